Background: an optimization exercise with open tools, aiming at small area, a short achievable clock period and few clock cycles. Do not read the settings as production practice. The RTL was checked by simulation tests, not by an equivalence proof against the original design. Runs are listed by start time; runs that overlapped did not see each other's results, and the first one shown may already differ from the original design. Some runs may be left out. An edit can pass the tests and still lose a function that they never use. Power figures rest on the tool's default switching activity, not on a simulated workload.

==> flow/config.mk <==
export PLATFORM = sky130hd
export DESIGN_NAME = ls1u_subsys
export DESIGN_NICKNAME = ls1u_subsys
export VERILOG_FILES = /design/flow/design.v
export SDC_FILE = /design/flow/constraint.sdc
export NUM_CORES = 4
export LEC_CHECK = 0
export CAP_MARGIN = 20
export CORE_MARGIN = 2
export CORE_UTILIZATION = 40
export SLEW_MARGIN = 20
==> flow/constraint.sdc <==
create_clock -name core_clock -period 10.0 [get_ports {clk}]
set_input_delay 2.0000 -clock core_clock [delete_from_list [all_inputs] [get_ports {clk}]]
set_output_delay 2.0000 -clock core_clock [all_outputs]
set_load 0.01 [all_outputs]
==> flow/design.v <==
`timescale 1ns/100ps
package ls1u_pkg;
    localparam int ADDR_W    = 24;               
    localparam int DATA_W    = 8;
    localparam int INSTR_W   = 16;
    localparam int RAM_AW    = 8;                
    localparam int RAM_DEPTH = 1 << RAM_AW;
    localparam int RAM_LAT   = 2;                
    localparam int LAT_W     = $clog2(RAM_LAT + 1);
    typedef enum logic [4:0] {
        FN_NOP    = 5'd0,
        FN_JMP    = 5'd1,
        FN_ALU    = 5'd2,
        FN_MOVX   = 5'd3,                        
        FN_LOAD   = 5'd4,
        FN_MOVC   = 5'd5,
        FN_LDI    = 5'd6,
        FN_MOVD   = 5'd7,
        FN_TOX    = 5'd8,                        
        FN_SHL_A  = 5'd13,
        FN_ROL_AB = 5'd16,
        FN_SHR_A  = 5'd18,
        FN_SAR_A  = 5'd20,
        FN_SHL_B  = 5'd22,
        FN_SHR_B  = 5'd24,
        FN_SAR_B  = 5'd26,
        FN_ROR_AB = 5'd28
    } funct_e;
    typedef enum logic [2:0] {
        JC_RET    = 3'd0,
        JC_APOS   = 3'd1,
        JC_BPOS   = 3'd2,
        JC_NEQ    = 3'd3,
        JC_NC     = 3'd4,
        JC_ALWAYS = 3'd5
    } jcond_e;
    typedef enum logic [2:0] {
        C   = 3'd0,
        A   = 3'd1,
        B   = 3'd2,
        A0  = 3'd3,
        A1  = 3'd4,
        A2  = 3'd5,
        D   = 3'd6,
        MDR = 3'd7                               
    } dst_e;
    typedef enum logic [3:0] {
        SRC_C, SRC_ALU, SRC_RAM, SRC_IMM, SRC_D, SRC_XREG,
        SRC_SHL_A, SRC_ROL_AB, SRC_SHR_A, SRC_SAR_A,
        SRC_SHL_B, SRC_SHR_B, SRC_SAR_B, SRC_ROR_AB,
        SRC_NONE
    } wbsrc_e;
    typedef struct packed {
        logic              read;
        logic              write;
        logic [ADDR_W-1:0] addr;
        logic [DATA_W-1:0] wdata;
    } dmem_req_t;
    typedef struct packed {
        logic              finish;               
        logic [DATA_W-1:0] rdata;
    } dmem_rsp_t;
endpackage
`timescale 1ns/100ps
module alu_slice_181 (
    input  logic [3:0] a,
    input  logic [3:0] b,
    input  logic [3:0] s,
    input  logic       m,
    input  logic       cin,
    output logic [3:0] f,
    output logic       cout,
    output logic       eqv,
    output logic       g,
    output logic       p
);
    logic [3:0] x, y;                            
    logic [3:0] lf;                              
    logic [4:0] sum;
    logic [3:0] gi, pi;
    always_comb
    begin
        case (s)
            4'h0:    {x, y} = {a, 4'h0};
            4'h1:    {x, y} = {a | b, 4'h0};
            4'h2:    {x, y} = {a | ~b, 4'h0};
            4'h3:    {x, y} = {4'h0, 4'hf};      
            4'h4:    {x, y} = {a, a & ~b};
            4'h5:    {x, y} = {a | b, a & ~b};
            4'h6:    {x, y} = {a, ~b};           
            4'h7:    {x, y} = {a & ~b, 4'hf};
            4'h8:    {x, y} = {a, a & b};
            4'h9:    {x, y} = {a, b};
            4'ha:    {x, y} = {a | ~b, a & b};
            4'hb:    {x, y} = {a & b, 4'hf};
            4'hc:    {x, y} = {a, a};            
            4'hd:    {x, y} = {a | b, a};
            4'he:    {x, y} = {a | ~b, a};
            default: {x, y} = {a, 4'hf};
        endcase
    end
    always_comb
    begin
        case (s)
            4'h0:    lf = ~a;
            4'h1:    lf = ~(a | b);
            4'h2:    lf = ~a & b;
            4'h3:    lf = 4'h0;
            4'h4:    lf = ~(a & b);
            4'h5:    lf = ~b;
            4'h6:    lf = a ^ b;
            4'h7:    lf = a & ~b;
            4'h8:    lf = ~a | b;
            4'h9:    lf = ~(a ^ b);
            4'ha:    lf = b;
            4'hb:    lf = a & b;
            4'hc:    lf = 4'hf;
            4'hd:    lf = a | ~b;
            4'he:    lf = a | b;
            default: lf = a;
        endcase
    end
    assign sum  = {1'b0, x} + {1'b0, y} + {4'b0, cin};
    assign f    = m ? lf : sum[3:0];
    assign cout = sum[4];                        
    assign eqv  = &f;
    assign gi = x & y;
    assign pi = x | y;
    assign g  = gi[3] | (pi[3] & gi[2]) | (&pi[3:2] & gi[1]) | (&pi[3:1] & gi[0]);
    assign p  = &pi;
endmodule
`timescale 1ns/100ps
import ls1u_pkg::*;
module ls1u_core (
    input  logic                         clk,
    input  logic                         WAIT,
    input  logic                         int_req,
    input  logic [ls1u_pkg::ADDR_W-1:0]  ivec_addr,
    output logic                         in_isr,
    output logic [ls1u_pkg::ADDR_W-1:0]  iaddr,
    output logic [ls1u_pkg::ADDR_W-1:0]  iaddr_next,
    input  logic [ls1u_pkg::INSTR_W-1:0] instr,
    output ls1u_pkg::dmem_req_t          dreq,
    input  ls1u_pkg::dmem_rsp_t          drsp
);
    ls1u_pkg::funct_e  funct;
    ls1u_pkg::jcond_e  jcond;
    ls1u_pkg::dst_e    dst;
    ls1u_pkg::wbsrc_e  wb_src;
    logic [DATA_W-1:0] imm;
    logic [2:0]        xreg_sel;
    logic              reg_en, jmp_en, xreg_en;
    logic [ADDR_W-1:0] pc, pc_next, pc_inc, jaddr;
    logic [DATA_W-1:0] a, b, c, d, a0, a1, a2, mdr;
    logic [DATA_W-1:0] ret0, ret1, ret2;         
    logic [DATA_W-1:0] rta0, rta1, rta2;         
    logic [DATA_W-1:0] xreg, wb;
    logic [DATA_W-1:0] a0_new, a1_new, a2_new;
    logic              req_rd, req_wr, stall;
    logic              load_done, advance, take_int, reg_we;
    logic              jmp, ret_sel;
    logic [DATA_W-1:0] alu_f;
    logic              alu_c1, alu_co, eq_lo, eq_hi, alu_eq;
    assign funct    = ls1u_pkg::funct_e'(instr[15:11]);
    assign jcond    = ls1u_pkg::jcond_e'(instr[10:8]);
    assign dst      = ls1u_pkg::dst_e'(instr[10:8]);
    assign imm      = instr[7:0];
    assign xreg_sel = instr[2:0];
    always_comb
    begin
        case (funct)
            FN_ALU, FN_TOX: wb_src = SRC_ALU;
            FN_MOVX:        wb_src = SRC_XREG;
            FN_LOAD:        wb_src = SRC_RAM;
            FN_MOVC:        wb_src = SRC_C;
            FN_LDI:         wb_src = SRC_IMM;
            FN_MOVD:        wb_src = SRC_D;
            FN_SHL_A:       wb_src = SRC_SHL_A;
            FN_ROL_AB:      wb_src = SRC_ROL_AB;
            FN_SHR_A:       wb_src = SRC_SHR_A;
            FN_SAR_A:       wb_src = SRC_SAR_A;
            FN_SHL_B:       wb_src = SRC_SHL_B;
            FN_SHR_B:       wb_src = SRC_SHR_B;
            FN_SAR_B:       wb_src = SRC_SAR_B;
            FN_ROR_AB:      wb_src = SRC_ROR_AB;
            default:        wb_src = SRC_NONE;   
        endcase
    end
    assign xreg_en = (funct == FN_TOX);
    assign jmp_en  = (funct == FN_JMP);
    assign reg_en  = (wb_src != SRC_NONE) && !xreg_en;
    assign stall     = req_rd | req_wr;
    assign load_done = req_rd & drsp.finish;
    assign advance   = (!stall && funct != FN_LOAD) || load_done;
    assign reg_we    = advance & reg_en;
    assign take_int  = advance & int_req & ~in_isr;
    alu_slice_181 u_alu_lo (
        .a    (a[3:0]),
        .b    (b[3:0]),
        .s    (instr[7:4]),
        .m    (instr[3]),
        .cin  (instr[2]),
        .f    (alu_f[3:0]),
        .cout (alu_c1),
        .eqv  (eq_lo),
        .g    (),
        .p    ()
    );
    alu_slice_181 u_alu_hi (
        .a    (a[7:4]),
        .b    (b[7:4]),
        .s    (instr[7:4]),
        .m    (instr[3]),
        .cin  (alu_c1),                          
        .f    (alu_f[7:4]),
        .cout (alu_co),
        .eqv  (eq_hi),
        .g    (),
        .p    ()
    );
    assign alu_eq = eq_lo & eq_hi;
    always_comb
    begin
        jmp     = 1'b0;
        ret_sel = 1'b0;
        if (jmp_en)
        begin
            case (jcond)
                JC_RET:
                begin
                    jmp     = 1'b1;
                    ret_sel = 1'b1;
                end
                JC_APOS:   jmp = ~a[7];
                JC_BPOS:   jmp = ~b[7];
                JC_NEQ:    jmp = ~alu_eq;
                JC_NC:     jmp = ~alu_co;
                JC_ALWAYS: jmp = 1'b1;
                default:   jmp = 1'b0;
            endcase
        end
    end
    assign jaddr = ret_sel ? {ret2, ret1, ret0} : {a2, a1, a0};
    always_comb
    begin
        case (xreg_sel)
            3'd0:    xreg = ret0;
            3'd1:    xreg = ret1;
            3'd2:    xreg = ret2;
            3'd3:    xreg = rta0;
            3'd4:    xreg = rta1;
            3'd5:    xreg = rta2;
            default: xreg = '0;
        endcase
    end
    always_comb
    begin
        case (wb_src)
            SRC_C:      wb = c;
            SRC_ALU:    wb = alu_f;
            SRC_RAM:    wb = drsp.rdata;
            SRC_IMM:    wb = imm;
            SRC_D:      wb = d;
            SRC_XREG:   wb = xreg;
            SRC_SHL_A:  wb = {a[6:0], 1'b0};
            SRC_ROL_AB: wb = {a[6:0], b[7]};
            SRC_SHR_A:  wb = {1'b0, a[7:1]};
            SRC_SAR_A:  wb = {a[7], a[7:1]};
            SRC_SHL_B:  wb = {b[6:0], 1'b0};
            SRC_SHR_B:  wb = {1'b0, b[7:1]};
            SRC_SAR_B:  wb = {b[7], b[7:1]};
            SRC_ROR_AB: wb = {a[0], b[7:1]};
            default:    wb = '0;
        endcase
    end
    assign pc_inc = pc + ADDR_W'(1);
    always_comb
    begin
        if (!advance)
            pc_next = pc;
        else if (take_int)
            pc_next = ivec_addr;
        else if (jmp)
            pc_next = jaddr;
        else
            pc_next = pc_inc;
    end
    always_ff @(posedge clk or posedge WAIT)
    begin
        if (WAIT)
            pc <= '0;
        else
            pc <= pc_next;
    end
    always_ff @(posedge clk)
    begin
        if (advance && ret_sel)
        begin
            a0 <= rta0;                          
            a1 <= rta1;
            a2 <= rta2;
        end
        else if (reg_we)
        begin
            case (dst)
                C:   c   <= wb;
                A:   a   <= wb;
                B:   b   <= wb;
                A0:  a0  <= wb;
                A1:  a1  <= wb;
                A2:  a2  <= wb;
                D:   d   <= wb;
                MDR: mdr <= wb;
            endcase
        end
    end
    assign a0_new = (reg_we && dst == A0) ? wb : a0;
    assign a1_new = (reg_we && dst == A1) ? wb : a1;
    assign a2_new = (reg_we && dst == A2) ? wb : a2;
    always_ff @(posedge clk)
    begin
        if (take_int)
        begin
            {ret2, ret1, ret0} <= jmp ? jaddr : pc_inc;
            rta0 <= a0_new;
            rta1 <= a1_new;
            rta2 <= a2_new;
        end
        else if (advance && xreg_en)
        begin
            case (xreg_sel)
                3'd0:    ret0 <= wb;
                3'd1:    ret1 <= wb;
                3'd2:    ret2 <= wb;
                3'd3:    rta0 <= wb;
                3'd4:    rta1 <= wb;
                3'd5:    rta2 <= wb;
                default: ;
            endcase
        end
    end
    always_ff @(posedge clk or posedge WAIT)
    begin
        if (WAIT)
            in_isr <= 1'b0;
        else if (take_int)
            in_isr <= 1'b1;
        else if (advance && ret_sel)
            in_isr <= 1'b0;
    end
    always_ff @(posedge clk or posedge WAIT)
    begin
        if (WAIT)
        begin
            req_rd <= 1'b0;
            req_wr <= 1'b0;
        end
        else
        begin
            if (drsp.finish)
            begin
                req_rd <= 1'b0;
                req_wr <= 1'b0;
            end
            if (!stall && funct == FN_LOAD)
                req_rd <= 1'b1;
            if (reg_we && dst == MDR)
                req_wr <= 1'b1;                  
        end
    end
    assign dreq       = {req_rd, req_wr, a2, a1, a0, mdr};
    assign iaddr      = pc;
    assign iaddr_next = pc_next;
endmodule
`timescale 1ns/100ps
import ls1u_pkg::*;
module data_ram (
    input  logic                clk,
    input  logic                WAIT,
    input  ls1u_pkg::dmem_req_t req,
    output ls1u_pkg::dmem_rsp_t rsp
);
    logic [DATA_W-1:0] mem [RAM_DEPTH];
    logic [RAM_AW-1:0] ram_addr;
    logic [LAT_W-1:0]  cnt;
    logic [DATA_W-1:0] rdata;
    logic              busy, armed, fin;
    logic              req_any, start, done;
    assign req_any  = req.read | req.write;
    assign start    = req_any & armed;
    assign done     = busy && (cnt == LAT_W'(RAM_LAT - 1));
    assign ram_addr = req.addr[RAM_AW-1:0];
    always_ff @(posedge clk or posedge WAIT)
    begin
        if (WAIT)
        begin
            busy  <= 1'b0;
            armed <= 1'b1;
            cnt   <= '0;
            fin   <= 1'b0;
        end
        else
        begin
            fin <= done;
            if (start)
            begin
                busy <= 1'b1;
                cnt  <= '0;
            end
            else if (done)
                busy <= 1'b0;
            else if (busy)
                cnt <= cnt + LAT_W'(1);
            if (start)
                armed <= 1'b0;
            else if (!req_any || fin)
                armed <= 1'b1;
        end
    end
    always_ff @(posedge clk)
    begin
        if (done)
        begin
            if (req.write)
                mem[ram_addr] <= req.wdata;
            rdata <= mem[ram_addr];
        end
    end
    assign rsp = {fin, rdata};
endmodule
`timescale 1ns/100ps
import ls1u_pkg::*;
module ls1u_subsys (
    input  logic                         clk,
    input  logic                         WAIT,
    input  logic                         int_req,
    input  logic [ls1u_pkg::ADDR_W-1:0]  ivec_addr,
    output logic                         in_isr,
    output logic [ls1u_pkg::ADDR_W-1:0]  iaddr,
    output logic [ls1u_pkg::ADDR_W-1:0]  iaddr_next,
    input  logic [ls1u_pkg::INSTR_W-1:0] instr,
    output logic                         st_valid,
    output logic [ls1u_pkg::ADDR_W-1:0]  st_addr,
    output logic [ls1u_pkg::DATA_W-1:0]  st_data
);
    ls1u_pkg::dmem_req_t dreq;
    ls1u_pkg::dmem_rsp_t drsp;
    ls1u_core u_core (
        .clk        (clk),
        .WAIT       (WAIT),
        .int_req    (int_req),
        .ivec_addr  (ivec_addr),
        .in_isr     (in_isr),
        .iaddr      (iaddr),
        .iaddr_next (iaddr_next),
        .instr      (instr),
        .dreq       (dreq),
        .drsp       (drsp)
    );
    data_ram u_ram (
        .clk  (clk),
        .WAIT (WAIT),
        .req  (dreq),
        .rsp  (drsp)
    );
    assign st_valid = dreq.write & drsp.finish;
    assign st_addr  = dreq.addr;
    assign st_data  = dreq.wdata;
endmodule
==> flow/run.sh <==
#!/bin/bash
# synth_recipe.tcl (not shown) runs the flow's synth.tcl, then flattens the netlist and writes it again
# the make line also repeats each setting of config.mk as NAME=value (left out here)
make -C /OpenROAD-flow-scripts/flow DESIGN_CONFIG=/design/flow/config.mk WORK_HOME=/design/flow/orfs CLKGATE_MAP_FILE= SYNTH_SCRIPT=/design/flow/synth_recipe.tcl finish
==> results of run 1 <==
synthesized netlist by cell type (all sizes together) (21+ instances only):
library cell and n:
nand4 21, edfxtp 2168, and3 31, o21ai 65, nor2 355, nand2 123
inv 56, nor3 26, a21oi 80, mux2i 41, ha 40, a22oi 29
a21o 46, nand3 54, o31ai 31, clkbuf 142, nand2b 35, mux4 653
dfrtp 31, nor2b 36, mux2 27, buf 135
cell families after synthesis:
kind of cell	count (synthesis)	synth area share, %
flops	2200	73.2
simple gates	758	3.96
mux	721	17.1
compound gates	391	3.02
buf+inv	333	1.72
fa+ha+maj	44	0.645
xor+xnor	27	0.263
area by class of cell:
class / instances / area (sq um) / area share [%]
inverter: 56 / 210 / 0.205
clock buffer: 277 / 5870 / 5.72
tap: 2992 / 3740 / 3.65
clock inverter: 131 / 1090 / 1.06
timing repair buffer: 321 / 2960 / 2.89
multi-input combinational: 1941 / 22700 / 22.1
antenna: 1 / 2.50 / 0.00244
sequential: 2200 / 65900 / 64.3
metal layers:
metal  vias to the layer above  part of all wire, %  GRT usage [%]
met4                         0                  2.4           5.41
met5                         -                    0              0
met3                       310                  6.6           3.15
met2                      1837                   49           33.2
met1                     24700                   42           29.2
li1                      19100                    -              -
metrics by stage:
step | cells | power, mW | setup WS (ns)
after floorplan | 4474 | 11.5 | 0.780
after global placement | 7507 | 12.3 | -0.104
after detailed placement | 7508 | 12.3 | -0.133
after CTS | 7916 | 20.3 | 0.00504
after global routing | 7918 | 20.7 | 0.000418
final | 7919 | 20.1 | 0.322
worst max path at each step:
stage	to	slack, ns
final	iaddr_next[17]	0.32
after global routing	iaddr_next[5]	0.0004
after floorplan	iaddr_next[19]	0.78
after global placement	iaddr_next[21]	-0.10
after detailed placement	iaddr_next[21]	-0.13
after CTS	iaddr_next[13]	0.005
timing repair:
action	CTS	global route
resized for setup	10	30
setup endpoints to repair	20	24
pin swaps	0	1
endpoints found under the hold margin	0	0
setup buffers	0	2
where the power goes:
part / internal, mW / switching, mW
Clock: 4.48 / 3.50
Combinational: 0.775 / 1.02
Sequential: 10.2 / 0.132
worst max-delay path, delay by kind of cell:
kind / cells / cell delay [ns]
xor gates and xnor gates: 1 / 0.16
buffers and inverters: 6 / 1.34
adders and majority gates: 4 / 1.80
and+or+nand+nor: 6 / 0.98
AOI/OAI and AO/OA: 9 / 1.39
==> results.cfg, run 1 <==
[grt]
grt_pass1_vias = 46100
grt_usage_pct = 20.5
gr-total-overflow = 0
grt_max_degree = 165
grt_pass1_wl_um = 342000
antenna_found_initial = 9

[clock_network]
clock_latency_ns = 0.87
path_clk_slew_ns = 0.06
htree_levels = 4
cts_tree = done
cts_buffer_depth = 3
numCtsBuffers = 219
clock-sinks = 2200
cts_root_buf = clkbuf_16
cts-hold-fix-buffers = 0

[finish]
utilization_pct = 45.7
fillers = 18800
area_growth_pct = 13.9
largest_reg_flops = 2048
largest_registers = u_ram.mem (2048), u_core.pc (24)
mostFrequentLayoutCells = 2168 x edfxtp_1, 653 x mux4_2, 352 x nor2_1
design_area_sq_um = 102000
layout.cells.most_common = edfxtp_1
nNetsFinal = 4826
top_register = u_ram.mem
drive_above_1_share_pct = 25.2

[logic_synthesis]
postSynth.asyncResetShare_pct = 1.45
syn-cell-area_sq_um = 90000
syn_area_per_cell_sq_um = 20.1
synth_seq_cells = 2200
ys.warnings.count = 3
synth_edf_count = 2168
yosysSeqAreaShare_pct = 73.2
ys_top_cells_by_area = edfxtp_1 72%, mux4_2 16%, nor2_1 1.5%, dfrtp_1 0.86%, clkbuf_1 0.59%
netlist.area_leader.share_pct = 72.4
synth_nets = 4561
netlist_instances = 4474
yosys_most_used_dff = edfxtp_1
ys_types = 90
yosysTopAreaCell = edfxtp_1

[drt]
wire_per_inst_um = 29.9
drtAntennaViolNets = 0
firstDrtPassIters = 6
drtIter0Drc = 5169
vias = 45900
viasPerCell = 5.80
drc_errors = 0
wl_um = 236000

[floorplan]
die_area_sq_um = 229000
core_sq_um = 224000
chipHeight_um = 478
start_util_pct = 40.1
io_pins = 125
die_x_um = 478
std_cell_rows = 174

[setup_path]
worstSetupPathType = in2out
startpoint = instr[4]
reg2reg_from = u_core.a[0]
cpMaxStageDelayCell = clkdlybuf4s50_1
worstSetupEndpointType = output port
cp.arrival_ns = 7.68
crit_top_cell = buf_4
worstReg2RegEnd = u_core.ret1[4]
r2r_slack_ns = 3.92
ff2ff_path_depth = 26
crit_path_start_kind = primary input
path_max_fanout = 8
crit_required_ns = 8.00
max_stage_delay_ns = 0.55

[placed_design]
routabilityCongestion = 0.888
hpwl_um = 144000
port_buffers = 124
placed_area_sq_um = 95400

[sta]
hold_viol_final = 0
finalCritPeriodShare_pct = 96.8
max_freq_ghz = 0.103
max-slew-margin-rel_pct = 20.6
fin_skew_ns = 0.0422
rsz0062_at_grt = false
drv_slew = 0
max_slew.worst_pin.slew_ns = 1.19
fin_crit_ns = 9.68
tns_ns = 0
setup_violations = 0
holdWs_ns = 0.546

[power_and_ir_drop]
ir_drop_mv = 0.147
power.leakage_nw = 32.5
powerDensity_nw_per_um2 = 197

[min_path]
hold_end = u_core.a1[6]
hp-class = reg2reg
worstHoldStart = u_core.rta1[6]
hold_depth = 1

[flow_run]
drv_cap = 0

[outcome]
run_status = timing/DRC/antenna clean
Testbench counts, summed over its fixed seeds: cycles 14,847.
==> run 2, diff against run 1 <==
--- a/flow/design.v
+++ b/flow/design.v
@@ -140,8 +140,11 @@
     output logic [ls1u_pkg::ADDR_W-1:0]  iaddr,
     output logic [ls1u_pkg::ADDR_W-1:0]  iaddr_next,
     input  logic [ls1u_pkg::INSTR_W-1:0] instr,
-    output ls1u_pkg::dmem_req_t          dreq,
-    input  ls1u_pkg::dmem_rsp_t          drsp
+    output logic                         st_valid,
+    output logic [ls1u_pkg::ADDR_W-1:0]  st_addr,
+    output logic [ls1u_pkg::DATA_W-1:0]  st_data,
+    output logic [ls1u_pkg::RAM_AW-1:0]  ram_raddr,
+    input  logic [ls1u_pkg::DATA_W-1:0]  ram_rdata
 );
     ls1u_pkg::funct_e  funct;
     ls1u_pkg::jcond_e  jcond;
@@ -151,13 +154,12 @@
     logic [2:0]        xreg_sel;
     logic              reg_en, jmp_en, xreg_en;
     logic [ADDR_W-1:0] pc, pc_next, pc_inc, jaddr;
-    logic [DATA_W-1:0] a, b, c, d, a0, a1, a2, mdr;
+    logic [DATA_W-1:0] a, b, c, d, a0, a1, a2;
     logic [DATA_W-1:0] ret0, ret1, ret2;         
     logic [DATA_W-1:0] rta0, rta1, rta2;         
-    logic [DATA_W-1:0] xreg, wb;
+    logic [DATA_W-1:0] xreg, wb, ld_data;
     logic [DATA_W-1:0] a0_new, a1_new, a2_new;
-    logic              req_rd, req_wr, stall;
-    logic              load_done, advance, take_int, reg_we;
+    logic              advance, take_int, reg_we, slow, jwait, jflag;
     logic              jmp, ret_sel;
     logic [DATA_W-1:0] alu_f;
     logic              alu_c1, alu_co, eq_lo, eq_hi, alu_eq;
@@ -189,11 +191,10 @@
     assign xreg_en = (funct == FN_TOX);
     assign jmp_en  = (funct == FN_JMP);
     assign reg_en  = (wb_src != SRC_NONE) && !xreg_en;
-    assign stall     = req_rd | req_wr;
-    assign load_done = req_rd & drsp.finish;
-    assign advance   = (!stall && funct != FN_LOAD) || load_done;
-    assign reg_we    = advance & reg_en;
-    assign take_int  = advance & int_req & ~in_isr;
+    assign slow     = jmp_en && (jcond == JC_NEQ || jcond == JC_NC) && !jwait;
+    assign advance  = !slow;
+    assign reg_we   = advance & reg_en;
+    assign take_int = advance & int_req & ~in_isr;
     alu_slice_181 u_alu_lo (
         .a    (a[3:0]),
         .b    (b[3:0]),
@@ -219,6 +220,17 @@
         .p    ()
     );
     assign alu_eq = eq_lo & eq_hi;
+    always_ff @(posedge clk or posedge WAIT)
+    begin
+        if (WAIT)
+            jwait <= 1'b0;
+        else
+            jwait <= slow;
+    end
+    always_ff @(posedge clk)
+    begin
+        jflag <= (jcond == JC_NEQ) ? ~alu_eq : ~alu_co;
+    end
     always_comb
     begin
         jmp     = 1'b0;
@@ -233,8 +245,8 @@
                 end
                 JC_APOS:   jmp = ~a[7];
                 JC_BPOS:   jmp = ~b[7];
-                JC_NEQ:    jmp = ~alu_eq;
-                JC_NC:     jmp = ~alu_co;
+                JC_NEQ:    jmp = jflag;
+                JC_NC:     jmp = jflag;
                 JC_ALWAYS: jmp = 1'b1;
                 default:   jmp = 1'b0;
             endcase
@@ -253,12 +265,14 @@
             default: xreg = '0;
         endcase
     end
+    assign ram_raddr = a0;
+    assign ld_data   = (st_valid && st_addr[RAM_AW-1:0] == a0) ? st_data : ram_rdata;
     always_comb
     begin
         case (wb_src)
             SRC_C:      wb = c;
             SRC_ALU:    wb = alu_f;
-            SRC_RAM:    wb = drsp.rdata;
+            SRC_RAM:    wb = ld_data;
             SRC_IMM:    wb = imm;
             SRC_D:      wb = d;
             SRC_XREG:   wb = xreg;
@@ -310,7 +324,7 @@
                 A1:  a1  <= wb;
                 A2:  a2  <= wb;
                 D:   d   <= wb;
-                MDR: mdr <= wb;
+                default: ;                       
             endcase
         end
     end
@@ -351,82 +365,38 @@
     always_ff @(posedge clk or posedge WAIT)
     begin
         if (WAIT)
-        begin
-            req_rd <= 1'b0;
-            req_wr <= 1'b0;
-        end
+            st_valid <= 1'b0;
         else
+            st_valid <= reg_we && dst == MDR;
+    end
+    always_ff @(posedge clk)
+    begin
+        if (reg_we && dst == MDR)
         begin
-            if (drsp.finish)
-            begin
-                req_rd <= 1'b0;
-                req_wr <= 1'b0;
-            end
-            if (!stall && funct == FN_LOAD)
-                req_rd <= 1'b1;
-            if (reg_we && dst == MDR)
-                req_wr <= 1'b1;                  
+            st_data <= wb;
+            st_addr <= {a2, a1, a0};
         end
     end
-    assign dreq       = {req_rd, req_wr, a2, a1, a0, mdr};
     assign iaddr      = pc;
     assign iaddr_next = pc_next;
 endmodule
 `timescale 1ns/100ps
 import ls1u_pkg::*;
 module data_ram (
-    input  logic                clk,
-    input  logic                WAIT,
-    input  ls1u_pkg::dmem_req_t req,
-    output ls1u_pkg::dmem_rsp_t rsp
+    input  logic              clk,
+    input  logic              we,
+    input  logic [RAM_AW-1:0] waddr,
+    input  logic [DATA_W-1:0] wdata,
+    input  logic [RAM_AW-1:0] raddr,
+    output logic [DATA_W-1:0] rdata
 );
     logic [DATA_W-1:0] mem [RAM_DEPTH];
-    logic [RAM_AW-1:0] ram_addr;
-    logic [LAT_W-1:0]  cnt;
-    logic [DATA_W-1:0] rdata;
-    logic              busy, armed, fin;
-    logic              req_any, start, done;
-    assign req_any  = req.read | req.write;
-    assign start    = req_any & armed;
-    assign done     = busy && (cnt == LAT_W'(RAM_LAT - 1));
-    assign ram_addr = req.addr[RAM_AW-1:0];
-    always_ff @(posedge clk or posedge WAIT)
-    begin
-        if (WAIT)
-        begin
-            busy  <= 1'b0;
-            armed <= 1'b1;
-            cnt   <= '0;
-            fin   <= 1'b0;
-        end
-        else
-        begin
-            fin <= done;
-            if (start)
-            begin
-                busy <= 1'b1;
-                cnt  <= '0;
-            end
-            else if (done)
-                busy <= 1'b0;
-            else if (busy)
-                cnt <= cnt + LAT_W'(1);
-            if (start)
-                armed <= 1'b0;
-            else if (!req_any || fin)
-                armed <= 1'b1;
-        end
-    end
     always_ff @(posedge clk)
     begin
-        if (done)
-        begin
-            if (req.write)
-                mem[ram_addr] <= req.wdata;
-            rdata <= mem[ram_addr];
-        end
+        if (we)
+            mem[waddr] <= wdata;
     end
-    assign rsp = {fin, rdata};
+    assign rdata = mem[raddr];
 endmodule
 `timescale 1ns/100ps
 import ls1u_pkg::*;
@@ -443,8 +413,8 @@
     output logic [ls1u_pkg::ADDR_W-1:0]  st_addr,
     output logic [ls1u_pkg::DATA_W-1:0]  st_data
 );
-    ls1u_pkg::dmem_req_t dreq;
-    ls1u_pkg::dmem_rsp_t drsp;
+    logic [RAM_AW-1:0] raddr;
+    logic [DATA_W-1:0] rdata;
     ls1u_core u_core (
         .clk        (clk),
         .WAIT       (WAIT),
@@ -454,16 +424,18 @@
         .iaddr      (iaddr),
         .iaddr_next (iaddr_next),
         .instr      (instr),
-        .dreq       (dreq),
-        .drsp       (drsp)
+        .st_valid   (st_valid),
+        .st_addr    (st_addr),
+        .st_data    (st_data),
+        .ram_raddr  (raddr),
+        .ram_rdata  (rdata)
     );
     data_ram u_ram (
-        .clk  (clk),
-        .WAIT (WAIT),
-        .req  (dreq),
-        .rsp  (drsp)
+        .clk   (clk),
+        .we    (st_valid),
+        .waddr (st_addr[RAM_AW-1:0]),
+        .wdata (st_data),
+        .raddr (raddr),
+        .rdata (rdata)
     );
-    assign st_valid = dreq.write & drsp.finish;
-    assign st_addr  = dreq.addr;
-    assign st_data  = dreq.wdata;
 endmodule
--- a/flow/config.mk
+++ b/flow/config.mk
@@ -7,5 +7,6 @@
 export LEC_CHECK = 0
 export CAP_MARGIN = 20
 export CORE_MARGIN = 2
-export CORE_UTILIZATION = 40
+export CORE_UTILIZATION = 50
+export SETUP_SLACK_MARGIN = 4
 export SLEW_MARGIN = 20
==> results.cfg, run 2 <==
[setup_path]
worstSetupPathType = in2out
crit_required_ns = 8.00
worstPathCellList = buf_12 -> nor3b_4 -> nand2_4 -> or4_4 -> buf_4 -> buf_16 -> nand2_1 -> a31oi_1 -> mux2i_1 -> o21ai_2 -> dlygate4sd2_1
path_depth = 11
worstReg2RegEnd = u_core.c[2]
crit_path_start_kind = primary input
startpoint = instr[14]
path_delay_family = simple AND/OR/NAND/NOR gates
max_stage_delay_ns = 0.50
crit_end = iaddr_next[7]
path_max_fanout = 6
worst-path-buf-inv = 4
worstSetupEndpointType = output port
cp.arrival_ns = 4.03
cpMaxStageDelayCell = or4_4
ff2ff_path_depth = 9
r2r_slack_ns = 4.36

[finish]
design_area_sq_um = 103000
nNetsFinal = 5337
mostFrequentLayoutCells = 2184 x edfxtp_1, 461 x mux4_2, 369 x nor2_1
layout.cells.most_common = edfxtp_1
utilization_pct = 56.7
largest_registers = u_ram.mem (2048), u_core.pc (24), u_core.st_addr (24)
drive_above_1_share_pct = 20.1
final_cell_count_no_fill = 7800
area_growth_pct = 12.4
largest_reg_flops = 2048
top_register = u_ram.mem

[outcome]
run_status = timing/DRC/antenna clean

[floorplan]
start_util_pct = 50.5
die_x_um = 432
std_cell_rows = 156
die_area_sq_um = 186000
io_pins = 125
chipHeight_um = 432
core_sq_um = 181000

[drt]
drc_errors = 0
drtIter0Drc = 6039
wl_met1_um = 105000
viasPerCell = 6.42
wire_per_inst_um = 32.9
vias = 50100
drtAntennaViolNets = 0
firstDrtPassIters = 8
wl_met2_um = 121000
wl_um = 257000
wl_met3_um = 23300
top_layer_used = met4

[grt]
grt_usage_pct = 27.6
grt_max_degree = 210
gr-total-overflow = 0
grt_pass1_wl_um = 367000
antenna_found_initial = 9
grt_pass1_vias = 48900

[clock_network]
clock-sinks = 2220
cts-hold-fix-buffers = 0
htree_levels = 4
clock_latency_ns = 0.90
cts_buffer_depth = 3
path_clk_slew_ns = 0.06
cts_tree = done
numCtsBuffers = 221
cts_root_buf = clkbuf_16

[logic_synthesis]
yosysTopAreaCell = edfxtp_1
yosys_most_used_dff = edfxtp_1
ys_top_cells_by_area = edfxtp_1 72%, mux4_2 11%, mux2i_1 2.8%, nor2_1 1.5%, nand2_1 1.1%
syn_area_per_cell_sq_um = 18.1
ys.warnings.count = 3
postSynth.asyncResetShare_pct = 1.22
synth_seq_cells = 2220
netlist_instances = 5043
ys_types = 86
syn-cell-area_sq_um = 91400
synth_nets = 5129
synth_common_cells = 2184 x edfxtp_1, 461 x mux4_2, 376 x nor2_1, 276 x nand2_1, 257 x mux2i_1
synth_edf_count = 2184
netlist.area_leader.share_pct = 71.8
yosysSeqAreaShare_pct = 72.7
synth_most_common_cell = edfxtp_1

[placed_design]
dp_cells = 7348
placed_area_sq_um = 95100
port_buffers = 124
hpwl_um = 161000
routabilityCongestion = 0.931

[min_path]
hp-class = reg2reg

[power_and_ir_drop]
powerDensity_nw_per_um2 = 194
power.leakage_nw = 33.0
ir_drop_mv = 0.168

[sta]
holdWs_ns = 0.506
max_freq_ghz = 0.166
max_slew.worst_pin.slew_ns = 1.15
drv_slew = 0
tns_ns = 0
finalCritPeriodShare_pct = 60.3
max-slew-margin-rel_pct = 22.3
hold_viol_final = 0
fin_skew_ns = 0.0630
rsz0062_at_grt = true
setup_violations = 0
fin_crit_ns = 6.03

[flow_run]
drv_cap = 0
==> run 2: area by class of cell <==
type | instances | area (sq um)
Clock buffer | 291 | 5810
Tap cell | 2370 | 2970
Timing Repair Buffer | 302 | 2920
Antenna cell | 3 | 7.51
Clock inverter | 108 | 1010
Inverter | 57 | 223
Multi-Input combinational cell | 2449 | 23400
Fill cell | 13800 | 78400
Sequential cell | 2220 | 66500
==> run 2: kinds of logic after synthesis <==
group | synth area share [%]
fa+ha+maj | 0.622
buf+inv | 2.10
xor+xnor | 0.345
simple gates | 4.83
flops | 72.7
compound gates | 4.72
mux | 14.7
==> run 2: repair_timing <==
action / 4_1_cts / 5_1_grt
resized for setup: 182 / 45
pin swaps: 15 / 16
cloned: 6 / 0
endpoints found under the setup margin: 87 / 82
setup buffers: 31 / 10
==> run 2: layer usage <==
metal | track usage (%) | vias to the layer above
met5 | 0 | -
met4 | 8.54 | 0
met3 | 6.10 | 413
met2 | 42.4 | 2358
met1 | 39.6 | 26500
li1 | - | 20800
==> run 2: worst min-delay path by stage <==
| stage | start | end | slack [ns] | depth (start not counted) |
|---|---|---|---|---|
| 2_1_floorplan | u_core.a2[7] | u_core.st_addr[23] | 0.45 | 0 |
| 3_3_place_gp | u_core.a1[3] | u_core.st_addr[11] | 0.51 | 0 |
| 3_5_place_dp | u_core.in_isr | u_core.in_isr | 0.50 | 2 |
| 4_1_cts | u_core.in_isr | u_core.in_isr | 0.51 | 2 |
| 5_1_grt | u_core.a1[2] | u_core.st_addr[10] | 0.55 | 0 |
| 6_report | u_core.in_isr | u_core.in_isr | 0.51 | 2 |
==> run 2: metrics by stage <==
stage          power, mW  setup WS, ns
2_1_floorplan       11.5          3.87
3_3_place_gp        12.2          2.11
3_5_place_dp        12.2          2.02
4_1_cts             20.0          3.89
5_1_grt             20.5          3.92
6_report            19.9          3.97
==> run 2: tightest hold or removal path, stage by stage (launching register included) <==
cell,delay (ns)
dfrtp_1,0.37
nand2_1,0.06
nand2_1,0.05
==> run 2: where the power goes <==
group / switching [mW] / internal [mW] / total, mW
logic: 0.949 / 0.701 / 1.65
registers: 0.135 / 10.2 / 10.4
clock network: 3.56 / 4.36 / 7.92
total: 4.64 / 15.3 / 19.9
Testbench counts for the RTL of run 2, summed over its fixed seeds: cycles 7,711.
==> run 3, diff against run 2 <==
--- a/flow/design.v
+++ b/flow/design.v
@@ -162,7 +162,9 @@
     logic              advance, take_int, reg_we, slow, jwait, jflag;
     logic              jmp, ret_sel;
     logic [DATA_W-1:0] alu_f;
-    logic              alu_c1, alu_co, eq_lo, eq_hi, alu_eq;
+    logic [DATA_W-1:0] alu_x, alu_y, alu_h;
+    logic [DATA_W:0]   alu_c;
+    logic              alu_co, alu_eq;
     assign funct    = ls1u_pkg::funct_e'(instr[15:11]);
     assign jcond    = ls1u_pkg::jcond_e'(instr[10:8]);
     assign dst      = ls1u_pkg::dst_e'(instr[10:8]);
@@ -195,31 +197,21 @@
     assign advance  = !slow;
     assign reg_we   = advance & reg_en;
     assign take_int = advance & int_req & ~in_isr;
-    alu_slice_181 u_alu_lo (
-        .a    (a[3:0]),
-        .b    (b[3:0]),
-        .s    (instr[7:4]),
-        .m    (instr[3]),
-        .cin  (instr[2]),
-        .f    (alu_f[3:0]),
-        .cout (alu_c1),
-        .eqv  (eq_lo),
-        .g    (),
-        .p    ()
-    );
-    alu_slice_181 u_alu_hi (
-        .a    (a[7:4]),
-        .b    (b[7:4]),
-        .s    (instr[7:4]),
-        .m    (instr[3]),
-        .cin  (alu_c1),                          
-        .f    (alu_f[7:4]),
-        .cout (alu_co),
-        .eqv  (eq_hi),
-        .g    (),
-        .p    ()
-    );
-    assign alu_eq = eq_lo & eq_hi;
+    always_comb
+    begin
+        for (int i = 0; i < DATA_W; i++)
+        begin
+            alu_x[i] = a[i] | (b[i] ? instr[4] : instr[5]);
+            alu_y[i] = a[i] & (b[i] ? instr[7] : instr[6]);
+        end
+        alu_h = alu_x ^ alu_y;
+        alu_c[0] = instr[2];
+        for (int i = 0; i < DATA_W; i++)
+            alu_c[i + 1] = (alu_x[i] & alu_y[i]) | (alu_h[i] & alu_c[i]);
+        alu_f  = alu_h ^ (alu_c[DATA_W-1:0] | {DATA_W{instr[3]}});
+        alu_co = alu_c[DATA_W];
+    end
+    assign alu_eq = &alu_f;
     always_ff @(posedge clk or posedge WAIT)
     begin
         if (WAIT)
@@ -382,6 +374,30 @@
 endmodule
 `timescale 1ns/100ps
 import ls1u_pkg::*;
+module ram_bit_next (
+    input  logic q,
+    input  logic d,
+    input  logic w,
+    input  logic h,
+    output logic y
+);
+    assign y = (w & d) | (h & q);
+endmodule
+module ram_rd3 (
+    input  logic s0, d0,
+    input  logic s1, d1,
+    input  logic s2, d2,
+    output logic y_n
+);
+    assign y_n = ~((s0 & d0) | (s1 & d1) | (s2 & d2));
+endmodule
+module ram_rd2 (
+    input  logic s0, d0,
+    input  logic s1, d1,
+    output logic y_n
+);
+    assign y_n = ~((s0 & d0) | (s1 & d1));
+endmodule
 module data_ram (
     input  logic              clk,
     input  logic              we,
@@ -390,13 +406,56 @@
     input  logic [RAM_AW-1:0] raddr,
     output logic [DATA_W-1:0] rdata
 );
-    logic [DATA_W-1:0] mem [RAM_DEPTH];
-    always_ff @(posedge clk)
+    localparam int N3 = (RAM_DEPTH - 4) / 3;     
+    localparam int NL = N3 + 2;                  
+    logic [RAM_DEPTH-1:0] wsel, hold, rsel;
+    always_comb
     begin
-        if (we)
-            mem[waddr] <= wdata;
+        for (int i = 0; i < RAM_DEPTH; i++)
+        begin
+            wsel[i] = we && (waddr == RAM_AW'(i));
+            rsel[i] = (raddr == RAM_AW'(i));
+        end
+    end
+    assign hold = ~wsel;
+    for (genvar i = 0; i < RAM_DEPTH; i++)
+    begin : g_word
+        logic [DATA_W-1:0] q, d;
+        for (genvar j = 0; j < DATA_W; j++)
+        begin : g_bit
+            ram_bit_next u_next (
+                .q (q[j]),
+                .d (wdata[j]),
+                .w (wsel[i]),
+                .h (hold[i]),
+                .y (d[j])
+            );
+        end
+        always_ff @(posedge clk)
+            q <= d;
+    end
+    for (genvar j = 0; j < DATA_W; j++)
+    begin : g_rd
+        logic [NL-1:0] leaf_n;
+        for (genvar k = 0; k < N3; k++)
+        begin : g_l3
+            ram_rd3 u_rd (
+                .s0  (rsel[3*k]),     .d0 (g_word[3*k].q[j]),
+                .s1  (rsel[3*k + 1]), .d1 (g_word[3*k + 1].q[j]),
+                .s2  (rsel[3*k + 2]), .d2 (g_word[3*k + 2].q[j]),
+                .y_n (leaf_n[k])
+            );
+        end
+        for (genvar k = 0; k < 2; k++)
+        begin : g_l2
+            ram_rd2 u_rd (
+                .s0  (rsel[3*N3 + 2*k]),     .d0 (g_word[3*N3 + 2*k].q[j]),
+                .s1  (rsel[3*N3 + 2*k + 1]), .d1 (g_word[3*N3 + 2*k + 1].q[j]),
+                .y_n (leaf_n[N3 + k])
+            );
+        end
+        assign rdata[j] = ~&leaf_n;
     end
-    assign rdata = mem[raddr];
 endmodule
 `timescale 1ns/100ps
 import ls1u_pkg::*;
--- a/flow/config.mk
+++ b/flow/config.mk
@@ -10,3 +10,4 @@
 export CORE_UTILIZATION = 50
 export SETUP_SLACK_MARGIN = 4
 export SLEW_MARGIN = 20
+export SYNTH_HIERARCHICAL = 1
==> results.cfg, run 3 <==
[finish]
largest_registers = u_ram.g_word.q (2048), u_core.pc (24), u_core.st_addr (24)
fillers = 13400
multi_input_area_sq_um = 35100
final_cell_count_no_fill = 9653
design_area_sq_um = 94100
nNetsFinal = 7351
drive_above_1_share_pct = 10.2
top_register = u_ram.g_word.q
layout.cells.most_common = a22o_1
mostFrequentLayoutCells = 2051 x a22o_1, 2049 x dfxtp_1, 672 x a222oi_1
register_area_sq_um = 45800
area_growth_pct = 16.1
largest_reg_flops = 2048

[floorplan]
core_sq_um = 161000
start_util_pct = 50.4
die_area_sq_um = 165000
die_x_um = 407
chipHeight_um = 407
io_pins = 125
std_cell_rows = 147

[min_path]
worstHoldStart = u_ram.g_word[85].q[2]
hold_depth = 1
hold_end = u_ram.g_word[85].q[2]
hp-class = reg2reg

[sta]
finalCritPeriodShare_pct = 61.6
max_slew.worst_pin.slew_ns = 1.14
fin_crit_ns = 6.16
setup_violations = 0
max-slew-margin-rel_pct = 23.6
fin_ws_ns = 3.84
holdWs_ns = 0.469
rsz0062_at_grt = true
hold_viol_final = 0
drv_slew = 0
fin_skew_ns = 0.0319
tns_ns = 0
max_freq_ghz = 0.162

[drt]
wl_met2_um = 136000
vias = 70100
wl_um = 322000
drc_errors = 0
wire_per_inst_um = 33.3
drtIter0Drc = 13700
drtAntennaViolNets = 0
wl_met3_um = 37000
top_layer_used = met5
viasPerCell = 7.26
firstDrtPassIters = 13
wl_met1_um = 132000

[flow_run]
drv_cap = 0

[grt]
grt_pass1_wl_um = 460000
grt_usage_pct = 37.4
grt_pass1_vias = 64900
grt_max_degree = 145
gr-total-overflow = 0
antenna_found_initial = 14

[setup_path]
crit_path_start_kind = flip-flop
cp.arrival_ns = 6.79
r2r_slack_ns = 3.84
worstSetupPathType = reg2reg
crit_required_ns = 10.63
path_max_fanout = 12
worstReg2RegEnd = u_core.rta0[5]
reg2reg_from = u_core.a0[0]
worstSetupEndpointType = flip-flop
ff2ff_path_depth = 13

[placed_design]
routabilityCongestion = 0.984
dp_cells = 9180
post-place-ws_ns = 2.04
port_buffers = 124
placed_area_sq_um = 85500
hpwl_um = 206000

[logic_synthesis]
yosysSeqAreaShare_pct = 56.5
synth_edf_count = 136
ys.warnings.count = 8
netlist_instances = 6936
synth_common_cells = 2051 x a22o_1, 2049 x dfxtp_1, 672 x a222oi_1, 539 x nor2_1, 438 x nand2_1
syn_area_per_cell_sq_um = 11.7
synth_most_common_cell = a22o_1
yosysTopAreaCell = dfxtp_1
synth_nets = 6988
synth_seq_cells = 2212
ys_types = 91
yosys_most_used_dff = dfxtp_1
postSynth.asyncResetShare_pct = 1.22
netlist.area_leader.share_pct = 50.6
ys_top_cells_by_area = dfxtp_1 51%, a22o_1 22%, a222oi_1 8.3%, edfxtp_1 5.0%, nor2_1 2.5%
syn-cell-area_sq_um = 81100

[power_and_ir_drop]
ir_drop_mv = 0.205
powerDensity_nw_per_um2 = 198
power.leakage_nw = 35.0

[clock_network]
htree_levels = 4
numCtsBuffers = 222
cts_buffer_depth = 3
cts_root_buf = clkbuf_16
cts_tree = done
clock_latency_ns = 0.89
path_clk_slew_ns = 0.06
clock-sinks = 2212

[outcome]
run_status = timing/DRC/antenna clean
[run 3: layer usage]
| layer | GRT usage, % | vias up |
|---|---|---|
| met1 | 51.5 | 34800 |
| met4 | 18.0 | 10 |
| met2 | 54.0 | 4700 |
| met3 | 10.1 | 789 |
| li1 | - | 29800 |
| met5 | 0 | - |
[run 3: cell families (layout without fill, tap and decap cells)]
kind of cell	after synthesis	after routing	synth area share [%]
other	0	8	0
and+or+nand+nor	1416	1418	7.95
AOI/OAI and AO/OA	2929	2929	32.4
buffers and inverters	235	782	1.27
xor gates and xnor gates	37	37	0.400
DFF	2212	2212	56.5
adders and majority gates	9	9	0.139
muxes	98	98	1.35
[run 3: worst max path at each step]
stage,slack (ns),to,depth (start not counted),from
floorplan,3.85,st_data[4],0,u_core.st_data[4]
global placement,2.06,iaddr_next[7],9,instr[9]
detailed placement,2.04,iaddr_next[7],9,instr[9]
CTS,3.92,iaddr_next[7],9,instr[15]
global route,3.96,iaddr_next[11],10,instr[15]
finish,3.84,u_core.rta0[5],13,u_core.a0[0]
[run 3: cell type report]
type,count,area share [%]
Tap cell,2160,2.87
Multi-Input combinational cell,4491,37.2
Sequential cell,2212,48.6
Clock buffer,323,6.92
Inverter,72,0.300
Timing Repair Buffer,300,3.03
Antenna cell,8,0.0213
Clock inverter,87,0.980
[run 3: per-stage QoR]
step | utilization (%) | power (mW)
floorplan | - | 9.79
global placement | 53.2 | 10.3
detailed placement | 53.2 | 10.3
CTS | 58.3 | 18.7
global route | 58.5 | 19.1
finish | 58.6 | 18.6
[run 3: per-module statistics from Yosys, one instance, submodules excluded, a selection]
module | flops+latches | cells | area, sq um
data_ram | 2048 | 3304 | 46500
ls1u_core | 164 | 896 | 9690
ram_bit_next | 0 | 1 | 8.76
ram_rd2 | 0 | 1 | 12.5
ram_rd3 | 0 | 1 | 10.0
[run 3: power by group]
group	total, mW	leakage (nW)	internal, mW	switching (mW)
Combinational	0.984	13.2	0.417	0.568
Sequential	9.19	18.1	9.03	0.160
Clock	8.47	3.70	4.81	3.65
Total	18.6	35.0	14.3	4.38
[run 3: what timing repair did]
action,in CTS,in global routing
gates resized for setup,192,55
setup buffers,26,22
setup endpoints to repair,130,77
gates cloned,6,0
pin swaps,22,22
hold buffers,0,0
[run 3: worst max-delay path, cell delays in order, from the launching register on]
cell	delay (ns)
edfxtp_1	0.56
nor2b_1	0.29
nand3_4	0.36
buf_4	0.42
nor2_1	0.22
a222oi_1	0.61
nand4_1	0.39
nor4_1	0.85
nand4_1	0.55
or4_1	0.72
nand2_1	0.09
mux2_2	0.20
o211ai_4	0.25
mux2_2	0.36
Testbench counts for the RTL of run 3, summed over its fixed seeds: cycles 7,711.
==> run 4, diff against run 3 <==
--- a/flow/design.v
+++ b/flow/design.v
@@ -131,6 +131,63 @@
 endmodule
 `timescale 1ns/100ps
 import ls1u_pkg::*;
+module g_nor3  (input logic a, b, c, output logic y);   assign y = ~(a | b | c);     endmodule
+module g_nor3b (input logic a, b, cn, output logic y);  assign y = ~a & ~b & cn;     endmodule
+module g_and3b (input logic an, b, c, output logic y);  assign y = ~an & b & c;      endmodule
+module g_and2b (input logic an, b, output logic y);     assign y = ~an & b;          endmodule
+module g_nand2b(input logic an, b, output logic y);     assign y = ~(~an & b);       endmodule
+module g_nand2 (input logic a, b, output logic y);      assign y = ~(a & b);         endmodule
+module g_nand3b(input logic an, b, c, output logic y);  assign y = ~(~an & b & c);   endmodule
+module g_and2  (input logic a, b, output logic y);      assign y = a & b;            endmodule
+module g_and4  (input logic a, b, c, d, output logic y); assign y = a & b & c & d;   endmodule
+module pc_class (
+    input  logic [15:8] instr,
+    input  logic        int_req,
+    input  logic        in_isr,
+    input  logic        jwait,
+    input  logic        jwait_n,
+    output logic [7:0]  k
+);
+    logic f_lo, f_hi, c0, c1, c2, c3, c4, c5, c67;
+    logic io, io_n, q34, h3, h4, fall_n;
+    g_nor3   u_f_lo (.a (instr[15]), .b (instr[14]), .c (instr[13]), .y (f_lo));
+    g_and2b  u_f_hi (.an (instr[12]), .b (instr[11]), .y (f_hi));
+    g_nor3   u_c0   (.a (instr[10]), .b (instr[9]), .c (instr[8]), .y (c0));
+    g_nor3b  u_c1   (.a (instr[10]), .b (instr[9]), .cn (instr[8]), .y (c1));
+    g_nor3b  u_c2   (.a (instr[10]), .b (instr[8]), .cn (instr[9]), .y (c2));
+    g_and3b  u_c3   (.an (instr[10]), .b (instr[9]), .c (instr[8]), .y (c3));
+    g_nor3b  u_c4   (.a (instr[9]), .b (instr[8]), .cn (instr[10]), .y (c4));
+    g_and3b  u_c5   (.an (instr[9]), .b (instr[10]), .c (instr[8]), .y (c5));
+    g_and2   u_c67  (.a (instr[10]), .b (instr[9]), .y (c67));
+    g_and2b  u_io   (.an (in_isr), .b (int_req), .y (io));
+    g_nand2b u_io_n (.an (in_isr), .b (int_req), .y (io_n));
+    g_nand2  u_q34  (.a (io), .b (jwait), .y (q34));
+    g_and4   u_k0   (.a (f_lo), .b (f_hi), .c (c0), .d (io_n), .y (k[0]));
+    g_and4   u_k1   (.a (f_lo), .b (f_hi), .c (c1), .d (io_n), .y (k[1]));
+    g_and4   u_k2   (.a (f_lo), .b (f_hi), .c (c2), .d (io_n), .y (k[2]));
+    g_and4   u_k3   (.a (f_lo), .b (f_hi), .c (c3), .d (q34), .y (k[3]));
+    g_and4   u_k4   (.a (f_lo), .b (f_hi), .c (c4), .d (q34), .y (k[4]));
+    g_and4   u_k5   (.a (f_lo), .b (f_hi), .c (c5), .d (io_n), .y (k[5]));
+    g_nand3b u_fall (.an (c67), .b (f_lo), .c (f_hi), .y (fall_n));
+    g_and2   u_k6   (.a (fall_n), .b (io_n), .y (k[6]));
+    g_and4   u_h3   (.a (f_lo), .b (f_hi), .c (c3), .d (jwait_n), .y (h3));
+    g_and4   u_h4   (.a (f_lo), .b (f_hi), .c (c4), .d (jwait_n), .y (h4));
+    g_nor3b  u_k7   (.a (h3), .b (h4), .cn (io), .y (k[7]));
+endmodule
+module pc_next_bit (
+    input  logic s0, v0,
+    input  logic s1, v1,
+    input  logic s2, v2,
+    input  logic s3, v3,
+    input  logic s4, v4,
+    input  logic s5, v5,
+    input  logic s6, v6,
+    input  logic s7, v7,
+    output logic y
+);
+    assign y = (s0 & v0) | (s1 & v1) | (s2 & v2) | (s3 & v3) | (s4 & v4) |
+               (s5 & v5) | (s6 & v6) | (s7 & v7);
+endmodule
 module ls1u_core (
     input  logic                         clk,
     input  logic                         WAIT,
@@ -158,8 +215,15 @@
     logic [DATA_W-1:0] ret0, ret1, ret2;         
     logic [DATA_W-1:0] rta0, rta1, rta2;         
     logic [DATA_W-1:0] xreg, wb, ld_data;
-    logic [DATA_W-1:0] a0_new, a1_new, a2_new;
-    logic              advance, take_int, reg_we, slow, jwait, jflag;
+    logic [ADDR_W-1:0] rta_cur;
+    logic [7:0]        jgo, jhold, jfall, cond_oh;
+    logic [ADDR_W-1:0] jaddr_ret, jaddr_a;
+    logic              int_ok;
+    localparam int PCN_GROUPS = 3;
+    localparam int PCN_BITS   = ADDR_W / PCN_GROUPS;
+    logic [ADDR_W-1:0] nx_apos_v, nx_bpos_v, nx_alu_v;
+    logic              take_int, reg_we, slow, jwait, jflag;
+    logic              sel_a, sel_inc, isr_entry;
     logic              jmp, ret_sel;
     logic [DATA_W-1:0] alu_f;
     logic [DATA_W-1:0] alu_x, alu_y, alu_h;
@@ -193,25 +257,47 @@
     assign xreg_en = (funct == FN_TOX);
     assign jmp_en  = (funct == FN_JMP);
     assign reg_en  = (wb_src != SRC_NONE) && !xreg_en;
-    assign slow     = jmp_en && (jcond == JC_NEQ || jcond == JC_NC) && !jwait;
-    assign advance  = !slow;
-    assign reg_we   = advance & reg_en;
-    assign take_int = advance & int_req & ~in_isr;
+    assign reg_we  = reg_en;                     
+    for (genvar i = 0; i < DATA_W; i++)
+    begin : g_alu
+        assign alu_x[i]     = a[i] | (b[i] ? instr[4] : instr[5]);
+        assign alu_y[i]     = a[i] & (b[i] ? instr[7] : instr[6]);
+        assign alu_c[i + 1] = (alu_x[i] & alu_y[i]) | (alu_h[i] & alu_c[i]);
+    end
+    assign alu_h    = alu_x ^ alu_y;
+    assign alu_c[0] = instr[2];
+    assign alu_f    = alu_h ^ (alu_c[DATA_W-1:0] | {DATA_W{instr[3]}});
+    assign alu_co   = alu_c[DATA_W];
+    assign alu_eq = &alu_f;
     always_comb
     begin
-        for (int i = 0; i < DATA_W; i++)
-        begin
-            alu_x[i] = a[i] | (b[i] ? instr[4] : instr[5]);
-            alu_y[i] = a[i] & (b[i] ? instr[7] : instr[6]);
-        end
-        alu_h = alu_x ^ alu_y;
-        alu_c[0] = instr[2];
-        for (int i = 0; i < DATA_W; i++)
-            alu_c[i + 1] = (alu_x[i] & alu_y[i]) | (alu_h[i] & alu_c[i]);
-        alu_f  = alu_h ^ (alu_c[DATA_W-1:0] | {DATA_W{instr[3]}});
-        alu_co = alu_c[DATA_W];
+        jgo      = '0;
+        jhold    = '0;
+        jgo[1]   = ~a[7];                        
+        jgo[2]   = ~b[7];                        
+        jgo[3]   = jwait & jflag;                
+        jgo[4]   = jwait & jflag;                
+        jgo[5]   = 1'b1;                         
+        jhold[3] = ~jwait;
+        jhold[4] = ~jwait;
+        jfall    = ~(jgo | jhold);
+        jfall[0] = 1'b0;                         
     end
-    assign alu_eq = &alu_f;
+    always_comb
+    begin
+        for (int i = 0; i < 8; i++)
+            cond_oh[i] = (jcond == 3'(i));
+    end
+    assign ret_sel  = jmp_en & cond_oh[0];
+    assign sel_a    = jmp_en & |(cond_oh & jgo);
+    assign slow     = jmp_en & |(cond_oh & jhold);
+    assign sel_inc  = ~jmp_en | |(cond_oh & jfall);
+    assign jmp      = ret_sel | sel_a;
+    assign int_ok   = int_req & ~in_isr;
+    assign take_int = int_ok & ~slow;
+    assign nx_apos_v = a[7] ? pc_inc : jaddr_a;
+    assign nx_bpos_v = b[7] ? pc_inc : jaddr_a;
+    assign nx_alu_v  = !jwait ? pc : (jflag ? jaddr_a : pc_inc);
     always_ff @(posedge clk or posedge WAIT)
     begin
         if (WAIT)
@@ -223,42 +309,23 @@
     begin
         jflag <= (jcond == JC_NEQ) ? ~alu_eq : ~alu_co;
     end
-    always_comb
-    begin
-        jmp     = 1'b0;
-        ret_sel = 1'b0;
-        if (jmp_en)
-        begin
-            case (jcond)
-                JC_RET:
-                begin
-                    jmp     = 1'b1;
-                    ret_sel = 1'b1;
-                end
-                JC_APOS:   jmp = ~a[7];
-                JC_BPOS:   jmp = ~b[7];
-                JC_NEQ:    jmp = jflag;
-                JC_NC:     jmp = jflag;
-                JC_ALWAYS: jmp = 1'b1;
-                default:   jmp = 1'b0;
-            endcase
-        end
-    end
-    assign jaddr = ret_sel ? {ret2, ret1, ret0} : {a2, a1, a0};
+    assign jaddr_ret = {ret2, ret1, ret0};
+    assign jaddr_a   = {a2, a1, a0};
+    assign jaddr     = ret_sel ? jaddr_ret : jaddr_a;
     always_comb
     begin
         case (xreg_sel)
             3'd0:    xreg = ret0;
             3'd1:    xreg = ret1;
             3'd2:    xreg = ret2;
-            3'd3:    xreg = rta0;
-            3'd4:    xreg = rta1;
-            3'd5:    xreg = rta2;
+            3'd3:    xreg = rta_cur[7:0];
+            3'd4:    xreg = rta_cur[15:8];
+            3'd5:    xreg = rta_cur[23:16];
             default: xreg = '0;
         endcase
     end
     assign ram_raddr = a0;
-    assign ld_data   = (st_valid && st_addr[RAM_AW-1:0] == a0) ? st_data : ram_rdata;
+    assign ld_data   = st_valid ? st_data : ram_rdata;
     always_comb
     begin
         case (wb_src)
@@ -280,16 +347,31 @@
         endcase
     end
     assign pc_inc = pc + ADDR_W'(1);
-    always_comb
-    begin
-        if (!advance)
-            pc_next = pc;
-        else if (take_int)
-            pc_next = ivec_addr;
-        else if (jmp)
-            pc_next = jaddr;
-        else
-            pc_next = pc_inc;
+    for (genvar g = 0; g < PCN_GROUPS; g++)
+    begin : g_pcn
+        logic [7:0] k;
+        pc_class u_class (
+            .instr   (instr[15:8]),
+            .int_req (int_req),
+            .in_isr  (in_isr),
+            .jwait   (jwait),
+            .jwait_n (~jwait),
+            .k       (k)
+        );
+        for (genvar i = g * PCN_BITS; i < (g + 1) * PCN_BITS; i++)
+        begin : g_bit
+            pc_next_bit u_pcn (
+                .s0 (k[0]), .v0 (jaddr_ret[i]),
+                .s1 (k[1]), .v1 (nx_apos_v[i]),
+                .s2 (k[2]), .v2 (nx_bpos_v[i]),
+                .s3 (k[3]), .v3 (nx_alu_v[i]),
+                .s4 (k[4]), .v4 (nx_alu_v[i]),
+                .s5 (k[5]), .v5 (jaddr_a[i]),
+                .s6 (k[6]), .v6 (pc_inc[i]),
+                .s7 (k[7]), .v7 (ivec_addr[i]),
+                .y  (pc_next[i])
+            );
+        end
     end
     always_ff @(posedge clk or posedge WAIT)
     begin
@@ -298,14 +380,18 @@
         else
             pc <= pc_next;
     end
+    always_ff @(posedge clk or posedge WAIT)
+    begin
+        if (WAIT)
+            isr_entry <= 1'b0;
+        else
+            isr_entry <= take_int;
+    end
+    assign rta_cur = isr_entry ? {a2, a1, a0} : {rta2, rta1, rta0};
     always_ff @(posedge clk)
     begin
-        if (advance && ret_sel)
-        begin
-            a0 <= rta0;                          
-            a1 <= rta1;
-            a2 <= rta2;
-        end
+        if (ret_sel)
+            {a2, a1, a0} <= rta_cur;             
         else if (reg_we)
         begin
             case (dst)
@@ -320,38 +406,36 @@
             endcase
         end
     end
-    assign a0_new = (reg_we && dst == A0) ? wb : a0;
-    assign a1_new = (reg_we && dst == A1) ? wb : a1;
-    assign a2_new = (reg_we && dst == A2) ? wb : a2;
     always_ff @(posedge clk)
     begin
         if (take_int)
-        begin
             {ret2, ret1, ret0} <= jmp ? jaddr : pc_inc;
-            rta0 <= a0_new;
-            rta1 <= a1_new;
-            rta2 <= a2_new;
-        end
-        else if (advance && xreg_en)
+        else if (xreg_en)
         begin
             case (xreg_sel)
                 3'd0:    ret0 <= wb;
                 3'd1:    ret1 <= wb;
                 3'd2:    ret2 <= wb;
-                3'd3:    rta0 <= wb;
-                3'd4:    rta1 <= wb;
-                3'd5:    rta2 <= wb;
                 default: ;
             endcase
         end
     end
+    always_ff @(posedge clk)
+    begin
+        if (!take_int)
+        begin
+            rta0 <= (xreg_en && xreg_sel == 3'd3) ? wb : rta_cur[7:0];
+            rta1 <= (xreg_en && xreg_sel == 3'd4) ? wb : rta_cur[15:8];
+            rta2 <= (xreg_en && xreg_sel == 3'd5) ? wb : rta_cur[23:16];
+        end
+    end
     always_ff @(posedge clk or posedge WAIT)
     begin
         if (WAIT)
             in_isr <= 1'b0;
         else if (take_int)
             in_isr <= 1'b1;
-        else if (advance && ret_sel)
+        else if (ret_sel)
             in_isr <= 1'b0;
     end
     always_ff @(posedge clk or posedge WAIT)
@@ -366,9 +450,9 @@
         if (reg_we && dst == MDR)
         begin
             st_data <= wb;
-            st_addr <= {a2, a1, a0};
         end
     end
+    assign st_addr    = {a2, a1, a0};
     assign iaddr      = pc;
     assign iaddr_next = pc_next;
 endmodule
--- a/flow/config.mk
+++ b/flow/config.mk
@@ -8,6 +8,9 @@
 export CAP_MARGIN = 20
 export CORE_MARGIN = 2
 export CORE_UTILIZATION = 50
-export SETUP_SLACK_MARGIN = 4
+export CTS_BUF_LIST = sky130_fd_sc_hd__clkbuf_16
+export CTS_CLUSTER_DIAMETER = 75
+export CTS_CLUSTER_SIZE = 30
+export SETUP_SLACK_MARGIN = 5
 export SLEW_MARGIN = 20
 export SYNTH_HIERARCHICAL = 1
==> results.cfg, run 4 <==
[drt]
vias = 73900
drtIter0Drc = 16000
viasPerCell = 7.46
wire_per_inst_um = 34.4
drc_errors = 0
wl_um = 340000
firstDrtPassIters = 11
drtAntennaViolNets = 0

[setup_path]
path_delay_family = buffers and inverters
cpMaxStageDelayCell = and4_4
worstPathCellList = buf_6 -> buf_12 -> nor3_4 -> buf_6 -> and4_4 -> nor3b_4 -> buf_6 -> a22oi_2 -> nand4_1 -> buf_2
worst-path-buf-inv = 5
worstSetupEndpointType = output port
crit_top_cell = buf_6
worstSetupPathType = in2out
cp.arrival_ns = 3.47
crit_required_ns = 8.00
path_max_fanout = 5
crit_path_start_kind = primary input
max_stage_delay_ns = 0.24

[min_path]
hp-class = reg2reg

[sta]
rsz0062_at_grt = true
fin_crit_ns = 5.47
max_freq_ghz = 0.183
max-slew-margin-rel_pct = 20.3
max_slew.worst_pin.slew_ns = 1.19
drv_slew = 0
hold_viol_final = 0
fin_skew_ns = 0.0365
finalCritPeriodShare_pct = 54.7
setup_violations = 0
tns_ns = 0

[floorplan]
die_x_um = 409
io_pins = 125
die_area_sq_um = 167000
core_sq_um = 163000
start_util_pct = 50.4
chipHeight_um = 409
std_cell_rows = 148

[flow_run]
drv_cap = 0

[placed_design]
dp_cells = 9441
port_buffers = 124
routabilityCongestion = 0.992
hpwl_um = 214000
placed_area_sq_um = 86600

[clock_network]
clock_latency_ns = 0.82
cts_tree = done
numCtsBuffers = 130
cts_buffer_depth = 3
htree_levels = 4
path_clk_slew_ns = 0.10
cts-hold-fix-buffers = 0
cts_root_buf = clkbuf_16
clock-sinks = 2189

[logic_synthesis]
syn_area_per_cell_sq_um = 11.4
ys.warnings.count = 8
synth_nets = 7239
ys_top_cells_by_area = dfxtp_1 50%, a22o_1 22%, a222oi_1 8.2%, edfxtp_1 4.1%, nor2_1 2.7%
postSynth.asyncResetShare_pct = 1.28
synth_most_common_cell = a22o_1
yosysSeqAreaShare_pct = 55.0
netlist.area_leader.share_pct = 50.0
netlist_instances = 7187
yosysTopAreaCell = dfxtp_1
ys_types = 85
synth_seq_cells = 2189
synth_common_cells = 2051 x a22o_1, 2049 x dfxtp_1, 675 x a222oi_1, 584 x nor2_1, 377 x nand2_1
syn-cell-area_sq_um = 82000
yosys_most_used_dff = dfxtp_1
synth_edf_count = 112

[finish]
utilization_pct = 58.5
mostFrequentLayoutCells = 2051 x a22o_1, 2049 x dfxtp_1, 675 x a222oi_1
layout.cells.most_common = a22o_1
top_register = u_ram.g_word.q
design_area_sq_um = 95300
nNetsFinal = 7671
largest_reg_flops = 2048
drive_above_1_share_pct = 12.8
area_growth_pct = 16.2
largest_registers = u_ram.g_word.q (2048), u_core.pc (24)
final_cell_count_no_fill = 9909

[grt]
antenna_found_initial = 19
gr-total-overflow = 0
grt_pass1_wl_um = 481000
grt_pass1_vias = 66500
grt_max_degree = 159
grt_usage_pct = 38.4

[power_and_ir_drop]
powerDensity_nw_per_um2 = 176
ir_drop_mv = 0.169
power.leakage_nw = 35.1

[outcome]
run_status = timing/DRC/antenna clean
[run 4: changes by cell type in the layout (fill, tap and decap cells not counted), sizes merged, moves of 62 or more]
cell / change
a21oi: +69
a22oi: +104
nand2: -62
clkbuf: -193
inv: +73
buf: +186
[run 4: area by class of cell]
cell class	count	area [sq um]
diodes	9	22.5
clock buffers	133	3330
clock inverters	105	1290
fillers	13500	67500
inverters	101	387
multi-input cells	4723	37400
flip-flops and latches	2189	45100
well taps	2175	2720
repair buffers	474	5070
[run 4: path summary, 6_finish.rpt]
kind                       depth (start not counted)                endpoint                    from  slack [ns]
min reg2reg                                        1  u_ram.g_word[127].q[2]  u_ram.g_word[127].q[2]        0.48
min in group asynchronous                          3            u_core.pc[1]                    WAIT        1.61
min                                                1  u_ram.g_word[127].q[2]  u_ram.g_word[127].q[2]        0.48
max in group asynchronous                          3            u_core.pc[2]                    WAIT        8.05
max reg2reg                                       19          u_core.ret1[7]            u_core.a0[3]        4.77
max                                               10          iaddr_next[11]               instr[15]        4.53
[run 4: layer usage]
metal  part of all wire, %  vias to the layer above  track usage (%)
li1                      -                    31000                -
met1                    40                    36400             53.4
met2                    42                     5499             55.9
met3                    12                     1021             9.01
met4                   5.7                       12             18.6
met5                 0.022                        -            0.489
[run 4: stage by stage]
step           power, mW  setup WS, ns  hold WS (ns)
2_1_floorplan       9.94          3.85         0.438
3_3_place_gp        10.5          2.09         0.451
3_5_place_dp        10.5          2.87         0.452
4_1_cts             16.7          4.51         0.478
5_1_grt             17.2          4.44         0.482
6_report            16.7          4.53         0.476
[run 4: cells by family after synthesis]
family / count (synthesis) / synth area share [%]
muxes: 77 / 0.979
AOI/OAI and AO/OA: 3131 / 33.5
DFF: 2189 / 55.0
xor gates and xnor gates: 31 / 0.331
and+or+nand+nor: 1470 / 8.63
buffers and inverters: 280 / 1.46
adders and majority gates: 9 / 0.137
[run 4: Yosys stat by module (local to each module, per instance), a selection]
| module | flip-flops and latches | area, sq um |
|---|---|---|
| g_nor3 | 0 | 10.0 |
| g_and4 | 0 | 8.76 |
| g_nand3b | 0 | 7.51 |
| ram_rd2 | 0 | 12.5 |
| g_nand2 | 0 | 3.75 |
| ls1u_core | 141 | 9130 |
[run 4: worst reg2reg max path: cells and delay by family (launching register included)]
| kind | cells | cell delay (ns) |
|---|---|---|
| AND/OR/NAND/NOR | 8 | 2.22 |
| AO/OA/AOI/OAI | 4 | 1.08 |
| buffers and inverters | 6 | 0.90 |
| flip-flops | 1 | 0.46 |
| multiplexers | 1 | 0.28 |
[run 4: power by group]
group	switching [mW]	internal [mW]
logic	0.807	0.535
registers	0.166	8.97
clock network	3.42	2.83
[run 4: what timing repair did]
action	CTS	global route
pin swaps	126	132
gates resized for setup	403	182
setup endpoints to repair	148	131
setup buffers	119	79
cloned	17	4
Testbench counts for the RTL of run 4, summed over its fixed seeds: cycles 7,711.
==> run 5, diff against run 4 <==
--- a/flow/config.mk
+++ b/flow/config.mk
@@ -14,3 +14,4 @@
 export SETUP_SLACK_MARGIN = 5
 export SLEW_MARGIN = 20
 export SYNTH_HIERARCHICAL = 1
+export TNS_END_PERCENT = 0
==> results.cfg, run 5 <==
[logic_synthesis]
yosysTopAreaCell = dfxtp_1
synth_nets = 7239
netlist_instances = 7187
netlist.area_leader.share_pct = 50.0
syn_area_per_cell_sq_um = 11.4
postSynth.asyncResetShare_pct = 1.28
syn-cell-area_sq_um = 82000
yosysSeqAreaShare_pct = 55.0
synth_edf_count = 112
synth_common_cells = 2051 x a22o_1, 2049 x dfxtp_1, 675 x a222oi_1, 584 x nor2_1, 377 x nand2_1
synth_most_common_cell = a22o_1
ys.warnings.count = 8
ys_top_cells_by_area = dfxtp_1 50%, a22o_1 22%, a222oi_1 8.2%, edfxtp_1 4.1%, nor2_1 2.7%
ys_types = 85
synth_seq_cells = 2189
yosys_most_used_dff = dfxtp_1

[sta]
setup_violations = 0
finalCritPeriodShare_pct = 57.6
tns_ns = 0
fin_crit_ns = 5.76
fin_ws_ns = 4.24
hold_viol_final = 0
max_slew.worst_pin.slew_ns = 1.28
rsz0062_at_grt = true
fin_skew_ns = 0.0400
max-slew-margin-rel_pct = 14.4
max_freq_ghz = 0.174
drv_slew = 0

[setup_path]
worstSetupEndpointType = flip-flop
worstSetupPathType = reg2reg
crit_required_ns = 10.52
path_delay_family = simple AND/OR/NAND/NOR gates
crit_path_start_kind = flip-flop
worst-path-buf-inv = 4
worstPathCellList = buf_4 -> buf_4 -> nand3_2 -> buf_6 -> nor2_1 -> a222oi_1 -> nand4_1 -> nor4_2 -> nand4_1 -> or4_4 -> mux2i_1 -> nor3_1 -> a21oi_1 -> nand4_1 -> a211oi_4 -> buf_4 -> o21ai_0
cpMaxStageDelayCell = or4_4
cp.arrival_ns = 6.28
max_stage_delay_ns = 0.70
path_max_fanout = 10

[min_path]
hp-class = reg2reg

[grt]
grt_max_degree = 156
grt_pass1_wl_um = 473000
gr-total-overflow = 0
antenna_found_initial = 14
grt_usage_pct = 37.6
grt_pass1_vias = 66300

[power_and_ir_drop]
powerDensity_nw_per_um2 = 180
ir_drop_mv = 0.210
power.leakage_nw = 34.2

[drt]
wire_per_inst_um = 33.9
wl_met2_um = 138000
drtIter0Drc = 14900
wl_um = 333000
wl_met3_um = 38600
firstDrtPassIters = 14
vias = 72400
viasPerCell = 7.38
top_layer_used = met5
wl_met1_um = 136000
drtAntennaViolNets = 0
drc_errors = 0

[finish]
largest_reg_flops = 2048
largest_registers = u_ram.g_word.q (2048), u_core.pc (24)
area_growth_pct = 13.4
top_register = u_ram.g_word.q
fillers = 13600
mostFrequentLayoutCells = 2051 x a22o_1, 2049 x dfxtp_1, 675 x a222oi_1
register_area_sq_um = 45100
nNetsFinal = 7568
multi_input_area_sq_um = 36600
layout.cells.most_common = a22o_1
drive_above_1_share_pct = 9.56

[floorplan]
die_area_sq_um = 167000
chipHeight_um = 409
std_cell_rows = 148
core_sq_um = 163000
start_util_pct = 50.4
die_x_um = 409
io_pins = 125

[flow_run]
drv_cap = 0

[placed_design]
hpwl_um = 210000
post-place-ws_ns = 2.76
routabilityCongestion = 0.991
port_buffers = 124

[clock_network]
clock-sinks = 2189
cts_tree = done
numCtsBuffers = 121
htree_levels = 3
cts_root_buf = clkbuf_16
cts_buffer_depth = 3
clock_latency_ns = 0.81
cts-hold-fix-buffers = 0
path_clk_slew_ns = 0.09

[outcome]
run_status = timing/DRC/antenna clean
## run 5: path summary, 6_finish.rpt
path,startpoint,to,slack [ns],depth (start not counted)
worst max register to register,u_core.a0[0],u_core.ret2[6],4.24,17
min in group asynchronous,WAIT,u_core.pc[3],1.63,3
max in group asynchronous,WAIT,u_core.pc[2],8.01,3
worst min register to register,u_ram.g_word[166].q[7],u_ram.g_word[166].q[7],0.48,1
worst min-delay path,u_ram.g_word[166].q[7],u_ram.g_word[166].q[7],0.48,1
worst max-delay path,u_core.a0[0],u_core.ret2[6],4.24,17
## run 5: area by class of cell
class                   count  area share (%)
flip-flops and latches   2189            48.5
clock inverters           103            1.46
clock buffers             126            3.39
diodes                     16          0.0430
well taps                2175            2.93
multi-input cells        4722            39.4
repair buffers            381            3.91
inverters                 101           0.408
## run 5: logic make-up (layout without fill, tap and decap cells)
family	count (synthesis)	in the layout	synth area share, %
AOI/OAI and AO/OA	3131	3131	33.5
xor gates and xnor gates	31	31	0.331
adders and majority gates	9	9	0.137
buffers and inverters	280	711	1.46
DFF	2189	2189	55.0
muxes	77	77	0.979
other	0	16	0
and+or+nand+nor	1470	1474	8.63
## run 5: modules after synthesis (local to each module, per instance), a selection
module | flops+latches | cells | area (sq um) | copies in the design
g_nand2 | 0 | 1 | 3.75 | 3
ls1u_core | 141 | 958 | 9130 | 1
data_ram | 2048 | 3304 | 46500 | 1
ram_rd3 | 0 | 1 | 10.0 | 672
g_nor3 | 0 | 1 | 10.0 | 6
pc_next_bit | 0 | 5 | 36.3 | 24
## run 5: metal layers
metal / vias to the layer above / track usage (%)
met2: 5183 / 54.0
li1: 30800 / -
met3: 900 / 9.12
met5: - / 0
met4: 12 / 19.3
met1: 35600 / 52.4
## run 5: repair_timing
action                                  CTS  global route
resized for setup                       285            50
setup buffers                           107            12
gates cloned                             10             1
endpoints found under the setup margin  136           126
pin swaps                                61            17
## run 5: report_power, final
part | total, mW | switching [mW] | internal, mW
Sequential | 9.14 | 0.166 | 8.97
Combinational | 1.51 | 0.825 | 0.685
Clock | 6.11 | 3.46 | 2.66
Total | 16.8 | 4.45 | 12.3
## run 5: through the flow
step                instance area (sq um)  hold WS [ns]  total power, mW  utilization, %  instances
floorplan                           82000         0.438             9.93               -       7187
global placement                    86500         0.450             10.5            53.1       9437
detailed placement                  86500         0.451             10.5            53.2       9438
CTS                                 92700         0.479             16.7            56.9       9784
global route                        93000         0.487             17.2            57.1       9800
finish                              93000         0.478             16.8            57.1       9813
## run 5: worst register-to-register path: cells and delay by family (launching register included)
kind / cells / cell delay (ns)
simple gates: 8 / 2.92
compound gates: 4 / 1.00
mux: 1 / 0.20
flops: 1 / 0.48
buf+inv: 4 / 0.92
==> run 6, diff against run 5 <==
==> flow/config.mk (replaced) <==
export PLATFORM = sky130hd
export DESIGN_NAME = ls1u_subsys
export DESIGN_NICKNAME = ls1u_subsys
export VERILOG_FILES = /design/flow/design.v
export SDC_FILE = /design/flow/constraint.sdc
export NUM_CORES = 4
export LEC_CHECK = 0
export CAP_MARGIN = 10
export CORE_MARGIN = 2
export CORE_UTILIZATION = 50
export CTS_BUF_LIST = sky130_fd_sc_hd__clkbuf_16
export CTS_CLUSTER_DIAMETER = 75
export CTS_CLUSTER_SIZE = 30
export SETUP_SLACK_MARGIN = 5
export SLEW_MARGIN = 10
export SYNTH_HIERARCHICAL = 1
==> results.cfg, run 6 <==
[logic_synthesis]
synth_edf_count = 112
netlist.area_leader.share_pct = 50.0
synth_most_common_cell = a22o_1
ys_types = 85
yosysSeqAreaShare_pct = 55.0
synth_common_cells = 2051 x a22o_1, 2049 x dfxtp_1, 675 x a222oi_1, 584 x nor2_1, 377 x nand2_1
yosys_most_used_dff = dfxtp_1
postSynth.asyncResetShare_pct = 1.28
synth_nets = 7239
ys_top_cells_by_area = dfxtp_1 50%, a22o_1 22%, a222oi_1 8.2%, edfxtp_1 4.1%, nor2_1 2.7%
yosysTopAreaCell = dfxtp_1
synth_seq_cells = 2189
syn_area_per_cell_sq_um = 11.4
syn-cell-area_sq_um = 82000
ys.warnings.count = 8
netlist_instances = 7187

[floorplan]
core_sq_um = 163000
die_area_sq_um = 167000
io_pins = 125
std_cell_rows = 148
start_util_pct = 50.4
die_x_um = 409
chipHeight_um = 409

[min_path]
hp-class = reg2reg

[setup_path]
max_stage_delay_ns = 0.47
cp.arrival_ns = 3.51
r2r_slack_ns = 4.81
path_max_fanout = 8
worstSetupEndpointType = output port
worst-path-buf-inv = 4
crit_path_start_kind = primary input
worstSetupPathType = in2out
crit_required_ns = 8.00
worstPathCellList = buf_6 -> buf_12 -> buf_4 -> nor3_2 -> and4_1 -> a22oi_1 -> nand4_1 -> buf_2
cpMaxStageDelayCell = and4_1
path_delay_family = simple AND/OR/NAND/NOR gates

[finish]
layout.cells.most_common = a22o_1
largest_reg_flops = 2048
largest_registers = u_ram.g_word.q (2048), u_core.pc (24)
top_register = u_ram.g_word.q
final_cell_count_no_fill = 9868
mostFrequentLayoutCells = 2051 x a22o_1, 2049 x dfxtp_1, 675 x a222oi_1
area_growth_pct = 15.2
drive_above_1_share_pct = 11.8
nNetsFinal = 7635

[clock_network]
cts_tree = done
cts_root_buf = clkbuf_16
cts_buffer_depth = 3
numCtsBuffers = 119
clock-sinks = 2189
clock_latency_ns = 0.81
htree_levels = 3
path_clk_slew_ns = 0.09

[grt]
grt_max_degree = 159
grt_pass1_vias = 66500
grt_pass1_wl_um = 481000
gr-total-overflow = 0
grt_usage_pct = 38.3
antenna_found_initial = 12

[placed_design]
routabilityCongestion = 0.992
dp_cells = 9438
port_buffers = 124
hpwl_um = 214000

[sta]
max-slew-margin-rel_pct = 7.15
max_slew.worst_pin.slew_ns = 1.38
hold_viol_final = 0
max_freq_ghz = 0.181
finalCritPeriodShare_pct = 55.1
tns_ns = 0
setup_violations = 0
drv_slew = 0
rsz0062_at_grt = true
fin_crit_ns = 5.51
fin_skew_ns = 0.0448

[power_and_ir_drop]
power.leakage_nw = 34.8
ir_drop_mv = 0.177
powerDensity_nw_per_um2 = 174

[drt]
viasPerCell = 7.43
drtAntennaViolNets = 0
wire_per_inst_um = 34.4
vias = 73400
firstDrtPassIters = 13
drtIter0Drc = 15500
wl_um = 340000
drc_errors = 0

[flow_run]
drv_cap = 0

[outcome]
run_status = timing/DRC/antenna clean
==> run 6: worst paths after layout <==
kind	start	to	cells after the start
worst min register to register	u_ram.g_word[101].q[6]	u_ram.g_word[101].q[6]	1
max in group asynchronous	WAIT	u_core.in_isr	3
min in group asynchronous	WAIT	u_core.isr_entry	3
worst min-delay path	u_ram.g_word[101].q[6]	u_ram.g_word[101].q[6]	1
worst max register to register	u_core.a0[1]	u_core.ret0[1]	17
worst max-delay path	instr[15]	iaddr_next[21]	8
==> run 6: layout make-up <==
type	instances	area (sq um)
well taps	2175	2720
diodes	6	15.0
repair buffers	450	4730
clock inverters	105	1400
flip-flops and latches	2189	45100
clock buffers	120	3000
inverters	101	382
fillers	13500	68300
multi-input cells	4722	37200
==> run 6: kinds of logic (layout without fill, tap and decap cells) <==
kind of cell,after synthesis,in the layout,synth area share (%)
AOI/OAI and AO/OA,3131,3131,33.5
xor gates and xnor gates,31,31,0.331
adders and majority gates,9,9,0.137
buffers and inverters,280,776,1.46
DFF,2189,2189,55.0
muxes,77,77,0.979
other,0,6,0
and+or+nand+nor,1470,1474,8.63
==> run 6: what timing repair did <==
action	CTS	global route
setup buffers	118	65
gates resized for setup	384	122
pin swaps	128	134
gates cloned	12	4
hold buffers	0	0
setup endpoints to repair	148	144
==> run 6: per-module statistics from Yosys (local to each module, per instance), excerpt <==
module,flip-flops and latches,copies in the design,cell area (sq um)
ls1u_core,141,1,9130
pc_next_bit,0,24,36.3
g_nand2b,0,3,6.26
g_and2b,0,6,13.8
g_and4,0,24,8.76
ram_rd2,0,16,12.5
g_nand3b,0,3,7.51
g_and2,0,6,6.26
data_ram,2048,1,46500
g_nor3b,0,12,12.5
g_and3b,0,6,8.76
g_nand2,0,3,3.75
ram_rd3,0,672,10.0
g_nor3,0,6,10.0
ram_bit_next,0,2048,8.76
==> run 6: per-layer routing <==
metal | global-route usage (%) | vias up | wire length [um]
met3 | 9.14 | 954 | 40400
met1 | 53.0 | 36300 | 137000
met4 | 19.3 | 14 | 19100
met5 | 0 | - | 88
met2 | 55.6 | 5224 | 144000
li1 | - | 30900 | -
==> run 6: metrics by stage <==
stage	util (%)	instance area, sq um	hold WS, ns	setup WS (ns)	power [mW]
6_report	58.1	94500	0.479	4.49	16.5
5_1_grt	58.0	94500	0.486	4.36	16.9
4_1_cts	57.3	93300	0.479	4.56	16.4
3_5_place_dp	53.2	86500	0.451	2.47	10.5
3_3_place_gp	53.1	86500	0.451	2.09	10.5
2_1_floorplan	-	82100	0.438	3.85	9.94
==> run 6: where the power goes <==
part           internal (mW)  switching, mW
combinational          0.541          0.797
sequential              8.97          0.167
clock                   2.52           3.49
total                   12.0           4.45
==> run 7, diff against run 6 <==
==> flow/flow/run.sh (new file) <==
#!/bin/bash
set -euo pipefail
export CTS_ARGS="-sink_clustering_enable -repair_clock_nets -sink_clustering_size 30 -sink_clustering_max_diameter 75 -buf_list sky130_fd_sc_hd__clkbuf_16 -dont_use_dummy_load"
bash standard.sh finish > standard_flow.log 2>&1
==> flow/standard.sh (new file) <==
#!/bin/bash
# synth_recipe.tcl (not shown) runs the flow's synth.tcl, then flattens the netlist and writes it again
# the make line also repeats each setting of config.mk as NAME=value (left out here)
make -C /OpenROAD-flow-scripts/flow DESIGN_CONFIG=/design/flow/config.mk WORK_HOME=/design/flow/orfs CLKGATE_MAP_FILE= SYNTH_SCRIPT=/design/flow/synth_recipe.tcl "${@:-finish}"
--- a/flow/config.mk
+++ b/flow/config.mk
@@ -5,12 +5,12 @@
 export SDC_FILE = /design/flow/constraint.sdc
 export NUM_CORES = 4
 export LEC_CHECK = 0
-export CAP_MARGIN = 10
+export CAP_MARGIN = 20
 export CORE_MARGIN = 2
 export CORE_UTILIZATION = 50
 export CTS_BUF_LIST = sky130_fd_sc_hd__clkbuf_16
 export CTS_CLUSTER_DIAMETER = 75
 export CTS_CLUSTER_SIZE = 30
 export SETUP_SLACK_MARGIN = 5
-export SLEW_MARGIN = 10
+export SLEW_MARGIN = 20
 export SYNTH_HIERARCHICAL = 1
removed: flow/run.sh
==> results.cfg, run 7 <==
[drt]
firstDrtPassIters = 14
drtAntennaViolNets = 0
viasPerCell = 7.49
vias = 73000
drc_errors = 0
wire_per_inst_um = 34.8
drtIter0Drc = 15600
wl_um = 339000

[logic_synthesis]
synth_edf_count = 112
synth_adder_area_share_pct = 0.137
yosysSeqAreaShare_pct = 55.0
ys_top_cells_by_area = dfxtp_1 50%, a22o_1 22%, a222oi_1 8.2%, edfxtp_1 4.1%, nor2_1 2.7%
netlist_instances = 7187
syn-cell-area_sq_um = 82000
netlist.area_leader.share_pct = 50.0
synth_seq_cells = 2189
yosysTopAreaCell = dfxtp_1
synth-xor-area-share_pct = 0.331
synth_common_cells = 2051 x a22o_1, 2049 x dfxtp_1, 675 x a222oi_1, 584 x nor2_1, 377 x nand2_1
postSynth.asyncResetShare_pct = 1.28
syn_area_per_cell_sq_um = 11.4
ys_types = 85
synth_most_common_cell = a22o_1
synth_mux_area_share_pct = 0.979
ys.warnings.count = 8
synth_comb_area_leader = compound AO/OA/AOI/OAI gates
synth_compound_area_share_pct = 33.5
synth_nets = 7239
synth-simple-area-share_pct = 8.63
yosys_most_used_dff = dfxtp_1

[clock_network]
clock-sinks = 2189
cts_root_buf = clkbuf_16
numCtsBuffers = 130
htree_levels = 4
cts_buffer_depth = 3
cts-hold-fix-buffers = 0
cts_tree = done
path_clk_slew_ns = 0.06
clock_latency_ns = 0.81

[setup_path]
worstPathCellList = buf_6 -> buf_12 -> nor3_4 -> buf_6 -> and4_4 -> nor3b_4 -> buf_6 -> a22oi_2 -> nand4_1 -> buf_2
reg2reg_from = u_core.a0[4]
ff2ff_path_depth = 16
cpMaxStageDelayCell = nor3_4
crit_required_ns = 8.00
worstSetupEndpointType = output port
cp.arrival_ns = 3.55
r2r_slack_ns = 4.70
path_max_fanout = 5
max_stage_delay_ns = 0.23
worstSetupPathType = in2out
worstReg2RegEnd = u_core.rta0[1]
crit_top_cell = buf_6
crit_path_start_kind = primary input

[grt]
grt_usage_pct = 38.4
grt_pass1_wl_um = 481000
grt_pass1_vias = 66200
met2_usage_pct = 55.9
antenna_found_initial = 17
grt_util_met1_pct = 53.7
grt-busiest-layer = met2
grt_max_degree = 159
gr-total-overflow = 0
grtUsageMet3_pct = 8.62

[floorplan]
die_x_um = 409
std_cell_rows = 148
die_area_sq_um = 167000
io_pins = 125
core_sq_um = 163000
start_util_pct = 50.4
chipHeight_um = 409

[power_and_ir_drop]
pwr-share-comb_pct = 8.5
ir_drop_mv = 0.179
p_total_mw = 15.7
seqPwrFrac_pct = 58.3
clkPwrFrac_pct = 33.2
power_switching_mw = 3.86
switching_share_pct = 24.6
power.leakage_nw = 34.2
powerDensity_nw_per_um2 = 168
p_int_mw = 11.8

[finish]
drive_above_1_share_pct = 10.6
nNetsFinal = 7620
area_growth_pct = 13.6
top_register = u_ram.g_word.q
mostFrequentLayoutCells = 2051 x a22o_1, 2049 x dfxtp_1, 675 x a222oi_1
layout.cells.most_common = a22o_1
fillers = 13700
largest_registers = u_ram.g_word.q (2048), u_core.pc (24)
largest_reg_flops = 2048
register_area_sq_um = 45100
multi_input_area_sq_um = 37200

[sta]
finalCritPeriodShare_pct = 55.5
tns_ns = 0
hold_viol_final = 0
setup_violations = 0
drv_slew = 0
fin_crit_ns = 5.55
max_freq_ghz = 0.180
fin_skew_ns = 0.0848
max-slew-margin-rel_pct = 16.1
max_slew.worst_pin.slew_ns = 1.25
rsz0062_at_grt = true

[min_path]
hold_end = u_ram.g_word[101].q[6]
hp-class = reg2reg
hold_depth = 1
worstHoldStart = u_ram.g_word[101].q[6]

[placed_design]
routabilityCongestion = 0.992
port_buffers = 124
hpwl_um = 214000

[outcome]
run_status = timing/DRC/antenna clean

[flow_run]
drv_cap = 0
-- run 7: layout make-up --
cell class / count / share of cell area (%)
Antenna cell: 9 / 0.0242
Sequential cell: 2189 / 48.4
Clock buffer: 130 / 3.49
Inverter: 101 / 0.409
Multi-Input combinational cell: 4720 / 39.9
Timing Repair Buffer: 426 / 4.84
Tap cell: 2175 / 2.92
-- run 7: metal layers --
metal  vias to the layer above  wire length, um
met5                         -              129
met4                        18            18700
met3                       931            39200
met1                     36000           138000
li1                      30700                -
met2                      5268           143000
-- run 7: cell families (layout without fill, tap and decap cells) --
group,Yosys count,after routing
buffers and inverters,280,657
xor gates and xnor gates,31,31
DFF,2189,2189
muxes,77,77
adders and majority gates,9,9
AOI/OAI and AO/OA,3131,3131
other,0,9
and+or+nand+nor,1470,1472
-- run 7: worst max-delay path by stage --
stage / end / slack [ns] / from
floorplan: st_data[0] / 3.85 / u_core.st_data[0]
global placement: u_core.a[1] / 2.09 / u_core.a0[1]
detailed placement: u_core.b[1] / 2.87 / u_core.a0[0]
CTS: iaddr_next[13] / 4.51 / instr[15]
global route: iaddr_next[13] / 4.42 / instr[15]
finish: iaddr_next[11] / 4.45 / instr[15]
-- run 7: through the flow --
step	instances	util (%)	worst slack [ns]	hold WS, ns	instance area [sq um]
3_5_place_dp	9441	53.2	2.87	0.452	86600
6_report	9750	57.3	4.45	0.471	93200
5_1_grt	9741	57.2	4.42	0.478	93200
3_3_place_gp	9436	53.1	2.09	0.451	86500
2_1_floorplan	7187	-	3.85	0.438	82100
4_1_cts	9716	56.8	4.51	0.473	92400
-- run 7: repair_timing --
| action | CTS | global route |
|---|---|---|
| cloned | 16 | 1 |
| gates resized for setup | 403 | 102 |
| pin swaps | 142 | 110 |
| setup buffers | 129 | 23 |
| endpoints found under the setup margin | 148 | 138 |
-- run 7: modules after synthesis (local to each module, per instance), a selection --
module	cells	flip-flops and latches	times used	cell area, sq um
g_nand3b	1	0	3	7.51
ram_rd2	1	0	16	12.5
ram_bit_next	1	0	2048	8.76
g_nand2b	1	0	3	6.26
g_and2	1	0	6	6.26
data_ram	3304	2048	1	46500
g_and3b	1	0	6	8.76
g_and2b	1	0	6	13.8
g_nand2	1	0	3	3.75
ram_rd3	1	0	672	10.0
pc_next_bit	5	0	24	36.3
g_nor3b	1	0	12	12.5
g_and4	1	0	24	8.76
-- run 7: power groups by stage --
| stage | Combinational (mW) | Clock, mW | Sequential (mW) |
|---|---|---|---|
| detailed placement | 1.19 | 0 | 9.33 |
| global route | 1.40 | 5.53 | 9.15 |
| global placement | 1.19 | 0 | 9.33 |
| floorplan | 0.615 | 0 | 9.32 |
| finish | 1.33 | 5.20 | 9.14 |
| CTS | 1.26 | 5.22 | 9.13 |
-- run 7: worst max-delay path: cells and delay by family --
family	cells	cell delay, ns
buffers and inverters	5	0.73
AND/OR/NAND/NOR	4	0.69
AO/OA/AOI/OAI	1	0.13

port drivers added, routing unchanged:
In the flow no input, the clock included, has a driving cell. The finished layouts below were timed again as built, in two steps.
Step 1 sets driving cells, clkbuf_16 on the clock port and buf_2 on the other inputs (assumed; they add their load-dependent delay and slew).
Step 2, shift: input delay + t, output delay - t, t = (earliest + latest rising clock arrival at the registers) / 2. This alone moves slack from input paths to output paths.
Slacks: no drivers / after step 1 / after step 2; pairs: no drivers / after step 1.
run | t, ns | slack for setup (ns) | clock arrival spread, ns | worst register clock-pin slew, ns
run 1 | 0.939 | 0.322 / 0.293 / 0.293 | 0.046 / 0.046 | 0.07 / 0.07
run 2 | 0.948 | 3.969 / 3.919 / 3.372 | 0.064 / 0.064 | 0.07 / 0.07
run 3 | 0.958 | 3.841 / 3.841 / 3.841 | 0.033 / 0.033 | 0.07 / 0.07
run 4 | 0.889 | 4.534 / 4.498 / 4.426 | 0.042 / 0.042 | 0.11 / 0.11
run 5 | 0.873 | 4.240 / 4.240 / 3.514 | 0.041 / 0.041 | 0.11 / 0.11
run 6 | 0.883 | 4.487 / 4.402 / 4.408 | 0.053 / 0.053 | 0.12 / 0.12
run 7 | 0.862 | 4.446 / 4.413 / 4.413 | 0.087 / 0.086 | 0.11 / 0.11
After both steps every run listed still meets setup and hold. For run 5, which loses most, drivers alone change the setup slack by 0.000 ns; drivers and shift together by -0.726 ns.
